This is an optimization exercise on Yosys and OpenROAD, whose aim is small area and a short achievable clock period, not a production implementation.
At most, simulation tests tie the RTL to the original design; equivalence was not proved.
Order is by start time. A run may have started before the one above it ended, and the first run may already hold edits.
Not every run is shown, and edits may drop behaviour that the tests do not exercise.
No functional check of the RTL was part of runs 2 and 3.
No activity file was given, so power comes from the tool's default toggle rates.

==> flow/design.v <==
`default_nettype none
module osd_text_overlay #(
  parameter logic [9:0]  X0       = 10'd32,
  parameter logic [8:0]  Y0       = 9'd96,
  parameter logic [14:0] FG_COLOR = 15'h7FE0
) (
  input  logic       clk,
  input  logic       res,
  input  logic       ce,
  input  logic [9:0] osd_hcnt,
  input  logic [8:0] osd_vcnt,
  input  logic       osd_paper,
  input  logic       osd_blink,
  input  logic [4:0] in_red,
  input  logic [4:0] in_grn,
  input  logic [4:0] in_blu,
  input  logic       wr,
  input  logic       ctrl_wr,
  input  logic [7:0] addr,
  input  logic [7:0] d,
  input  logic [7:0] font_data,
  output logic [9:0] font_addr,
  output logic [4:0] out_red,
  output logic [4:0] out_grn,
  output logic [4:0] out_blu,
  output logic       busy
);
  typedef enum logic [0:0] {IDLE = 1'b0, CLEAR = 1'b1} state_t;
  localparam logic [7:0] C_BLANK = 8'h20;
  logic [7:0] mem [0:255];
  logic [7:0] ram_rd_q;
  state_t     state_q, state_d;
  logic [7:0] cnt_q, cnt_d;
  logic       busy_q, busy_d;
  logic       en_q, en_d;
  logic        hit1_q, hit1_d;
  logic [2:0]  bit1_q, bit1_d;
  logic [2:0]  line1_q, line1_d;
  logic        blink1_q, blink1_d;
  logic [14:0] rgb1_q, rgb1_d;
  logic        hit2_q, hit2_d;
  logic [2:0]  bit2_q, bit2_d;
  logic        attr2_q, attr2_d;
  logic        blink2_q, blink2_d;
  logic [14:0] rgb2_q, rgb2_d;
  logic [9:0]  font_addr_q, font_addr_d;
  logic [14:0] out_q, out_d;
  logic [9:0] w_dx;
  logic [8:0] w_dy;
  logic       w_hit;
  logic [7:0] w_rd_addr;
  logic       w_mem_we;
  logic [7:0] w_mem_wa;
  logic [7:0] w_mem_wd;
  logic       w_pix_on;
  assign w_dx      = osd_hcnt - X0;
  assign w_dy      = osd_vcnt - Y0;
  assign w_hit     = osd_paper & en_q & (w_dx[9:8] == 2'b00) & (w_dy[8:6] == 3'b000);
  assign w_rd_addr = {w_dy[5:3], w_dx[7:3]};
  assign w_mem_we = busy_q | wr;
  assign w_mem_wa = busy_q ? cnt_q   : addr;
  assign w_mem_wd = busy_q ? C_BLANK : d;
  assign w_pix_on = font_data[3'd7 - bit2_q] ^ (attr2_q & blink2_q);
  always_ff @(posedge clk) begin
    if (w_mem_we) begin
      mem[w_mem_wa] <= w_mem_wd;
    end
    if (ce) begin
      ram_rd_q <= mem[w_rd_addr];
    end
  end
  always_comb begin
    state_d = state_q;
    cnt_d   = cnt_q;
    busy_d  = busy_q;
    en_d    = en_q;
    if (ctrl_wr) begin
      en_d = d[0];
    end
    case (state_q)
      IDLE: begin
        if (ctrl_wr && d[1]) begin
          state_d = CLEAR;
          cnt_d   = 8'd0;
          busy_d  = 1'b1;
        end
      end
      CLEAR: begin
        if (ctrl_wr && d[1]) begin
          cnt_d = 8'd0;
        end else if (cnt_q == 8'hFF) begin
          state_d = IDLE;
          busy_d  = 1'b0;
        end else begin
          cnt_d = cnt_q + 8'd1;
        end
      end
      default: begin
        state_d = IDLE;
        busy_d  = 1'b0;
      end
    endcase
  end
  always_comb begin
    hit1_d      = hit1_q;
    bit1_d      = bit1_q;
    line1_d     = line1_q;
    blink1_d    = blink1_q;
    rgb1_d      = rgb1_q;
    hit2_d      = hit2_q;
    bit2_d      = bit2_q;
    attr2_d     = attr2_q;
    blink2_d    = blink2_q;
    rgb2_d      = rgb2_q;
    font_addr_d = font_addr_q;
    out_d       = out_q;
    if (ce) begin
      hit1_d      = w_hit;
      bit1_d      = w_dx[2:0];
      line1_d     = w_dy[2:0];
      blink1_d    = osd_blink;
      rgb1_d      = {in_red, in_grn, in_blu};
      font_addr_d = {ram_rd_q[6:0], line1_q};
      attr2_d     = ram_rd_q[7];
      hit2_d      = hit1_q;
      bit2_d      = bit1_q;
      blink2_d    = blink1_q;
      rgb2_d      = rgb1_q;
      if (!hit2_q) begin
        out_d = rgb2_q;
      end else if (w_pix_on) begin
        out_d = FG_COLOR;
      end else begin
        out_d = {1'b0, rgb2_q[14:11], 1'b0, rgb2_q[9:6], 1'b0, rgb2_q[4:1]};
      end
    end
  end
  always_ff @(posedge clk or posedge res) begin
    if (res) begin
      state_q     <= IDLE;
      cnt_q       <= 8'd0;
      busy_q      <= 1'b0;
      en_q        <= 1'b0;
      hit1_q      <= 1'b0;
      bit1_q      <= 3'd0;
      line1_q     <= 3'd0;
      blink1_q    <= 1'b0;
      rgb1_q      <= 15'd0;
      hit2_q      <= 1'b0;
      bit2_q      <= 3'd0;
      attr2_q     <= 1'b0;
      blink2_q    <= 1'b0;
      rgb2_q      <= 15'd0;
      font_addr_q <= 10'd0;
      out_q       <= 15'd0;
    end else begin
      state_q     <= state_d;
      cnt_q       <= cnt_d;
      busy_q      <= busy_d;
      en_q        <= en_d;
      hit1_q      <= hit1_d;
      bit1_q      <= bit1_d;
      line1_q     <= line1_d;
      blink1_q    <= blink1_d;
      rgb1_q      <= rgb1_d;
      hit2_q      <= hit2_d;
      bit2_q      <= bit2_d;
      attr2_q     <= attr2_d;
      blink2_q    <= blink2_d;
      rgb2_q      <= rgb2_d;
      font_addr_q <= font_addr_d;
      out_q       <= out_d;
    end
  end
  assign font_addr = font_addr_q;
  assign out_red   = out_q[14:10];
  assign out_grn   = out_q[9:5];
  assign out_blu   = out_q[4:0];
  assign busy      = busy_q;
endmodule
`default_nettype wire
==> flow/run.sh <==
#!/bin/bash
# synth_recipe.tcl (not shown) runs the flow's synth.tcl, then flattens the netlist and writes it again
# the make line also repeats each setting of config.mk as NAME=value (left out here)
make -C /OpenROAD-flow-scripts/flow DESIGN_CONFIG=/design/flow/config.mk WORK_HOME=/design/flow/orfs CLKGATE_MAP_FILE= SYNTH_SCRIPT=/design/flow/synth_recipe.tcl finish
==> flow/config.mk <==
export PLATFORM = sky130hd
export DESIGN_NAME = osd_text_overlay
export DESIGN_NICKNAME = osd_text_overlay
export VERILOG_FILES = /design/flow/design.v
export SDC_FILE = /design/flow/constraint.sdc
export NUM_CORES = 4
export LEC_CHECK = 0
export CAP_MARGIN = 20
export CORE_MARGIN = 2
export CORE_UTILIZATION = 40
export SLEW_MARGIN = 20
==> flow/constraint.sdc <==
create_clock -name core_clock -period 4.0 [get_ports {clk}]
set_input_delay 0.8000 -clock core_clock [delete_from_list [all_inputs] [get_ports {clk}]]
set_output_delay 0.8000 -clock core_clock [all_outputs]
set_load 0.01 [all_outputs]
==> results.json, run 1 <==
{
  "status": "timing/DRC/antenna clean",
  "reg2reg_to": "mem[224][1]$_DFFE_PP_",
  "clockBufferDepth": 3,
  "postRouteAntennaNets": 0,
  "synth_cells": 3999,
  "grt_busiest_layer": "met2",
  "maxSlewViolCount": 0,
  "fin_hold_ws_ns": 0.387,
  "gr-usage-met3_pct": 4.19,
  "route.detailed.drc": 0,
  "rows": 167,
  "fin_setup_tns_ns": 0,
  "grt-ovfl-total": 0,
  "hold_path.class": "input port to asynchronous set/reset pin",
  "initial_core_util_pct": 40.2,
  "dp_hpwl_mm": 143,
  "finalCritPeriodShare_pct": 91.6,
  "use_met1_pct": 29.0,
  "drt_pre_antenna_iters": 5,
  "finalSetupViolCount": 0,
  "cts_resized": 0,
  "cap_violations": 0,
  "wl_mm": 222,
  "cts_root_buffer": "clkbuf_16",
  "power.density_mw_per_mm2": 485,
  "antenna_found_initial": 8,
  "cts_hold_buf": 0,
  "fp.dieW_um": 460,
  "grt_pass1_wl_mm": 317,
  "coreArea_mm2": 0.207,
  "static-leakage-power_nw": 31.6,
  "reg2reg_from": "busy_q$_DFFE_PP0P_",
  "grt_usage_pct": 20.9,
  "fin_skew_ns": 0.0478,
  "pin_count": 91,
  "fp.dieArea_mm2": 0.212,
  "vias": 43100,
  "grt_pass1_vias": 42800,
  "crit_arrival_ns": 4.22,
  "synth-main-ff-cell": "edfxtp_1",
  "cp-start-kind": "input port",
  "end_kind": "flip-flop",
  "vias_per_cell": 5.73,
  "grt_use_met2_pct": 33.3,
  "rsz0062_at_grt": "no",
  "worst_pin_slew_ns": 1.03,
  "clock_sinks": 2136,
  "cts_buffers": 212,
  "crit_type": "input port to flip-flop",
  "synthDistinctLibCells": 64,
  "path_clk_slew_ns": 0.06,
  "post_cts_buffers": 0,
  "dieHeight_um": 460,
  "gp_congestion": 0.870,
  "fmax_ghz": 0.273,
  "nets": 4698,
  "r2r_cells": 5,
  "cp.required_ns": 4.56,
  "synth-async-reset-ratio_pct": 3.75,
  "hold_violations": 0,
  "cts_tree": "done",
  "vdd_drop_max_v": 0.000441,
  "critPathCapture": "ram_rd_q[4]$_DFFE_PP_",
  "io_buffer_count": 90,
  "cts_htree_levels": 4,
  "synth_edf_count": 2056,
  "syn-num-nets": 4067,
  "synth_area_mm2": 0.0832,
  "drive_gt1_share_pct": 30.7,
  "cp-startpoint": "osd_hcnt[6]",
  "cp_max_fo": 26,
  "ys.warnings.count": 1,
  "insertion_delay_ns": 0.86,
  "drtIter0Drc": 5132,
  "grt_max_degree": 164,
  "yosysSeqAreaShare_pct": 76.6,
  "slew_headroom_pct": 29.2,
  "rrSetupSlack_ns": 1.00,
  "wl_per_cell_um": 29.5,
  "avgSynthCellArea_um2": 20.8,
  "period_needed_ns": 3.66,
  "ys_ff_latch": 2136,
  "area_growth_pct": 17.9
}
-- final cells by class --
| cell class | instances | area, um2 |
|---|---|---|
| antenna | 2 | 5.00 |
| clock buffer | 244 | 5470 |
| clock inverter | 146 | 1400 |
| fill | 17100 | 109000 |
| inverter | 19 | 72.6 |
| multi-input combinational | 1610 | 18200 |
| sequential | 2136 | 63700 |
| tap | 2704 | 3380 |
| timing repair buffer | 651 | 5750 |
-- worst min path at each step --
stage	end	cells past startpoint
after floorplan	rgb2_q[0]$_DFFE_PP0P_	2
after detailed placement	rgb2_q[0]$_DFFE_PP0P_	2
final	bit2_q[2]$_DFFE_PP0P_	2
after global routing	bit1_q[0]$_DFFE_PP0P_	2
after CTS	line1_q[2]$_DFFE_PP0P_	2
after global placement	out_q[0]$_DFFE_PP0P_	1
-- critical path, cell delays in order --
cell,delay (ns)
clkdlybuf4s50_1,0.64
inv_1,0.14
ha_4,0.21
xor2_4,0.23
buf_12,0.23
buf_4,0.35
mux2i_1,0.52
o22ai_1,0.17
nor4_1,0.77
nor4_1,0.11
-- through the flow --
stage	worst slack (ns)	utilization [%]	cells	instance area, um2	total power (W)
floorplan	-1.64	-	3999	83200	0.0269
finish	0.336	47.4	7512	98000	0.0476
global placement	-0.461	44.1	7120	91200	0.0283
CTS	0.454	47.4	7510	98000	0.0479
detailed placement	-0.454	44.1	7120	91200	0.0283
global route	0.158	47.4	7512	98000	0.0489
-- kinds of logic (layout without fill, tap and decap cells) --
logic type,Yosys count,in the layout,share of synthesized area (%)
other,0,2,0
muxes,661,661,15.6
xor gates and xnor gates,6,6,0.0632
buffers and inverters,253,1060,1.61
AOI/OAI and AO/OA,340,340,2.87
DFF,2136,2136,76.6
adders and majority gates,3,3,0.0451
and+or+nand+nor,600,600,3.16
-- power breakdown --
group	leakage, nW	switching, W	internal [W]	total [W]
Sequential	19.4	0.000140	0.0247	0.0248
Clock	3.34	0.00854	0.0112	0.0197
Combinational	8.86	0.00184	0.00122	0.00306
-- synthesized netlist by cell type (5+ instances only) --
cell type  count  share of area [%]
a2111oi_0      6              0.063
a211oi_1      17               0.15
a21boi_0       6              0.054
a21oi_1       60               0.36
a221o_1        7              0.084
a221oi_1      20               0.21
a22o_1        11               0.12
a22oi_1       67               0.60
a31oi_1        5              0.038
and2_1         5              0.038
and3_1         5              0.038
buf_1         23               0.10
buf_2         35               0.21
buf_4         26               0.23
buf_6         32               0.43
clkbuf_1     117               0.53
dfrtp_1       80                2.4
edfxtp_1    2056                 74
inv_1         17              0.077
mux2_2        81                1.1
mux2i_1       77               0.93
mux4_2       502                 14
nand2_1      125               0.56
nand2b_1      11              0.083
nand3_1       49               0.29
nand3b_1       8              0.072
nor2_1       298                1.3
nor2b_1       16               0.12
nor3_1        25               0.15
nor4_1        32               0.24
o211ai_1      13               0.12
o21a_1         5              0.045
o21ai_0       24               0.14
o21ai_1        9              0.054
o221ai_1      15               0.16
o22a_1         5              0.053
o22ai_1       39               0.29
o311ai_0       5              0.053
o31ai_1        9              0.081
or3_1         11              0.083
-- cell usage in the layout (no fill, tap or decap), types with 77 or more instances in the layout --
cell             count
mux4_2             502
mux2i_1             77
edfxtp_1          2056
clkbuf_16          214
buf_4              511
nor2_1             297
mux2_2              81
dfrtp_1             79
nand2_1            125
clkdlybuf4s50_1     85
-- flip-flops by register name, summed over array words and instances, names as in the netlist, 3 cells and up --
name and count:
line1_q 3, mem 2048, bit1_q 3, rgb1_q 15, bit2_q 3, font_addr_q 10
cnt_q 8, ram_rd_q 8, rgb2_q 15, out_q 15
-- routing by layer --
metal / routed length, um / vias to the layer above
li1: - / 17900
met1: 90400 / 23000
met2: 107000 / 1893
met3: 18100 / 329
met4: 6730 / 6
met5: 34 / -
==> run 2: changes to the inputs <==
==> flow/design.v (replaced) <==
`default_nettype none
module osd_text_overlay #(
  parameter logic [9:0]  X0       = 10'd32,
  parameter logic [8:0]  Y0       = 9'd96,
  parameter logic [14:0] FG_COLOR = 15'h7FE0
) (
  input  logic       clk,
  input  logic       res,
  input  logic       ce,
  input  logic [9:0] osd_hcnt,
  input  logic [8:0] osd_vcnt,
  input  logic       osd_paper,
  input  logic       osd_blink,
  input  logic [4:0] in_red,
  input  logic [4:0] in_grn,
  input  logic [4:0] in_blu,
  input  logic       wr,
  input  logic       ctrl_wr,
  input  logic [7:0] addr,
  input  logic [7:0] d,
  input  logic [7:0] font_data,
  output logic [9:0] font_addr,
  output logic [4:0] out_red,
  output logic [4:0] out_grn,
  output logic [4:0] out_blu,
  output logic       busy
);
  localparam int KA = 6;               
  localparam int NG = 1 << (8 - KA);   
  localparam logic [7:0] C_BLANK = 8'h20;
  function automatic logic [7:0] phys(input logic [7:0] a);
    phys = {a[4:2] + 3'd1, a[1:0], ~a[7], a[6:5]};
  endfunction
  logic [7:0] mem [0:255];
  logic       busy_q, en_q;
  logic [7:0] cnt_q;
  logic       wb_we_q;
  logic [7:0] wb_pa_q;
  logic [7:0] wb_d_q;
  logic [7:0]      part_q [0:NG-1];
  logic [7-KA:0]   rhi_q;
  logic            byp_q;
  logic [7:0]      byp_d_q;
  logic        hit1_q, blink1_q;
  logic [2:0]  bit1_q, line1_q;
  logic [14:0] rgb1_q;
  logic        hit2_q, inv2_q;
  logic [7:0]  sel2_q;
  logic [14:0] rgb2_q;
  logic [9:0]  font_addr_q;
  logic [14:0] out_q;
  logic [9:0] w_dx;
  logic [8:0] w_dy;
  logic       w_hit;
  logic [7:0] w_pa;
  logic [7:0] w_c;
  logic       w_raw;
  logic [14:0] w_dim, w_on, w_off;
  assign w_dx  = osd_hcnt - X0;
  assign w_dy  = osd_vcnt - Y0;
  assign w_hit = osd_paper & en_q & (w_dx[9:8] == 2'b00) & (w_dy[8:6] == 3'b000);
  assign w_pa  = {osd_hcnt[7:3], osd_vcnt[5:3]};
  always_ff @(posedge clk) begin
    wb_we_q <= busy_q | wr;
    wb_pa_q <= phys(busy_q ? cnt_q : addr);
    wb_d_q  <= busy_q ? C_BLANK : d;
    if (wb_we_q) begin
      mem[wb_pa_q] <= wb_d_q;
    end
    if (ce) begin
      for (int g = 0; g < NG; g++) begin
        part_q[g] <= mem[{g[7-KA:0], w_pa[KA-1:0]}];
      end
      rhi_q   <= w_pa[7:KA];
      byp_q   <= wb_we_q & (wb_pa_q == w_pa);
      byp_d_q <= wb_d_q;
    end
  end
  assign w_c = byp_q ? byp_d_q : part_q[rhi_q];
  always_ff @(posedge clk or posedge res) begin
    if (res) begin
      busy_q <= 1'b0;
      cnt_q  <= 8'd0;
      en_q   <= 1'b0;
    end else begin
      if (ctrl_wr) begin
        en_q <= d[0];
      end
      if (ctrl_wr && d[1]) begin
        busy_q <= 1'b1;
        cnt_q  <= 8'd0;
      end else if (busy_q) begin
        if (cnt_q == 8'hFF) begin
          busy_q <= 1'b0;
        end
        cnt_q <= cnt_q + 8'd1;
      end
    end
  end
  assign w_raw = |(font_data & sel2_q);
  assign w_dim = {1'b0, rgb2_q[14:11], 1'b0, rgb2_q[9:6], 1'b0, rgb2_q[4:1]};
  assign w_on  = !hit2_q ? rgb2_q : (inv2_q ? w_dim : FG_COLOR);
  assign w_off = !hit2_q ? rgb2_q : (inv2_q ? FG_COLOR : w_dim);
  always_ff @(posedge clk or posedge res) begin
    if (res) begin
      hit1_q      <= 1'b0;
      bit1_q      <= 3'd0;
      line1_q     <= 3'd0;
      blink1_q    <= 1'b0;
      rgb1_q      <= 15'd0;
      hit2_q      <= 1'b0;
      sel2_q      <= 8'h80;
      inv2_q      <= 1'b0;
      rgb2_q      <= 15'd0;
      font_addr_q <= 10'd0;
      out_q       <= 15'd0;
    end else if (ce) begin
      hit1_q      <= w_hit;
      bit1_q      <= w_dx[2:0];
      line1_q     <= w_dy[2:0];
      blink1_q    <= osd_blink;
      rgb1_q      <= {in_red, in_grn, in_blu};
      font_addr_q <= {w_c[6:0], line1_q};
      inv2_q      <= w_c[7] & blink1_q;
      hit2_q      <= hit1_q;
      sel2_q      <= 8'h80 >> bit1_q;
      rgb2_q      <= rgb1_q;
      out_q       <= w_raw ? w_on : w_off;
    end
  end
  assign font_addr = font_addr_q;
  assign out_red   = out_q[14:10];
  assign out_grn   = out_q[9:5];
  assign out_blu   = out_q[4:0];
  assign busy      = busy_q;
endmodule
`default_nettype wire
==> run 2 against run 1 <==
Against the previous run:
- sequential power rose by 2%
- synthesized area rose by 2.2%
- worst hold slack gained 0.0057 ns
- combinational power is 3% lower
- synthesized cell count increased by 2.2%
- fmax increased by 12%
- critical path depth is 5 lower
- cell count decreased by 0.20%
- die area grew 2.2%
- via count is essentially flat
- sequential share of layout area is 1.4 points higher
- still clean on timing, DRC and antenna
- highest routed layer is now met4
==> results.json, run 2 <==
{
  "status": "timing/DRC/antenna clean",
  "cap_violations": 0,
  "route.detailed.drc": 0,
  "pin_count": 91,
  "grt_pass1_vias": 42900,
  "grt_max_degree": 153,
  "final_util_pct": 46.4,
  "cts_htree_levels": 4,
  "grt-ovfl-total": 0,
  "hold_violations": 0,
  "postRouteAntennaNets": 0,
  "seq_area_mm2": 0.0652,
  "synth_common_cells": "2091 x edfxtp_1, 482 x mux4_2, 307 x nor2_1",
  "yosysMostFrequentCell": "edfxtp_1",
  "yosys.area.top_type_share_pct": 73.9,
  "fp.dieArea_mm2": 0.216,
  "p_switching_w": 0.0106,
  "rows": 169,
  "worst_pin_slew_ns": 1.07,
  "largest_register_ffs": 2048,
  "power.density_mw_per_mm2": 490,
  "io_buffer_count": 90,
  "coreArea_mm2": 0.212,
  "cp_max_fo": 9,
  "slew_headroom_pct": 28.4,
  "post_cts_buffers": 0,
  "multi_input_area_mm2": 0.0186,
  "fmax_ghz": 0.307,
  "avgSynthCellArea_um2": 20.8,
  "fin_setup_tns_ns": 0,
  "clock_power_share_pct": 41.1,
  "synth_fa_ha_area_share_pct": 0.0442,
  "synth.area.top_cells": "edfxtp_1 74%, mux4_2 13%, mux2i_1 2.6%",
  "drive_gt1_share_pct": 25.9,
  "synth_compound_area_share_pct": 2.74,
  "clock_sinks": 2191,
  "synth_top_area_cell": "edfxtp_1",
  "ys.warnings.count": 2,
  "static-leakage-power_nw": 32.0,
  "drt_pre_antenna_iters": 6,
  "dp_hpwl_mm": 143,
  "wl_per_cell_um": 30.0,
  "cts_hold_buf": 0,
  "yosys.area_share.simple_pct": 2.84,
  "synth_xor_area_share_pct": 0.185,
  "end_kind": "flip-flop",
  "reg_top3": "mem: 2048 flops, part_q: 32 flops",
  "maxSlewViolCount": 0,
  "synth_edf_count": 2091,
  "period_needed_ns": 3.26,
  "p_int_w": 0.0376,
  "finalCritPeriodShare_pct": 81.5,
  "synth_cells": 4088,
  "rrSetupSlack_ns": 0.74,
  "synth_area_mm2": 0.0850,
  "fin_skew_ns": 0.0435,
  "fp.dieW_um": 465,
  "vdd_drop_max_v": 0.000481,
  "grt_usage_pct": 20.7,
  "syn-num-nets": 4156,
  "vias": 43000,
  "finalSetupViolCount": 0,
  "wl_mm": 225,
  "vias_per_cell": 5.74,
  "regMostFlops": "mem",
  "synth_comb_area_leader": "multiplexers",
  "path_clk_slew_ns": 0.06,
  "nets": 4572,
  "area_growth_pct": 15.6,
  "insertion_delay_ns": 0.87,
  "gp_congestion": 0.847,
  "crit_type": "flip-flop to flip-flop",
  "synth-async-reset-ratio_pct": 3.79,
  "final_common_cell": "edfxtp_1",
  "cts_resized": 0,
  "cts_tree": "done",
  "hold_path.class": "input port to asynchronous set/reset pin",
  "clockBufferDepth": 3,
  "cp-start-kind": "flip-flop",
  "cp.required_ns": 4.48,
  "antenna_found_initial": 6,
  "grt_pass1_wl_mm": 321,
  "drtIter0Drc": 5204,
  "synth_mux_area_share_pct": 16.0,
  "rsz0062_at_grt": "no",
  "cts_root_buffer": "clkbuf_16",
  "sw_frac_of_total_pct": 22.0,
  "dieHeight_um": 465,
  "ys_ff_latch": 2191,
  "cts_buffers": 216,
  "synth-main-ff-cell": "edfxtp_1",
  "fillCellCount": 17400,
  "synthDistinctLibCells": 55,
  "final_cell_mix": "2091 x edfxtp_1, 482 x mux4_2, 308 x buf_4, 305 x nor2_1, 219 x clkbuf_16",
  "crit_arrival_ns": 3.74,
  "pwr-share-comb_pct": 6.1,
  "yosysSeqAreaShare_pct": 76.7,
  "pwr-share-seq_pct": 52.7,
  "initial_core_util_pct": 40.2
}
-- run 2: cell types whose count changed in the layout (fill, tap and decap cells not counted), moves of 31 or more --
| cell | delta |
|---|---|
| edfxtp_1 | +35 |
| buf_4 | -203 |
| mux2_2 | -33 |
| nand2_1 | -51 |
| nor4_1 | -31 |
| mux2i_1 | +140 |
-- run 2: cell families after synthesis --
logic type	count (synthesis)
buffers and inverters	251
adders and majority gates	3
xor gates and xnor gates	18
AOI/OAI and AO/OA	326
muxes	747
DFF	2191
and+or+nand+nor	552
-- run 2: worst max-delay path, stage by stage, from the launching register on --
cell	delay [ns]
dfxtp_1	0.55
nand2b_1	0.24
nor2_1	0.30
nand3_2	0.61
buf_4	0.45
nor2_1	0.72
-- run 2: layout make-up --
| class | instances | area share (%) |
|---|---|---|
| inverter | 11 | 0.0433 |
| multi-input combinational | 1646 | 18.9 |
| antenna | 1 | 0.00255 |
| sequential | 2191 | 66.4 |
| clock inverter | 125 | 1.20 |
| tap | 2821 | 3.59 |
| clock buffer | 264 | 5.78 |
| timing repair buffer | 438 | 4.11 |
-- run 2: path summary, 6_finish.rpt --
kind,from,end,cells past startpoint
setup reg to reg,wb_pa_q[3]$_DFF_P_,mem[59][3]$_DFFE_PP_,5
max in group asynchronous,res,sel2_q[7]$_DFFE_PP1P_,3
min in group core_clock,hit1_q$_DFFE_PP0P_,hit2_q$_DFFE_PP0P_,2
hold reg to reg,hit1_q$_DFFE_PP0P_,hit2_q$_DFFE_PP0P_,2
hold / removal,res,font_addr_q[9]$_DFFE_PP0P_,2
setup / recovery,wb_pa_q[3]$_DFF_P_,mem[59][3]$_DFFE_PP_,5
-- run 2: metrics by stage --
stage / power (W) / hold WS (ns) / instance area (um2) / setup WS, ns / std cells
after floorplan: 0.0275 / 0.446 / 85000 / 1.06 / 4088
after global placement: 0.0288 / 0.469 / 91400 / -0.0836 / 7107
final: 0.0481 / 0.393 / 98300 / 0.740 / 7497
after global routing: 0.0494 / 0.413 / 98300 / 0.653 / 7496
after detailed placement: 0.0288 / 0.468 / 91400 / 0.290 / 7107
after CTS: 0.0484 / 0.356 / 98300 / 0.725 / 7496
-- run 2: power groups by stage --
| stage | Sequential, W | Clock, W | Combinational, W |
|---|---|---|---|
| after global routing | 0.0254 | 0.0209 | 0.00310 |
| after CTS | 0.0254 | 0.0201 | 0.00297 |
| after floorplan | 0.0257 | 0 | 0.00174 |
| after detailed placement | 0.0258 | 0 | 0.00296 |
| final | 0.0254 | 0.0198 | 0.00296 |
| after global placement | 0.0258 | 0 | 0.00294 |
-- run 2: metal layers --
| metal | wire [um] | track usage [%] |
|---|---|---|
| met1 | 91800 | 28.9 |
| met2 | 105000 | 32.0 |
| met3 | 19900 | 4.56 |
| met4 | 8220 | 7.42 |
| met5 | 0 | 0 |
==> run 3: changes to the inputs <==
--- a/flow/design.v
+++ b/flow/design.v
@@ -34,7 +34,6 @@
   logic [7:0] mem [0:255];
-  logic       busy_q, en_q;
+  logic       busy_q, busy_o_q, en_q;
   logic [7:0] cnt_q;
-  logic       wb_we_q;
-  logic [7:0] wb_pa_q;
-  logic [7:0] wb_d_q;
+  logic [15:0] wb_hi_q, wb_lo_q;
+  logic [7:0]  wb_d_q;
   logic [7:0]      part_q [0:NG-1];
@@ -43,2 +42,3 @@
   logic [7:0]      byp_d_q;
+  logic        v1_q, v2_q;
   logic        hit1_q, blink1_q;
@@ -55,2 +55,4 @@
   logic [7:0] w_pa;
+  logic [7:0] w_wa;
+  logic       w_we;
   logic [7:0] w_c;
@@ -62,8 +64,12 @@
   assign w_pa  = {osd_hcnt[7:3], osd_vcnt[5:3]};
+  assign w_we = busy_q | wr;
+  assign w_wa = phys(busy_q ? cnt_q : addr);
   always_ff @(posedge clk) begin
-    wb_we_q <= busy_q | wr;
-    wb_pa_q <= phys(busy_q ? cnt_q : addr);
+    wb_hi_q <= {15'd0, w_we} << w_wa[7:4];
+    wb_lo_q <= 16'd1 << w_wa[3:0];
     wb_d_q  <= busy_q ? C_BLANK : d;
-    if (wb_we_q) begin
-      mem[wb_pa_q] <= wb_d_q;
+    for (int i = 0; i < 256; i++) begin
+      if (wb_hi_q[i >> 4] && wb_lo_q[i & 15]) begin
+        mem[i] <= wb_d_q;
+      end
     end
@@ -74,3 +80,3 @@
       rhi_q   <= w_pa[7:KA];
-      byp_q   <= wb_we_q & (wb_pa_q == w_pa);
+      byp_q   <= wb_hi_q[w_pa[7:4]] & wb_lo_q[w_pa[3:0]];
       byp_d_q <= wb_d_q;
@@ -81,5 +87,6 @@
     if (res) begin
-      busy_q <= 1'b0;
-      cnt_q  <= 8'd0;
-      en_q   <= 1'b0;
+      busy_q   <= 1'b0;
+      busy_o_q <= 1'b0;
+      cnt_q    <= 8'd0;
+      en_q     <= 1'b0;
     end else begin
@@ -89,7 +96,9 @@
       if (ctrl_wr && d[1]) begin
-        busy_q <= 1'b1;
-        cnt_q  <= 8'd0;
+        busy_q   <= 1'b1;
+        busy_o_q <= 1'b1;
+        cnt_q    <= 8'd0;
       end else if (busy_q) begin
         if (cnt_q == 8'hFF) begin
-          busy_q <= 1'b0;
+          busy_q   <= 1'b0;
+          busy_o_q <= 1'b0;
         end
@@ -99,17 +108,23 @@
   end
+  always_ff @(posedge clk) begin
+    if (ce) begin
+      hit1_q   <= w_hit;
+      bit1_q   <= w_dx[2:0];
+      line1_q  <= w_dy[2:0];
+      blink1_q <= osd_blink;
+      rgb1_q   <= {in_red, in_grn, in_blu};
+      inv2_q   <= w_c[7] & blink1_q;
+      hit2_q   <= hit1_q;
+      sel2_q   <= 8'h80 >> bit1_q;
+      rgb2_q   <= rgb1_q;
+    end
+  end
   assign w_raw = |(font_data & sel2_q);
   assign w_dim = {1'b0, rgb2_q[14:11], 1'b0, rgb2_q[9:6], 1'b0, rgb2_q[4:1]};
-  assign w_on  = !hit2_q ? rgb2_q : (inv2_q ? w_dim : FG_COLOR);
-  assign w_off = !hit2_q ? rgb2_q : (inv2_q ? FG_COLOR : w_dim);
+  assign w_on  = !v2_q ? 15'd0 : !hit2_q ? rgb2_q : (inv2_q ? w_dim : FG_COLOR);
+  assign w_off = !v2_q ? 15'd0 : !hit2_q ? rgb2_q : (inv2_q ? FG_COLOR : w_dim);
   always_ff @(posedge clk or posedge res) begin
     if (res) begin
-      hit1_q      <= 1'b0;
-      bit1_q      <= 3'd0;
-      line1_q     <= 3'd0;
-      blink1_q    <= 1'b0;
-      rgb1_q      <= 15'd0;
-      hit2_q      <= 1'b0;
-      sel2_q      <= 8'h80;
-      inv2_q      <= 1'b0;
-      rgb2_q      <= 15'd0;
+      v1_q        <= 1'b0;
+      v2_q        <= 1'b0;
       font_addr_q <= 10'd0;
@@ -117,12 +132,5 @@
     end else if (ce) begin
-      hit1_q      <= w_hit;
-      bit1_q      <= w_dx[2:0];
-      line1_q     <= w_dy[2:0];
-      blink1_q    <= osd_blink;
-      rgb1_q      <= {in_red, in_grn, in_blu};
+      v1_q        <= 1'b1;
+      v2_q        <= v1_q;
       font_addr_q <= {w_c[6:0], line1_q};
-      inv2_q      <= w_c[7] & blink1_q;
-      hit2_q      <= hit1_q;
-      sel2_q      <= 8'h80 >> bit1_q;
-      rgb2_q      <= rgb1_q;
       out_q       <= w_raw ? w_on : w_off;
@@ -134,3 +142,3 @@
   assign out_blu   = out_q[4:0];
-  assign busy      = busy_q;
+  assign busy      = busy_o_q;
 endmodule
--- a/flow/config.mk
+++ b/flow/config.mk
@@ -10,2 +10,3 @@
 export CORE_UTILIZATION = 40
+export SETUP_SLACK_MARGIN = 2.0
 export SLEW_MARGIN = 20
==> run 3 against run 2 <==
Against the previous run:
- power increased by 1.1%
- combinational power decreased by 9.5%
- fmax increased by 34%
- clock skew decreased by 0.013 ns
- register-to-register slack improved by 0.90 ns
- core utilization increased by 5.5 points
- die area decreased by 2.7%
- critical path depth increased by 7
- synthesized area decreased by 2.7%
- synthesized cell count increased by 16%
- critical endpoint is now part_q[3][5]$_DFFE_PP_
==> results.json, run 3 <==
{
  "reg2reg_to": "part_q[2][3]$_DFFE_PP_",
  "grt-ovfl-total": 0,
  "synth_common_cells": "2139 x edfxtp_1, 719 x a22oi_1, 260 x and2_1",
  "cts_tree": "done",
  "synth_edf_count": 2139,
  "crit_type": "input port to flip-flop",
  "drt_pre_antenna_iters": 6,
  "yosysMostFrequentCell": "edfxtp_1",
  "rows": 166,
  "worst_pin_slew_ns": 1.19,
  "end_kind": "flip-flop",
  "maxSlewViolCount": 0,
  "final_cell_mix": "2139 x edfxtp_1, 589 x a22oi_1, 479 x buf_4, 217 x clkbuf_16, 211 x and2_1",
  "cts_buffers": 214,
  "gp_congestion": 0.991,
  "grt_max_degree": 145,
  "crit_arrival_ns": 3.06,
  "postRouteAntennaNets": 0,
  "clock_sinks": 2217,
  "cts_root_buffer": "clkbuf_16",
  "cts_htree_levels": 4,
  "rsz0062_at_grt": "yes",
  "wl_mm": 386,
  "regMostFlops": "mem",
  "dp_hpwl_mm": 240,
  "synthDistinctLibCells": 65,
  "final_common_cell": "edfxtp_1",
  "yosys.area.top_type_share_pct": 77.7,
  "r2r_cells": 6,
  "avgSynthCellArea_um2": 17.4,
  "area_growth_pct": 28.7,
  "antenna_found_initial": 34,
  "insertion_delay_ns": 0.92,
  "synth.area.top_cells": "edfxtp_1 78%, a22oi_1 6.5%, and2_1 2.0%",
  "grt_pass1_vias": 53900,
  "slew_headroom_pct": 20.6,
  "grt_pass1_wl_mm": 501,
  "drtIter0Drc": 12300,
  "hold_violations": 0,
  "synth_top_area_cell": "edfxtp_1",
  "drive_gt1_share_pct": 31.2,
  "cp_slowest_stage_delay_ns": 0.49,
  "power.density_mw_per_mm2": 457,
  "io_buffer_count": 90,
  "fmax_ghz": 0.411,
  "cp.required_ns": 4.63,
  "fp.dieW_um": 459,
  "initial_core_util_pct": 40.3,
  "path_common_cell": "buf_12",
  "status": "timing/DRC/antenna clean",
  "syn-num-nets": 4820,
  "hold_path.class": "input port to asynchronous set/reset pin",
  "finalSetupViolCount": 0,
  "dieHeight_um": 459,
  "rrSetupSlack_ns": 1.64,
  "ys.warnings.count": 3,
  "coreArea_mm2": 0.205,
  "wl_per_cell_um": 45.4,
  "cap_violations": 0,
  "synth_cells": 4752,
  "crit_chain": "buf_16 -> buf_12 -> buf_12 -> and4_4 -> buf_8 -> buf_6 -> and3_4 -> a2111oi_4 -> buf_4 -> nand3_4 -> nor4_4 -> a31oi_1",
  "fin_area_mm2": 0.106,
  "dpl_cell_area_mm2": 0.0907,
  "finalCritPeriodShare_pct": 60.8,
  "ys_ff_latch": 2217,
  "final_util_pct": 51.9,
  "vias": 59000,
  "period_needed_ns": 2.43,
  "cp_max_fo": 7,
  "vdd_drop_max_v": 0.000505,
  "fp.dieArea_mm2": 0.210,
  "yosysSeqAreaShare_pct": 79.8,
  "synth-async-reset-ratio_pct": 1.71,
  "synth_area_mm2": 0.0827,
  "path_clk_slew_ns": 0.06,
  "nets": 5684,
  "crit_slowest_cell": "nor4_4",
  "fin_skew_ns": 0.0309,
  "vias_per_cell": 6.93,
  "route.detailed.drc": 0,
  "synth-main-ff-cell": "edfxtp_1",
  "reg2reg_from": "mem[146][3]$_DFFE_PP_",
  "clockBufferDepth": 3,
  "largest_register_ffs": 2048,
  "grt_usage_pct": 35.8,
  "static-leakage-power_nw": 36.3,
  "cp-start-kind": "input port",
  "reg_top3": "mem: 2048 flops, part_q: 32 flops",
  "pin_count": 91
}
## run 3: changes by cell type after synthesis, sizes merged, moves of 49 or more
cell     previous run  this run
and2               10       260
and3                2       214
nor4                1        62
a2111oi             0        73
mux2i             217        62
buf               137        88
a22oi              90       719
clkbuf            103       195
nand4              17       136
nor2              308       151
mux4              482        18
## run 3: worst max-delay path by stage
stage	startpoint	endpoint	slack, ns	cells past startpoint
CTS	mem[146][3]$_DFFE_PP_	part_q[2][3]$_DFFE_PP_	1.60	6
floorplan	osd_vcnt[3]	part_q[2][3]$_DFFE_PP_	1.27	9
finish	osd_vcnt[3]	part_q[3][5]$_DFFE_PP_	1.57	12
global placement	osd_hcnt[3]	part_q[1][7]$_DFFE_PP_	-0.66	10
detailed placement	osd_hcnt[3]	part_q[1][7]$_DFFE_PP_	-0.67	10
global route	osd_vcnt[3]	part_q[3][5]$_DFFE_PP_	1.54	12
## run 3: cell type report
cell class                      count  area (um2)
Fill cell                       16100       98600
Sequential cell                  2217       66100
Multi-Input combinational cell   2236       19500
Timing Repair Buffer              927       10600
Clock buffer                      270        5640
Tap cell                         2688        3360
Clock inverter                    129        1080
Inverter                           20        81.3
Antenna cell                       23        57.6
## run 3: repair_timing
action,4_1_cts,5_1_grt
setup endpoints to repair,1214,146
hold endpoints to repair,0,0
gates resized for setup,900,217
setup buffers,281,93
pin swaps,254,172
hold buffers,0,0
cloned,28,0
## run 3: through the flow
stage               cells  setup WS (ns)  TNS, ns  total power (W)  hold WS, ns
floorplan            4752           1.27        0           0.0269        0.400
finish               8510           1.57        0           0.0487        0.354
detailed placement   7686         -0.665    -2.30           0.0282        0.405
CTS                  8394           1.60        0           0.0481        0.366
global route         8490           1.54        0           0.0493        0.399
global placement     7685         -0.658    -2.52           0.0282        0.400
## run 3: worst max-delay path, delay by kind of cell
family | cells | cell delay [ns]
compound gates | 2 | 0.46
simple gates | 4 | 0.94
buf+inv | 6 | 0.84
## run 3: logic make-up after synthesis
family	after synthesis	synth area share [%]
compound gates	1001	9.14
xor+xnor	12	0.127
fa+ha+maj	3	0.0454
buf+inv	303	1.52
flops	2217	79.8
mux	112	1.68
simple gates	1104	7.68
## run 3: layer usage
layer  share of wire, %  wire (um)  vias to the layer above  track usage, %
met3                 18      68500                     1585            16.4
li1                   -          -                    21300               -
met4                8.6      33400                       22            23.2
met5              0.075        291                        -           0.528
met2                 40     156000                     6456            49.7
met1                 33     128000                    29600            45.0
## run 3: report_power, final
part           total, W  switching (W)  internal, W
sequential       0.0259       0.000473       0.0254
combinational   0.00268        0.00162      0.00106
clock            0.0201        0.00922       0.0108
total            0.0487         0.0113       0.0373
==> run 4: changes to the inputs <==
--- a/flow/design.v
+++ b/flow/design.v
@@ -28,3 +28,2 @@
   localparam int KA = 6;               
-  localparam int NG = 1 << (8 - KA);   
   localparam logic [7:0] C_BLANK = 8'h20;
@@ -36,5 +35,5 @@
   logic [7:0] cnt_q;
-  logic [15:0] wb_hi_q, wb_lo_q;
+  logic [15:0] wb_hi_n_q, wb_lo_n_q;
   logic [7:0]  wb_d_q;
-  logic [7:0]      part_q [0:NG-1];
+  logic [7:0]      part_q [0:3];
   logic [7-KA:0]   rhi_q;
@@ -42,2 +41,5 @@
   logic [7:0]      byp_d_q;
+  logic            ce_d_q;
+  logic [7:0]      c_hold_q;
+  logic [7:0]      w_c_new;
   logic        v1_q, v2_q;
@@ -67,7 +69,7 @@
   always_ff @(posedge clk) begin
-    wb_hi_q <= {15'd0, w_we} << w_wa[7:4];
-    wb_lo_q <= 16'd1 << w_wa[3:0];
+    wb_hi_n_q <= ~({15'd0, w_we} << w_wa[7:4]);
+    wb_lo_n_q <= ~(16'd1 << w_wa[3:0]);
     wb_d_q  <= busy_q ? C_BLANK : d;
     for (int i = 0; i < 256; i++) begin
-      if (wb_hi_q[i >> 4] && wb_lo_q[i & 15]) begin
+      if (!(wb_hi_n_q[i >> 4] || wb_lo_n_q[i & 15])) begin
         mem[i] <= wb_d_q;
@@ -75,12 +77,32 @@
     end
-    if (ce) begin
-      for (int g = 0; g < NG; g++) begin
-        part_q[g] <= mem[{g[7-KA:0], w_pa[KA-1:0]}];
-      end
-      rhi_q   <= w_pa[7:KA];
-      byp_q   <= wb_hi_q[w_pa[7:4]] & wb_lo_q[w_pa[3:0]];
-      byp_d_q <= wb_d_q;
+    for (int g = 0; g < 4; g++) begin
+      part_q[g] <= w_part[g];
+    end
+    rhi_q   <= w_pa[7:KA];
+    byp_q   <= !(wb_hi_n_q[w_pa[7:4]] || wb_lo_n_q[w_pa[3:0]]);
+    byp_d_q <= wb_d_q;
+    ce_d_q  <= ce;
+    if (ce_d_q) begin
+      c_hold_q <= w_c_new;
     end
   end
-  assign w_c = byp_q ? byp_d_q : part_q[rhi_q];
+  logic [7:0] w_v_oh, w_h_oh;
+  logic [7:0] w_part [0:3];
+  assign w_v_oh = 8'd1 << w_pa[2:0];
+  assign w_h_oh = 8'd1 << w_pa[5:3];
+  for (genvar g = 0; g < 4; g++) begin : g_grp
+    for (genvar b = 0; b < 8; b++) begin : g_bit
+      logic [7:0] t;
+      for (genvar j = 0; j < 8; j++) begin : g_run
+        logic [7:0] m;
+        for (genvar i = 0; i < 8; i++) begin : g_ent
+          assign m[i] = mem[g * 64 + j * 8 + i][b];
+        end
+        osd_aoi8 u_v (.d(m), .s(w_v_oh), .y(t[j]));
+      end
+      osd_aoi8 u_h (.d(t), .s(w_h_oh), .y(w_part[g][b]));
+    end
+  end
+  assign w_c_new = byp_q ? byp_d_q : part_q[rhi_q];
+  assign w_c     = ce_d_q ? w_c_new : c_hold_q;
   always_ff @(posedge clk or posedge res) begin
@@ -144,2 +166,9 @@
 endmodule
+module osd_aoi8 (
+  input  logic [7:0] d,
+  input  logic [7:0] s,
+  output logic       y
+);
+  assign y = |(d & s);
+endmodule
 `default_nettype wire
--- a/flow/config.mk
+++ b/flow/config.mk
@@ -7,6 +7,10 @@
 export LEC_CHECK = 0
-export CAP_MARGIN = 20
+export CAP_MARGIN = 30
 export CORE_MARGIN = 2
 export CORE_UTILIZATION = 40
+export CTS_CLUSTER_DIAMETER = 80
+export CTS_CLUSTER_SIZE = 30
 export SETUP_SLACK_MARGIN = 2.0
 export SLEW_MARGIN = 20
+export SYNTH_HIERARCHICAL = 1
+export TNS_END_PERCENT = 20
==> run 4 against run 3 <==
Against the previous run:
- clock-buffer cell count fell by 143
- clock power fell by 36%
- largest cell class unchanged
- highest routed layer unchanged
- sequential power barely moved
- sequential share of layout area rose by 11 points
- global-route usage fell by 15 points
- clock skew rose by 0.015 ns
- setup slack improved by 0.29 ns
- core utilization fell by 6.3 points
- die area fell by 3.8%
- cell count fell by 14%
- synthesized cell count fell by 9.7%
==> results.json, run 4 <==
{
  "wl_met2_mm": 106,
  "crit_chain": "buf_6",
  "drt_pre_antenna_iters": 6,
  "rsz0062_at_grt": "yes",
  "routed-wl-met3_mm": 16.0,
  "static-leakage-power_nw": 27.1,
  "cts_root_buffer": "clkbuf_16",
  "dieHeight_um": 450,
  "fin_skew_ns": 0.0458,
  "synth_cells": 4293,
  "coreArea_mm2": 0.197,
  "path_clk_slew_ns": 0.11,
  "fp.dieArea_mm2": 0.202,
  "finalCritPeriodShare_pct": 53.6,
  "slew_headroom_pct": 29.9,
  "worst_pin_slew_ns": 1.05,
  "pre_cts_ws_ns": 0.293,
  "vias_per_cell": 6.05,
  "yosys.area.top_type_share_pct": 79.1,
  "synth.area.top_cells": "edfxtp_1 79%, a22oi_1 11%, dfxtp_1 2.3%",
  "setup_ws_ns": 1.86,
  "largest_register_ffs": 2048,
  "vdd_drop_max_v": 0.000361,
  "ys.warnings.count": 12,
  "cp.required_ns": 3.20,
  "io_buffer_count": 90,
  "drtIter0Drc": 5474,
  "cts_buffers": 98,
  "fin_area_mm2": 0.0899,
  "synth_common_cells": "2096 x edfxtp_1, 1157 x a22oi_1, 306 x nor2_1",
  "maxSlewViolCount": 0,
  "crit_arrival_ns": 1.34,
  "drive_gt1_share_pct": 11.3,
  "cp_max_fo": 2,
  "cp_slowest_stage_delay_ns": 0.44,
  "dp_hpwl_mm": 132,
  "synth_edf_count": 2096,
  "dpl_cell_area_mm2": 0.0855,
  "rows": 163,
  "cts_tree": "done",
  "wl_per_cell_um": 29.9,
  "crit_type": "flip-flop to primary output",
  "rrSetupSlack_ns": 1.97,
  "cap_violations": 0,
  "grt_pass1_wl_mm": 314,
  "pin_count": 91,
  "synth-main-ff-cell": "edfxtp_1",
  "yosysMostFrequentCell": "edfxtp_1",
  "met1Wirelength_mm": 90.6,
  "synth_area_mm2": 0.0795,
  "end_kind": "primary output",
  "fillCellCount": 16900,
  "grt-ovfl-total": 0,
  "crit_family": "flip-flops",
  "final_cell_mix": "2096 x edfxtp_1, 1086 x a22oi_1, 301 x nor2_1, 293 x nand4_1, 103 x clkbuf_16",
  "insertion_delay_ns": 0.78,
  "hold_violations": 0,
  "route.detailed.drc": 0,
  "clockBufferDepth": 3,
  "area_growth_pct": 13.1,
  "vias": 44200,
  "antenna_found_initial": 10,
  "grt_pass1_vias": 43000,
  "power.density_mw_per_mm2": 455,
  "postRouteAntennaNets": 0,
  "finalSetupViolCount": 0,
  "regMostFlops": "mem",
  "crit_slowest_cell": "dfrtp_1",
  "initial_core_util_pct": 40.3,
  "synth_top_area_cell": "edfxtp_1",
  "cp-startpoint": "out_q[12]$_DFFE_PP0P_",
  "fp.dieW_um": 450,
  "period_needed_ns": 2.14,
  "cp-start-kind": "flip-flop",
  "grt_max_degree": 153,
  "crit_buf_inv": 1,
  "yosysSeqAreaShare_pct": 82.7,
  "gp_congestion": 0.835,
  "synth-async-reset-ratio_pct": 1.71,
  "wl_mm": 218,
  "syn-num-nets": 4361,
  "clock_sinks": 2226,
  "reg_top3": "mem: 2048 flops, part_q: 32 flops",
  "reg2reg_from": "rhi_q[0]$_DFF_P_",
  "cts_htree_levels": 3,
  "ys_ff_latch": 2226,
  "fmax_ghz": 0.467,
  "final_common_cell": "edfxtp_1",
  "nets": 4647,
  "hold_path.class": "input port to asynchronous set/reset pin",
  "status": "timing/DRC/antenna clean",
  "avgSynthCellArea_um2": 18.5,
  "grt_usage_pct": 21.1,
  "highest_layer": "met5",
  "synthDistinctLibCells": 46
}
## run 4: power breakdown
group	leakage, nW	switching [W]	internal, W
combinational	5.00	0.00140	0.000819
sequential	20.5	0.000436	0.0254
clock	1.64	0.00750	0.00536
## run 4: logic make-up after synthesis
logic type / synth area share (%)
multiplexers: 0.865
AND/OR/NAND/NOR: 4.52
adder cells (fa/ha/maj): 0.0472
buffers and inverters: 0.472
XOR/XNOR: 0.132
AO/OA/AOI/OAI: 11.3
flip-flops: 82.7
## run 4: path summary, 6_finish.rpt
kind	endpoint	cells after the start
hold / removal	font_addr_q[0]$_DFFE_PP0P_	2
max in group asynchronous	en_q$_DFFE_PP0P_	3
setup / recovery	out_red[2]	1
min in group core_clock	rgb2_q[5]$_DFFE_PP_	0
setup reg to reg	font_addr_q[5]$_DFFE_PP0P_	4
hold reg to reg	rgb2_q[5]$_DFFE_PP_	0
## run 4: repair_timing
| action | in CTS | in global routing |
|---|---|---|
| cloned | 11 | 0 |
| gates resized for setup | 233 | 21 |
| setup buffers | 17 | 1 |
| setup endpoints to repair | 101 | 118 |
| pin swaps | 37 | 1 |
| hold buffers | 0 | 0 |
## run 4: layout make-up
class                   count  area [um2]  share of cell area [%]
clock inverters            58         737                   0.820
diodes                      2        5.00                 0.00557
inverters                   9        36.3                  0.0404
flip-flops and latches   2226       65800                    73.2
multi-input cells        1971       14000                    15.5
clock buffers             127        2660                    2.95
well taps                2640        3300                    3.67
repair buffers            273        3440                    3.82
## run 4: per-layer routing
metal | vias up | global-route usage (%)
met3 | 262 | 3.08
met4 | 6 | 5.08
met1 | 23400 | 29.9
met5 | - | 0
met2 | 1789 | 34.4
li1 | 18800 | -
## run 4: Yosys stat by module (local to each module, per instance)
| module | flops+latches | cell area [um2] | times used |
|---|---|---|---|
| osd_aoi8 | 0 | 36.3 | 288 |
| osd_text_overlay | 2226 | 69100 | 1 |
## run 4: worst register-to-register path, cell delays in order (launching register included)
cell,delay (ns)
dfxtp_2,0.52
mux4_2,0.63
mux2i_1,0.31
a21oi_1,0.17
mux2_2,0.30
## run 4: per-stage QoR
step	instances	hold WS (ns)	total power [W]	utilization, %	TNS [ns]
global placement	7078	0.402	0.0284	43.2	0
CTS	7298	0.380	0.0411	45.5	0
global route	7305	0.221	0.0420	45.5	0
finish	7306	0.266	0.0410	45.5	0
floorplan	4293	0.400	0.0273	-	-81.06
detailed placement	7085	0.406	0.0285	43.3	0
==> run 5: changes to the inputs <==
--- a/flow/config.mk
+++ b/flow/config.mk
@@ -10,4 +10,4 @@
 export CORE_UTILIZATION = 40
-export CTS_CLUSTER_DIAMETER = 80
-export CTS_CLUSTER_SIZE = 30
+export CTS_CLUSTER_DIAMETER = 60
+export CTS_CLUSTER_SIZE = 24
 export SETUP_SLACK_MARGIN = 2.0
==> run 5 against run 4 <==
Against the previous run:
- still clean
- power rose by 5.1%
- core utilization increased by 0.30 points
- sequential share of layout area is 0.48 points lower
- clock skew fell by 0.0047 ns
- via count about the same
- largest power group unchanged
==> results.json, run 5 <==
{
  "multi_input_area_mm2": 0.0138,
  "clock_sinks": 2226,
  "vias_per_cell": 6.02,
  "crit_arrival_ns": 1.36,
  "regMostFlops": "mem",
  "crit_family": "flip-flops",
  "fp.dieW_um": 450,
  "final_common_cell": "edfxtp_1",
  "synth-async-reset-ratio_pct": 1.71,
  "slew_headroom_pct": 30.0,
  "crit_chain": "buf_6",
  "synth_common_cells": "2096 x edfxtp_1, 1157 x a22oi_1, 306 x nor2_1",
  "wl_per_cell_um": 29.6,
  "power.density_mw_per_mm2": 475,
  "cp_slowest_stage_delay_ns": 0.43,
  "path_clk_slew_ns": 0.07,
  "cts_root_buffer": "clkbuf_16",
  "yosys.area_share.simple_pct": 4.52,
  "dp_hpwl_mm": 132,
  "fp.dieArea_mm2": 0.202,
  "pre_cts_ws_ns": 0.293,
  "cp.required_ns": 3.20,
  "fillCellCount": 16900,
  "synth_edf_count": 2096,
  "worst_pin_slew_ns": 1.05,
  "synth-main-ff-cell": "edfxtp_1",
  "cp_max_fo": 2,
  "coreArea_mm2": 0.197,
  "fmax_ghz": 0.464,
  "synth_comb_area_leader": "compound AO/OA/AOI/OAI gates",
  "drtIter0Drc": 5173,
  "grt_pass1_wl_mm": 314,
  "largest_register_ffs": 2048,
  "finalSetupViolCount": 0,
  "maxSlewViolCount": 0,
  "vdd_drop_max_v": 0.000458,
  "crit_buf_inv": 1,
  "end_kind": "primary output",
  "clockBufferDepth": 3,
  "postRouteAntennaNets": 0,
  "r2r_cells": 4,
  "fin_hold_ws_ns": 0.261,
  "rrSetupSlack_ns": 1.96,
  "synth_area_mm2": 0.0795,
  "rows": 163,
  "gp_congestion": 0.835,
  "dieHeight_um": 450,
  "insertion_delay_ns": 0.82,
  "dpl_cell_area_mm2": 0.0855,
  "yosysMostFrequentCell": "edfxtp_1",
  "cts_buffers": 131,
  "crit_type": "flip-flop to primary output",
  "final_cell_mix": "2096 x edfxtp_1, 1111 x a22oi_1, 301 x nor2_1, 293 x nand4_1, 138 x clkbuf_16",
  "setup_ws_ns": 1.84,
  "grt_usage_pct": 21.1,
  "status": "timing/DRC/antenna clean",
  "yosysSeqAreaShare_pct": 82.7,
  "reg2reg_to": "inv2_q$_DFFE_PP_",
  "ys.warnings.count": 12,
  "initial_core_util_pct": 40.3,
  "nets": 4670,
  "synth_mux_area_share_pct": 0.865,
  "synth_compound_area_share_pct": 11.3,
  "route.detailed.drc": 0,
  "vias": 44200,
  "final_util_pct": 45.8,
  "reg2reg_from": "rhi_q[1]$_DFF_P_",
  "cts_tree": "done",
  "wl_mm": 218,
  "synthDistinctLibCells": 46,
  "synth_fa_ha_area_share_pct": 0.0472,
  "antenna_found_initial": 4,
  "cp-start-kind": "flip-flop",
  "synth_cells": 4293,
  "cts_hold_buf": 0,
  "yosys.area.top_type_share_pct": 79.1,
  "synth_top_area_cell": "edfxtp_1",
  "synth_xor_area_share_pct": 0.132,
  "hold_path.class": "input port to asynchronous set/reset pin",
  "fin_area_mm2": 0.0905,
  "grt-ovfl-total": 0,
  "grt_max_degree": 153,
  "ys_ff_latch": 2226,
  "syn-num-nets": 4361,
  "avgSynthCellArea_um2": 18.5,
  "drt_pre_antenna_iters": 6,
  "stdcell_count": 7343,
  "fin_skew_ns": 0.0411,
  "area_growth_pct": 13.8,
  "synth.area.top_cells": "edfxtp_1 79%, a22oi_1 11%, dfxtp_1 2.3%",
  "dp.cells": 7085,
  "cts_htree_levels": 4,
  "pin_count": 91,
  "rsz0062_at_grt": "yes",
  "drive_gt1_share_pct": 11.4,
  "io_buffer_count": 90,
  "reg_top3": "mem: 2048 flops, part_q: 32 flops",
  "static-leakage-power_nw": 27.4,
  "grt_pass1_vias": 43200,
  "seq_area_mm2": 0.0658,
  "crit_slowest_cell": "dfrtp_1",
  "finalCritPeriodShare_pct": 53.9,
  "period_needed_ns": 2.16,
  "cap_violations": 0,
  "hold_violations": 0
}
## run 5: worst max path at each step
stage / start / to / cells past startpoint
finish: out_q[12]$_DFFE_PP0P_ / out_red[2] / 1
global route: font_addr_q[7]$_DFFE_PP0P_ / font_addr[7] / 1
CTS: out_q[12]$_DFFE_PP0P_ / out_red[2] / 1
detailed placement: osd_vcnt[4] / part_q[2][5]$_DFF_P_ / 9
global placement: osd_vcnt[4] / part_q[2][5]$_DFF_P_ / 9
floorplan: osd_vcnt[4] / part_q[0][0]$_DFF_P_ / 6
## run 5: timing repair
item | in CTS | in global routing
endpoints found under the setup margin | 102 | 116
pin swaps | 20 | 0
resized for setup | 200 | 22
gates cloned | 5 | 0
setup buffers | 13 | 1
## run 5: kinds of logic after synthesis
group | Yosys count
mux | 43
compound gates | 1203
simple gates | 710
xor+xnor | 12
fa+ha+maj | 3
flops | 2226
buf+inv | 96
## run 5: worst reg2reg max path, stage by stage, from the launching register on
cell and delay (ns):
dfxtp_2 0.47, mux4_2 0.65, mux2i_1 0.24, a21oi_1 0.16
and2_1 0.24
## run 5: stage by stage
| stage | TNS, ns | power, W |
|---|---|---|
| final | 0 | 0.0430 |
| after CTS | 0 | 0.0432 |
| after global routing | 0 | 0.0441 |
| after global placement | 0 | 0.0284 |
| after floorplan | -81.06 | 0.0273 |
| after detailed placement | 0 | 0.0285 |
## run 5: metal layers
layer | wire length, um | part of all wire (%) | track usage [%] | vias up
met3 | 16400 | 7.5 | 3.55 | 287
met2 | 105000 | 48 | 34.2 | 1865
met4 | 5820 | 2.7 | 5.68 | 2
li1 | - | - | - | 18800
met5 | 12 | 0.0055 | 0 | -
met1 | 90000 | 41 | 29.5 | 23200
## run 5: power by group
part	internal (W)	switching (W)	leakage (nW)	total [W]
registers	0.0254	0.000420	20.5	0.0259
logic	0.000801	0.00140	4.86	0.00220
clock network	0.00715	0.00783	2.11	0.0150
total	0.0334	0.00964	27.4	0.0430
## run 5: area by class of cell
type,instances,share of cell area [%]
Antenna cell,4,0.0111
Clock buffer,153,3.86
Clock inverter,77,0.973
Inverter,9,0.0401
Multi-Input combinational cell,1971,15.3
Sequential cell,2226,72.7
Tap cell,2640,3.65
Timing Repair Buffer,263,3.51
## run 5: modules after synthesis (local to each module, per instance)
module,copies in the design,cells inside
osd_text_overlay,1,2853
osd_aoi8,288,5
==> run 6: changes to the inputs <==
--- a/flow/design.v
+++ b/flow/design.v
@@ -27,3 +27,2 @@
 );
-  localparam int KA = 6;               
   localparam logic [7:0] C_BLANK = 8'h20;
@@ -37,4 +36,3 @@
   logic [7:0]  wb_d_q;
-  logic [7:0]      part_q [0:3];
-  logic [7-KA:0]   rhi_q;
+  logic [7:0]      rd_q;
   logic            byp_q;
@@ -77,6 +75,3 @@
     end
-    for (int g = 0; g < 4; g++) begin
-      part_q[g] <= w_part[g];
-    end
-    rhi_q   <= w_pa[7:KA];
+    rd_q    <= w_rd;
     byp_q   <= !(wb_hi_n_q[w_pa[7:4]] || wb_lo_n_q[w_pa[3:0]]);
@@ -89,5 +84,8 @@
   logic [7:0] w_v_oh, w_h_oh;
+  logic [3:0] w_g_oh;
   logic [7:0] w_part [0:3];
+  logic [7:0] w_rd;
   assign w_v_oh = 8'd1 << w_pa[2:0];
   assign w_h_oh = 8'd1 << w_pa[5:3];
+  assign w_g_oh = 4'd1 << w_pa[7:6];
   for (genvar g = 0; g < 4; g++) begin : g_grp
@@ -105,3 +103,7 @@
   end
-  assign w_c_new = byp_q ? byp_d_q : part_q[rhi_q];
+  for (genvar b = 0; b < 8; b++) begin : g_rd
+    osd_aoi4 u_g (.d({w_part[3][b], w_part[2][b], w_part[1][b], w_part[0][b]}),
+                  .s(w_g_oh), .y(w_rd[b]));
+  end
+  assign w_c_new = byp_q ? byp_d_q : rd_q;
   assign w_c     = ce_d_q ? w_c_new : c_hold_q;
@@ -166,2 +168,9 @@
 endmodule
+module osd_aoi4 (
+  input  logic [3:0] d,
+  input  logic [3:0] s,
+  output logic       y
+);
+  assign y = |(d & s);
+endmodule
 module osd_aoi8 (
--- a/flow/config.mk
+++ b/flow/config.mk
@@ -9,5 +9,5 @@
 export CORE_MARGIN = 2
-export CORE_UTILIZATION = 40
-export CTS_CLUSTER_DIAMETER = 60
-export CTS_CLUSTER_SIZE = 24
+export CORE_UTILIZATION = 60
+export CTS_CLUSTER_DIAMETER = 80
+export CTS_CLUSTER_SIZE = 30
 export SETUP_SLACK_MARGIN = 2.0
==> run 6 against run 5 <==
Against the previous run:
- still clean on timing, DRC and antenna
- register-to-register slack worse by 0.04 ns
- sequential share of layout area is 0.73 points lower
- via count is 2.7% higher
- clock skew hardly changed
- die area is 34% lower
- setup slack worse by 0.44 ns
- sequential power is 2% lower
- critical path type is now input port to flip-flop
==> results.json, run 6 <==
{
  "status": "timing/DRC/antenna clean",
  "hold_path.class": "flip-flop to flip-flop",
  "ys.warnings.count": 10,
  "cp_slowest_stage_delay_ns": 0.39,
  "drt_pre_antenna_iters": 6,
  "gp_congestion": 0.921,
  "stdcell_count": 6511,
  "io_buffer_count": 90,
  "fp.dieArea_mm2": 0.135,
  "grt_max_degree": 158,
  "cts_root_buffer": "clkbuf_16",
  "grt_pass1_wl_mm": 316,
  "cts_hold_buf": 0,
  "worst_pin_slew_ns": 1.11,
  "hold_path_depth": 0,
  "grt_pass1_vias": 43000,
  "maxSlewViolCount": 0,
  "cp-start-kind": "input port",
  "pin_count": 91,
  "synthDistinctLibCells": 42,
  "dp.cells": 6245,
  "postRouteAntennaNets": 0,
  "drive_gt1_share_pct": 16.5,
  "synth-main-ff-cell": "edfxtp_1",
  "slew_headroom_pct": 26.0,
  "fin_hold_ws_ns": 0.432,
  "path_clk_slew_ns": 0.12,
  "final_util_pct": 69.2,
  "hp-start": "rgb1_q[11]$_DFFE_PP_",
  "rsz0062_at_grt": "yes",
  "clock_sinks": 2200,
  "vdd_drop_max_v": 0.000485,
  "largest_register_ffs": 2048,
  "synth_cells": 4289,
  "reg_top3": "mem: 2048 flops, wb_hi_n_q: 16 flops, wb_lo_n_q: 16 flops",
  "antenna_found_initial": 5,
  "cts_tree": "done",
  "rrSetupSlack_ns": 1.92,
  "synth_common_cells": "2096 x edfxtp_1, 1175 x a22oi_1, 305 x nor2_1",
  "dp_hpwl_mm": 128,
  "yosys.area.top_type_share_pct": 79.7,
  "final_cell_mix": "2096 x edfxtp_1, 937 x a22oi_1, 300 x nor2_1, 292 x nand4_1, 238 x a22oi_2",
  "power.density_mw_per_mm2": 440,
  "end_kind": "flip-flop",
  "synth_area_mm2": 0.0790,
  "dpl_cell_area_mm2": 0.0841,
  "static-leakage-power_nw": 27.8,
  "drtIter0Drc": 6344,
  "fin_area_mm2": 0.0907,
  "vias_per_cell": 6.98,
  "regMostFlops": "mem",
  "r2r_cells": 6,
  "synth.area.top_cells": "edfxtp_1 80%, a22oi_1 11%, nand4_1 2.3%",
  "synth-async-reset-ratio_pct": 1.73,
  "synth_edf_count": 2096,
  "cts_htree_levels": 3,
  "whs_endpoint": "rgb2_q[11]$_DFFE_PP_",
  "fmax_ghz": 0.385,
  "yosysSeqAreaShare_pct": 82.6,
  "crit_chain": "buf_12 -> buf_12 -> nor3b_4 -> buf_12 -> buf_16 -> buf_16 -> a22oi_2 -> nand4_1 -> a22oi_2 -> nand4_1 -> a22oi_2 -> nand2_1",
  "cp.required_ns": 4.66,
  "nets": 4766,
  "grt-ovfl-total": 0,
  "reg2reg_to": "rd_q[3]$_DFF_P_",
  "crit_slowest_cell": "a22oi_2",
  "insertion_delay_ns": 0.77,
  "clockBufferDepth": 3,
  "area_growth_pct": 14.9,
  "yosysMostFrequentCell": "edfxtp_1",
  "syn-num-nets": 4357,
  "synth_top_area_cell": "edfxtp_1",
  "reg2reg_from": "mem[203][3]$_DFFE_PN_",
  "hold_violations": 0,
  "setup_ws_ns": 1.41,
  "cp_max_fo": 7,
  "fin_skew_ns": 0.0415,
  "fp.dieW_um": 367,
  "rows": 133,
  "crit_arrival_ns": 3.25,
  "coreArea_mm2": 0.131,
  "final_common_cell": "edfxtp_1",
  "ys_ff_latch": 2200,
  "finalSetupViolCount": 0,
  "crit_type": "input port to flip-flop",
  "route.detailed.drc": 0,
  "dieHeight_um": 367,
  "wl_mm": 223,
  "cts_buffers": 93,
  "grt_usage_pct": 32.8,
  "wl_per_cell_um": 34.2,
  "initial_core_util_pct": 60.2,
  "finalCritPeriodShare_pct": 64.9,
  "period_needed_ns": 2.59,
  "avgSynthCellArea_um2": 18.4,
  "vias": 45400,
  "pre_cts_ws_ns": -0.225,
  "cap_violations": 0
}
run 6: worst max-delay path by stage:
stage                     cells past startpoint         endpoint                  startpoint  slack, ns
final                                        12  rd_q[3]$_DFF_P_                 osd_vcnt[4]       1.41
after global routing                         12  rd_q[1]$_DFF_P_                 osd_vcnt[4]       1.45
after CTS                                     1     font_addr[9]  font_addr_q[9]$_DFFE_PP0P_       1.51
after floorplan                               8  rd_q[0]$_DFF_P_                 osd_vcnt[4]      -2.73
after global placement                       11  rd_q[3]$_DFF_P_                 osd_vcnt[5]      -0.21
after detailed placement                     12  rd_q[7]$_DFF_P_                 osd_vcnt[5]      -0.22
run 6: timing repair:
| action | 4_1_cts | 5_1_grt |
|---|---|---|
| setup endpoints to repair | 97 | 155 |
| pin swaps | 170 | 76 |
| setup buffers | 56 | 13 |
| cloned | 38 | 4 |
| resized for setup | 355 | 94 |
run 6: final cells by class:
type	instances	area, um2
Antenna cell	1	2.50
Clock buffer	109	2410
Clock inverter	43	572
Fill cell	8470	40400
Inverter	9	33.8
Multi-Input combinational cell	1997	14800
Sequential cell	2200	65300
Tap cell	1755	2200
Timing Repair Buffer	397	5440
run 6: logic make-up after synthesis:
family / count (synthesis) / synth area share, %
xor+xnor: 10 / 0.111
fa+ha+maj: 3 / 0.0475
buf+inv: 94 / 0.469
mux: 36 / 0.607
compound gates: 1224 / 11.6
flops: 2200 / 82.6
simple gates: 722 / 4.60
run 6: routing by layer:
layer	routed length, um	global-route usage [%]	share of wire (%)
met5	0	0	0
met4	7690	9.82	3.4
met3	21500	5.42	9.6
met2	106000	51.2	47
met1	88000	48.5	39
run 6: worst max-delay path: cells and delay by family:
family          cells  cell delay [ns]
buf+inv             5             0.70
simple gates        4             0.79
compound gates      3             0.90
run 6: through the flow:
step	TNS, ns	total power (W)
after global routing	0	0.0408
after global placement	-0.536	0.0280
after detailed placement	-0.598	0.0281
after CTS	0	0.0398
final	0	0.0399
after floorplan	-21.68	0.0270
run 6: modules after synthesis (local to each module, per instance):
module / cells / area (um2)
osd_aoi4: 3 / 18.8
osd_aoi8: 5 / 36.3
osd_text_overlay: 2825 / 68400
run 6: report_power, final:
group | switching [W] | internal, W | total (W) | leakage (nW)
combinational | 0.00156 | 0.000949 | 0.00251 | 6.11
clock | 0.00714 | 0.00476 | 0.0119 | 1.44
sequential | 0.000350 | 0.0251 | 0.0255 | 20.3
==> run 7: changes to the inputs <==
--- a/flow/design.v
+++ b/flow/design.v
@@ -27,2 +27,3 @@
 );
+  localparam int KA = 6;               
   localparam logic [7:0] C_BLANK = 8'h20;
@@ -36,3 +37,4 @@
   logic [7:0]  wb_d_q;
-  logic [7:0]      rd_q;
+  logic [7:0]      part_q [0:3];
+  logic [7-KA:0]   rhi_q;
   logic            byp_q;
@@ -75,3 +77,6 @@
     end
-    rd_q    <= w_rd;
+    for (int g = 0; g < 4; g++) begin
+      part_q[g] <= w_part[g];
+    end
+    rhi_q   <= w_pa[7:KA];
     byp_q   <= !(wb_hi_n_q[w_pa[7:4]] || wb_lo_n_q[w_pa[3:0]]);
@@ -84,8 +89,5 @@
   logic [7:0] w_v_oh, w_h_oh;
-  logic [3:0] w_g_oh;
   logic [7:0] w_part [0:3];
-  logic [7:0] w_rd;
   assign w_v_oh = 8'd1 << w_pa[2:0];
   assign w_h_oh = 8'd1 << w_pa[5:3];
-  assign w_g_oh = 4'd1 << w_pa[7:6];
   for (genvar g = 0; g < 4; g++) begin : g_grp
@@ -103,7 +105,3 @@
   end
-  for (genvar b = 0; b < 8; b++) begin : g_rd
-    osd_aoi4 u_g (.d({w_part[3][b], w_part[2][b], w_part[1][b], w_part[0][b]}),
-                  .s(w_g_oh), .y(w_rd[b]));
-  end
-  assign w_c_new = byp_q ? byp_d_q : rd_q;
+  assign w_c_new = byp_q ? byp_d_q : part_q[rhi_q];
   assign w_c     = ce_d_q ? w_c_new : c_hold_q;
@@ -168,9 +166,2 @@
 endmodule
-module osd_aoi4 (
-  input  logic [3:0] d,
-  input  logic [3:0] s,
-  output logic       y
-);
-  assign y = |(d & s);
-endmodule
 module osd_aoi8 (
--- a/flow/config.mk
+++ b/flow/config.mk
@@ -9,4 +9,4 @@
 export CORE_MARGIN = 2
-export CORE_UTILIZATION = 60
-export CTS_CLUSTER_DIAMETER = 80
+export CORE_UTILIZATION = 40
+export CTS_CLUSTER_DIAMETER = 50
 export CTS_CLUSTER_SIZE = 30
==> run 7 against run 6 <==
Against the previous run:
- setup slack improved by 0.39 ns
- sequential power rose by 2%
- via count shrank 2.2%
- first-iteration DRC count decreased by 17%
- global-route usage down 12 points
- clock power increased by 47%
- die area increased by 50%
- synthesized cell count about the same
- sequential share of layout area down 0.41 points
- cell count is 14% higher
==> results.json, run 7 <==
{
  "finalSetupViolCount": 0,
  "io_buffer_count": 90,
  "route.detailed.drc": 0,
  "final_cell_mix": "2096 x edfxtp_1, 1092 x a22oi_1, 301 x nor2_1, 293 x nand4_1, 161 x clkbuf_16",
  "period_needed_ns": 2.20,
  "ys_ff_latch": 2226,
  "grt_pass1_vias": 43300,
  "synthDistinctLibCells": 46,
  "crit_type": "flip-flop to primary output",
  "yosys.area_share.simple_pct": 4.52,
  "fin_skew_ns": 0.0485,
  "cap_violations": 0,
  "clock_sinks": 2226,
  "worst_pin_slew_ns": 1.03,
  "syn-num-nets": 4361,
  "crit_buf_inv": 1,
  "crit_arrival_ns": 1.40,
  "r2r_cells": 4,
  "end_kind": "primary output",
  "drive_gt1_share_pct": 13.3,
  "synth_edf_count": 2096,
  "avgSynthCellArea_um2": 18.5,
  "yosysMostFrequentCell": "edfxtp_1",
  "hold_violations": 0,
  "coreArea_mm2": 0.197,
  "dp_hpwl_mm": 132,
  "vias": 44400,
  "synth_xor_area_share_pct": 0.132,
  "power.density_mw_per_mm2": 496,
  "grt_pass1_wl_mm": 315,
  "grt_usage_pct": 21.1,
  "fmax_ghz": 0.455,
  "power.total_w": 0.0456,
  "synth-async-reset-ratio_pct": 1.71,
  "drtIter0Drc": 5252,
  "clockBufferDepth": 3,
  "wl_mm": 218,
  "antenna_found_initial": 7,
  "status": "timing/DRC/antenna clean",
  "ys.warnings.count": 12,
  "pin_count": 91,
  "area_growth_pct": 15.6,
  "maxSlewViolCount": 0,
  "synth_comb_area_leader": "compound AO/OA/AOI/OAI gates",
  "yosysSeqAreaShare_pct": 82.7,
  "drt_pre_antenna_iters": 6,
  "gp_congestion": 0.835,
  "path_clk_slew_ns": 0.08,
  "crit_chain": "buf_6",
  "cts_root_buffer": "clkbuf_16",
  "cp_max_fo": 2,
  "cts_buffers": 158,
  "cp_slowest_stage_delay_ns": 0.43,
  "regMostFlops": "mem",
  "nets": 4705,
  "final_common_cell": "edfxtp_1",
  "crit_slowest_cell": "dfrtp_1",
  "cp.required_ns": 3.20,
  "rsz0062_at_grt": "yes",
  "reg2reg_to": "byp_q$_DFF_P_",
  "fin_hold_ws_ns": 0.218,
  "fp.dieArea_mm2": 0.202,
  "synth_fa_ha_area_share_pct": 0.0472,
  "synth_top_area_cell": "edfxtp_1",
  "synth_area_mm2": 0.0795,
  "synth.area.top_cells": "edfxtp_1 79%, a22oi_1 11%, dfxtp_1 2.3%",
  "synth_mux_area_share_pct": 0.865,
  "dp.cells": 7085,
  "vias_per_cell": 5.99,
  "grt-ovfl-total": 0,
  "postRouteAntennaNets": 0,
  "initial_core_util_pct": 40.3,
  "rows": 163,
  "stdcell_count": 7416,
  "rrSetupSlack_ns": 1.83,
  "crit_family": "flip-flops",
  "cts_htree_levels": 4,
  "fp.dieW_um": 450,
  "fillCellCount": 16800,
  "cts_tree": "done",
  "grt_max_degree": 153,
  "pre_cts_ws_ns": 0.293,
  "hold_path.class": "input port to asynchronous set/reset pin",
  "synth-main-ff-cell": "edfxtp_1",
  "wl_per_cell_um": 29.4,
  "finalCritPeriodShare_pct": 55.0,
  "reg_top3": "mem: 2048 flops, part_q: 32 flops",
  "cp-start-kind": "flip-flop",
  "synth_common_cells": "2096 x edfxtp_1, 1157 x a22oi_1, 306 x nor2_1",
  "yosys.area.top_type_share_pct": 79.1,
  "slew_headroom_pct": 31.3,
  "insertion_delay_ns": 0.84,
  "static-leakage-power_nw": 28.1,
  "synth_compound_area_share_pct": 11.3,
  "reg2reg_from": "wb_lo_n_q[13]$_DFF_P_",
  "dieHeight_um": 450,
  "vdd_drop_max_v": 0.000449,
  "synth_cells": 4293,
  "largest_register_ffs": 2048,
  "setup_ws_ns": 1.80
}
## run 7: cell types whose count changed after synthesis, sizes merged, moves of 3 or more
| cell | before | now |
|---|---|---|
| mux4 | 8 | 18 |
| clkbuf | 73 | 79 |
| a22oi | 1175 | 1157 |
| xnor2 | 5 | 8 |
| dfxtp | 66 | 92 |
| nand2 | 56 | 45 |
| buf | 12 | 8 |
## run 7: cells by family (layout without fill, tap and decap cells)
group,Yosys count,after routing
xor gates and xnor gates,12,12
other,0,5
adders and majority gates,3,3
AOI/OAI and AO/OA,1203,1203
buffers and inverters,96,574
and+or+nand+nor,710,710
DFF,2226,2226
muxes,43,43
## run 7: final cells by class
cell class	instances	area (um2)	area share (%)
multi-input cells	1971	13900	15.1
inverters	9	36.3	0.0395
well taps	2640	3300	3.59
diodes	5	12.5	0.0136
clock inverters	123	1630	1.78
flip-flops and latches	2226	65800	71.5
clock buffers	171	4060	4.41
repair buffers	271	3210	3.49
## run 7: modules after synthesis (local to each module, per instance)
module            area (um2)  cells  copies in the design
osd_aoi8                36.3      5                   288
osd_text_overlay       69100   2853                     1
## run 7: stage by stage
stage / TNS [ns] / instance area [um2] / utilization, %
2_1_floorplan: -81.06 / 79700 / -
3_3_place_gp: 0 / 85300 / 43.2
3_5_place_dp: 0 / 85500 / 43.3
4_1_cts: 0 / 91700 / 46.5
5_1_grt: 0 / 91900 / 46.6
6_report: 0 / 92000 / 46.6
## run 7: how the worst max path moves through the flow
stage / from / cells after the start / endpoint / slack, ns
6_report: out_q[12]$_DFFE_PP0P_ / 1 / out_red[2] / 1.80
5_1_grt: out_q[12]$_DFFE_PP0P_ / 1 / out_red[2] / 1.75
4_1_cts: out_q[12]$_DFFE_PP0P_ / 1 / out_red[2] / 1.74
3_5_place_dp: osd_vcnt[4] / 9 / part_q[2][5]$_DFF_P_ / 0.29
3_3_place_gp: osd_vcnt[4] / 9 / part_q[2][5]$_DFF_P_ / 0.30
2_1_floorplan: osd_vcnt[4] / 6 / part_q[0][0]$_DFF_P_ / -2.57
## run 7: layer usage
| layer | track usage (%) | share of wire [%] | vias to the layer above |
|---|---|---|---|
| li1 | - | - | 19000 |
| met1 | 29.6 | 41 | 23200 |
| met2 | 34.1 | 48 | 1908 |
| met3 | 3.66 | 7.9 | 313 |
| met4 | 5.86 | 2.7 | 2 |
| met5 | 0 | 0.0073 | - |
## run 7: power by group
part / internal, W / switching (W) / total (W)
Combinational: 0.000806 / 0.00141 / 0.00222
Sequential: 0.0254 / 0.000417 / 0.0259
Clock: 0.00849 / 0.00904 / 0.0175
## run 7: what timing repair did
item	CTS	global route
endpoints found under the hold margin	0	0
pin swaps	26	0
endpoints found under the setup margin	100	118
cloned	5	0
hold buffers	0	0
setup buffers	15	6
gates resized for setup	216	13
==> run 8: changes to the inputs <==
--- a/flow/config.mk
+++ b/flow/config.mk
@@ -10,4 +10,5 @@
 export CORE_UTILIZATION = 40
-export CTS_CLUSTER_DIAMETER = 50
-export CTS_CLUSTER_SIZE = 30
+export CTS_CLUSTER_DIAMETER = 60
+export CTS_CLUSTER_SIZE = 24
+export PLACE_DENSITY = 0.72
 export SETUP_SLACK_MARGIN = 2.0
==> run 8 against run 7 <==
Against the previous run:
- critical endpoint is now part_q[0][1]$_DFF_P_
- non-clock buffer count is 30 higher
- critical path type is now input port to flip-flop
- synthesized cell count unchanged
- largest power group unchanged
- still clean on timing, DRC and antenna
- synthesized area is the same
- critical path depth rose by 8
- core utilization is 0.52 points lower
- clock skew increased by 0.0032 ns
- power decreased by 8.3%
- flip-flop and latch count stayed put
==> results.json, run 8 <==
{
  "period_needed_ns": 2.15,
  "rows": 163,
  "fin_hold_ws_ns": 0.290,
  "synth_top_area_cell": "edfxtp_1",
  "static-leakage-power_nw": 27.6,
  "largest_register_ffs": 2048,
  "cp-start-kind": "input port",
  "cap_violations": 0,
  "power.total_w": 0.0418,
  "antenna_found_initial": 5,
  "yosysSeqAreaShare_pct": 82.7,
  "yosysMostFrequentCell": "edfxtp_1",
  "synth-async-reset-ratio_pct": 1.71,
  "cts_htree_levels": 3,
  "finalSetupViolCount": 0,
  "fin_setup_tns_ns": 0,
  "io_buffer_count": 90,
  "cts_root_buffer": "clkbuf_16",
  "wl_per_cell_um": 29.3,
  "regMostFlops": "mem",
  "finalCritPeriodShare_pct": 53.7,
  "setup_ws_ns": 1.85,
  "yosys.area.top_type_share_pct": 79.1,
  "synth_edf_count": 2096,
  "insertion_delay_ns": 0.78,
  "reg_top3": "mem: 2048 flops, part_q: 32 flops",
  "vias": 45800,
  "cp.required_ns": 4.63,
  "route.detailed.drc": 0,
  "end_kind": "flip-flop",
  "dieHeight_um": 450,
  "ys.warnings.count": 12,
  "pre_cts_ws_ns": 0.278,
  "maxSlewViolCount": 0,
  "pin_count": 91,
  "grt_pass1_wl_mm": 311,
  "routed-wl-met3_mm": 25.6,
  "fin_area_mm2": 0.0909,
  "drtIter0Drc": 6286,
  "crit_arrival_ns": 2.77,
  "slew_headroom_pct": 27.1,
  "wl_met2_mm": 103,
  "synth-main-ff-cell": "edfxtp_1",
  "initial_core_util_pct": 40.3,
  "cts_buffers": 120,
  "grt_pass1_vias": 43900,
  "coreArea_mm2": 0.197,
  "highest_layer": "met4",
  "fin_skew_ns": 0.0518,
  "wl_mm": 216,
  "grt-ovfl-total": 0,
  "dpl_cell_area_mm2": 0.0854,
  "ys_ff_latch": 2226,
  "vias_per_cell": 6.21,
  "avgSynthCellArea_um2": 18.5,
  "worst_pin_slew_ns": 1.09,
  "synth_common_cells": "2096 x edfxtp_1, 1157 x a22oi_1, 306 x nor2_1",
  "path_clk_slew_ns": 0.09,
  "grt_usage_pct": 20.7,
  "fp.dieArea_mm2": 0.202,
  "power.density_mw_per_mm2": 460,
  "hold_violations": 0,
  "hold_path.class": "input port to asynchronous set/reset pin",
  "synth.area.top_cells": "edfxtp_1 79%, a22oi_1 11%, dfxtp_1 2.3%",
  "crit_type": "input port to flip-flop",
  "drt_pre_antenna_iters": 7,
  "fp.dieW_um": 450,
  "nets": 4700,
  "final_common_cell": "edfxtp_1",
  "synthDistinctLibCells": 46,
  "cts_hold_buf": 0,
  "clock_sinks": 2226,
  "drive_gt1_share_pct": 12.7,
  "synth_area_mm2": 0.0795,
  "final_cell_mix": "2096 x edfxtp_1, 1056 x a22oi_1, 301 x nor2_1, 293 x nand4_1, 125 x clkbuf_16",
  "status": "timing/DRC/antenna clean",
  "fillCellCount": 16300,
  "gp_congestion": 0.854,
  "cp_max_fo": 46,
  "area_growth_pct": 14.4,
  "fmax_ghz": 0.466,
  "vdd_drop_max_v": 0.000322,
  "synth_cells": 4293,
  "grt_max_degree": 167,
  "syn-num-nets": 4361,
  "postRouteAntennaNets": 0,
  "rsz0062_at_grt": "yes",
  "dp_hpwl_mm": 126,
  "met1Wirelength_mm": 78.2,
  "cts_tree": "done",
  "clockBufferDepth": 3
}
## run 8: modules after synthesis, one instance, submodules excluded
module	copies in the design	flip-flops and latches	cell area, um2	cells inside
osd_aoi8	288	0	36.3	5
osd_text_overlay	1	2226	69100	2853
## run 8: layer usage
| layer | vias up | global-route usage, % |
|---|---|---|
| met5 | - | 0 |
| met1 | 23300 | 27.8 |
| met2 | 3031 | 33.6 |
| li1 | 18900 | - |
| met4 | 0 | 7.15 |
| met3 | 473 | 4.33 |
## run 8: critical path, cell delays in order
cell and delay, ns:
buf_4 0.23, buf_6 0.20, nor3b_4 0.07, buf_4 0.19, buf_12 0.19, a22oi_1 0.32
nand4_1 0.29, a22oi_2 0.30, nand4_1 0.11
## run 8: final timing paths
| check | from | depth (start not counted) | to | slack, ns |
|---|---|---|---|---|
| setup / recovery | osd_vcnt[3] | 9 | part_q[0][1]$_DFF_P_ | 1.85 |
| hold reg to reg | hit1_q$_DFFE_PP_ | 0 | hit2_q$_DFFE_PP_ | 0.42 |
| setup reg to reg | busy_q$_DFF_PP0_ | 9 | wb_hi_n_q[6]$_DFF_P_ | 1.99 |
| max in group asynchronous | res | 3 | out_q[14]$_DFFE_PP0P_ | 3.26 |
| hold / removal | res | 2 | font_addr_q[1]$_DFFE_PP0P_ | 0.29 |
| min in group core_clock | hit1_q$_DFFE_PP_ | 0 | hit2_q$_DFFE_PP_ | 0.42 |
## run 8: repair_timing
item,CTS,global route
setup buffers,26,3
gates cloned,21,1
gates resized for setup,279,17
endpoints found under the setup margin,99,104
pin swaps,41,5
## run 8: per-stage QoR
step / util, % / std cells
final: 46.1 / 7372
after global routing: 46.1 / 7370
after CTS: 46.0 / 7361
after detailed placement: 43.2 / 7094
after global placement: 43.2 / 7087
after floorplan: - / 4293
## run 8: kinds of logic after synthesis
family / after synthesis / synth area share, %
compound gates: 1203 / 11.3
flops: 2226 / 82.7
fa+ha+maj: 3 / 0.0472
simple gates: 710 / 4.52
mux: 43 / 0.865
xor+xnor: 12 / 0.132
buf+inv: 96 / 0.472
## run 8: layout make-up
class | instances | area (um2) | area share (%)
Sequential cell | 2226 | 65800 | 72.3
Multi-Input combinational cell | 1974 | 14100 | 15.5
Timing Repair Buffer | 301 | 3810 | 4.19
Tap cell | 2640 | 3300 | 3.63
Clock buffer | 154 | 3250 | 3.57
Clock inverter | 66 | 659 | 0.725
Inverter | 9 | 33.8 | 0.0371
Antenna cell | 2 | 5.00 | 0.00550
## run 8: report_power, final
group	total, W	internal, W	switching (W)
Clock	0.0137	0.00616	0.00759
Combinational	0.00221	0.000814	0.00139
Sequential	0.0259	0.0254	0.000443
==> run 9: changes to the inputs <==
--- a/flow/design.v
+++ b/flow/design.v
@@ -88,7 +88,7 @@
   end
-  logic [7:0] w_v_oh, w_h_oh;
   logic [7:0] w_part [0:3];
-  assign w_v_oh = 8'd1 << w_pa[2:0];
-  assign w_h_oh = 8'd1 << w_pa[5:3];
   for (genvar g = 0; g < 4; g++) begin : g_grp
+    logic [7:0] w_v_oh, w_h_oh;
+    osd_dec3 u_vd (.a(w_pa[2:0]), .y(w_v_oh));
+    osd_dec3 u_hd (.a(w_pa[5:3]), .y(w_h_oh));
     for (genvar b = 0; b < 8; b++) begin : g_bit
@@ -166,2 +166,8 @@
 endmodule
+module osd_dec3 (
+  input  logic [2:0] a,
+  output logic [7:0] y
+);
+  assign y = 8'd1 << a;
+endmodule
 module osd_aoi8 (
--- a/flow/config.mk
+++ b/flow/config.mk
@@ -12,3 +12,2 @@
 export CTS_CLUSTER_SIZE = 24
-export PLACE_DENSITY = 0.72
 export SETUP_SLACK_MARGIN = 2.0
==> run 9 against run 8 <==
Against the previous run:
- combinational power decreased by 5%
- largest cell class unchanged
- flip-flop and latch count unchanged
- clock-buffer cell count is 10 higher
- critical path type is now flip-flop to primary output
- worst hold slack gained 0.084 ns
- highest routed layer is now met5
==> results.json, run 9 <==
{
  "synth-async-reset-ratio_pct": 1.71,
  "pre_cts_ws_ns": 0.465,
  "power.total_w": 0.0440,
  "grt_pass1_wl_mm": 308,
  "static-leakage-power_nw": 27.7,
  "final_cell_mix": "2096 x edfxtp_1, 1110 x a22oi_1, 301 x nor2_1, 294 x nand4_1, 147 x clkbuf_16",
  "clock_sinks": 2226,
  "area_growth_pct": 14.1,
  "period_needed_ns": 2.15,
  "reg2reg_from": "rhi_q[0]$_DFF_P_",
  "synth_edf_count": 2096,
  "wl_per_cell_um": 28.8,
  "cts_buffers": 138,
  "drt_pre_antenna_iters": 6,
  "finalCritPeriodShare_pct": 53.7,
  "finalSetupViolCount": 0,
  "synth_cells": 4335,
  "postRouteAntennaNets": 0,
  "fin_setup_tns_ns": 0,
  "nets": 4707,
  "rrSetupSlack_ns": 1.99,
  "avgSynthCellArea_um2": 18.4,
  "grt-ovfl-total": 0,
  "insertion_delay_ns": 0.81,
  "synthDistinctLibCells": 44,
  "synth_top_area_cell": "edfxtp_1",
  "crit_buf_inv": 1,
  "largest_register_ffs": 2048,
  "final_common_cell": "edfxtp_1",
  "worst_pin_slew_ns": 1.08,
  "cts_tree": "done",
  "cts_root_buffer": "clkbuf_16",
  "vdd_drop_max_v": 0.000342,
  "gp_congestion": 0.844,
  "cp_max_fo": 2,
  "synth_common_cells": "2096 x edfxtp_1, 1157 x a22oi_1, 305 x nor2_1",
  "io_buffer_count": 90,
  "pin_count": 91,
  "power.density_mw_per_mm2": 483,
  "yosysMostFrequentCell": "edfxtp_1",
  "drive_gt1_share_pct": 12.4,
  "setup_ws_ns": 1.85,
  "drtIter0Drc": 5238,
  "crit_type": "flip-flop to primary output",
  "cp_slowest_stage_delay_ns": 0.40,
  "crit_chain": "buf_2",
  "r2r_cells": 4,
  "fin_hold_ws_ns": 0.374,
  "fmax_ghz": 0.466,
  "coreArea_mm2": 0.199,
  "crit_family": "flip-flops",
  "ys_ff_latch": 2226,
  "wl_mm": 213,
  "synth-main-ff-cell": "edfxtp_1",
  "crit_arrival_ns": 1.35,
  "status": "timing/DRC/antenna clean",
  "vias": 44400,
  "antenna_found_initial": 7,
  "syn-num-nets": 4403,
  "dp_hpwl_mm": 129,
  "fp.dieArea_mm2": 0.203,
  "dieHeight_um": 451,
  "crit_slowest_cell": "dfrtp_1",
  "reg2reg_to": "font_addr_q[3]$_DFFE_PP0P_",
  "grt_max_degree": 121,
  "path_clk_slew_ns": 0.08,
  "fp.dieW_um": 451,
  "grt_usage_pct": 20.5,
  "cap_violations": 0,
  "end_kind": "primary output",
  "hold_violations": 0,
  "ys.warnings.count": 12,
  "fin_skew_ns": 0.0445,
  "initial_core_util_pct": 40.1,
  "reg_top3": "mem: 2048 flops, part_q: 32 flops",
  "yosys.area.top_type_share_pct": 78.8,
  "yosysSeqAreaShare_pct": 82.2,
  "vias_per_cell": 6.00,
  "regMostFlops": "mem",
  "cp-start-kind": "flip-flop",
  "cp.required_ns": 3.20,
  "slew_headroom_pct": 27.7,
  "maxSlewViolCount": 0,
  "cts_htree_levels": 4,
  "synth.area.top_cells": "edfxtp_1 79%, a22oi_1 11%, dfxtp_1 2.3%",
  "clockBufferDepth": 3,
  "rsz0062_at_grt": "yes",
  "hold_path.class": "input port to asynchronous set/reset pin",
  "route.detailed.drc": 0,
  "rows": 164,
  "synth_area_mm2": 0.0799,
  "grt_pass1_vias": 42900
}
[run 9: final cells by class]
type / instances / area, um2
fillers: 16700 / 108000
flip-flops and latches: 2226 / 65800
multi-input cells: 2020 / 14300
clock buffers: 164 / 3760
well taps: 2656 / 3320
repair buffers: 243 / 2780
clock inverters: 87 / 1140
inverters: 10 / 41.3
diodes: 3 / 7.51
[run 9: per-stage QoR]
| step | instance area, um2 | cells | util (%) |
|---|---|---|---|
| CTS | 90900 | 7393 | 45.6 |
| global placement | 85300 | 7120 | 42.8 |
| global route | 91200 | 7408 | 45.8 |
| floorplan | 80100 | 4335 | - |
| finish | 91200 | 7409 | 45.8 |
| detailed placement | 85500 | 7127 | 42.9 |
[run 9: cells by family (layout without fill, tap and decap cells)]
group,count (synthesis),count (layout),share of synthesized area (%)
and+or+nand+nor,756,758,4.99
buffers and inverters,91,504,0.484
AOI/OAI and AO/OA,1205,1205,11.3
DFF,2226,2226,82.2
adders and majority gates,3,3,0.0470
xor gates and xnor gates,11,11,0.121
other,0,3,0
muxes,43,43,0.856
[run 9: per-module statistics from Yosys, one instance, submodules excluded]
module,cells,area [um2],flip-flops and latches
osd_aoi8,5,36.3,0
osd_text_overlay,2831,69000,2226
osd_dec3,8,65.1,0
[run 9: power breakdown]
part | internal, W | switching [W]
Combinational | 0.000770 | 0.00134
Clock | 0.00781 | 0.00818
Sequential | 0.0254 | 0.000482
Total | 0.0340 | 0.0100
[run 9: worst max-delay path by stage]
| stage | start | to | slack [ns] | depth (start not counted) |
|---|---|---|---|---|
| final | out_q[7]$_DFFE_PP0P_ | out_grn[2] | 1.85 | 1 |
| after floorplan | osd_vcnt[4] | part_q[0][0]$_DFF_P_ | 1.35 | 5 |
| after global placement | osd_vcnt[4] | part_q[1][1]$_DFF_P_ | 0.52 | 8 |
| after detailed placement | osd_vcnt[4] | part_q[1][1]$_DFF_P_ | 0.47 | 8 |
| after CTS | out_q[7]$_DFFE_PP0P_ | out_grn[2] | 1.80 | 1 |
| after global routing | out_q[7]$_DFFE_PP0P_ | out_grn[2] | 1.79 | 1 |
[run 9: metal layers]
metal  wire [um]  part of all wire, %  vias to the layer above  global-route usage [%]
met5          54                0.025                        -                       0
met4        6220                  2.9                        8                    5.93
met3       14900                  7.0                      295                    3.37
met2      105000                   49                     1830                    33.9
met1       87300                   41                    23300                    28.1
li1            -                    -                    19000                       -
[run 9: what timing repair did]
action                                 CTS  global route
cloned                                   3             1
endpoints found under the hold margin    0             0
pin swaps                                7             7
gates resized for setup                233            24
setup buffers                           12             7
hold buffers                             0             0
setup endpoints to repair              373            82
==> run 10: changes to the inputs <==
--- a/flow/config.mk
+++ b/flow/config.mk
@@ -10,4 +10,4 @@
 export CORE_UTILIZATION = 40
-export CTS_CLUSTER_DIAMETER = 60
-export CTS_CLUSTER_SIZE = 24
+export CTS_CLUSTER_DIAMETER = 80
+export CTS_CLUSTER_SIZE = 30
 export SETUP_SLACK_MARGIN = 2.0
==> run 10 against run 9 <==
Against the previous run:
- synthesized cell count is the same
- worst hold slack gained 0.040 ns
- routed wire length shrank 0.32%
- global-route usage shrank 0.095 points
- critical path depth is the same
- register-to-register slack is essentially flat
- critical path type unchanged
- critical endpoint unchanged
- highest routed layer unchanged
==> results.json, run 10 <==
{
  "hold_path.class": "input port to asynchronous set/reset pin",
  "crit_chain": "buf_2",
  "yosys.area.top_type_share_pct": 78.8,
  "cp_max_fo": 2,
  "drtIter0Drc": 5197,
  "reg_top3": "mem: 2048 flops, part_q: 32 flops",
  "synth_top_area_cell": "edfxtp_1",
  "clock_sinks": 2226,
  "synth-async-reset-ratio_pct": 1.71,
  "vias": 44200,
  "grt_max_degree": 121,
  "clockBufferDepth": 3,
  "regMostFlops": "mem",
  "initial_core_util_pct": 40.1,
  "fmax_ghz": 0.474,
  "fillCellCount": 16800,
  "p_int_w": 0.0317,
  "pin_count": 91,
  "period_needed_ns": 2.11,
  "slew_headroom_pct": 32.4,
  "synthDistinctLibCells": 44,
  "crit_arrival_ns": 1.31,
  "fin_setup_tns_ns": 0,
  "final_cell_mix": "2096 x edfxtp_1, 1064 x a22oi_1, 300 x nor2_1, 294 x nand4_1, 107 x clkbuf_16",
  "fp.dieW_um": 451,
  "cp.required_ns": 3.20,
  "insertion_delay_ns": 0.80,
  "pwr-share-comb_pct": 5.2,
  "nets": 4674,
  "dp_hpwl_mm": 129,
  "hold_violations": 0,
  "grt_usage_pct": 20.4,
  "fin_skew_ns": 0.0708,
  "dieHeight_um": 451,
  "io_buffer_count": 90,
  "drt_pre_antenna_iters": 6,
  "finalSetupViolCount": 0,
  "wl_mm": 213,
  "cap_violations": 0,
  "cts_buffers": 102,
  "clock_power_share_pct": 31.9,
  "postRouteAntennaNets": 0,
  "pwr-share-seq_pct": 62.9,
  "cts_root_buffer": "clkbuf_16",
  "grt-ovfl-total": 0,
  "yosysSeqAreaShare_pct": 82.2,
  "rsz0062_at_grt": "yes",
  "p_switching_w": 0.00957,
  "antenna_found_initial": 6,
  "crit_family": "flip-flops",
  "static-leakage-power_nw": 27.1,
  "cts_htree_levels": 3,
  "end_kind": "primary output",
  "wl_per_cell_um": 28.9,
  "largest_register_ffs": 2048,
  "grt_pass1_wl_mm": 307,
  "synth_edf_count": 2096,
  "finalCritPeriodShare_pct": 52.8,
  "power.total_w": 0.0412,
  "route.detailed.drc": 0,
  "synth_cells": 4335,
  "seq_area_mm2": 0.0658,
  "multi_input_area_mm2": 0.0146,
  "cp_slowest_stage_delay_ns": 0.41,
  "crit_buf_inv": 1,
  "synth_common_cells": "2096 x edfxtp_1, 1157 x a22oi_1, 305 x nor2_1",
  "sw_frac_of_total_pct": 23.2,
  "worst_pin_slew_ns": 1.01,
  "crit_type": "flip-flop to primary output",
  "vias_per_cell": 6.02,
  "fp.dieArea_mm2": 0.203,
  "yosysMostFrequentCell": "edfxtp_1",
  "path_clk_slew_ns": 0.10,
  "cp-start-kind": "flip-flop",
  "avgSynthCellArea_um2": 18.4,
  "coreArea_mm2": 0.199,
  "final_common_cell": "edfxtp_1",
  "synth.area.top_cells": "edfxtp_1 79%, a22oi_1 11%, dfxtp_1 2.3%",
  "grt_pass1_vias": 42700,
  "drive_gt1_share_pct": 12.3,
  "ys_ff_latch": 2226,
  "cts_hold_buf": 0,
  "maxSlewViolCount": 0,
  "rows": 164,
  "syn-num-nets": 4403,
  "gp_congestion": 0.844,
  "synth-main-ff-cell": "edfxtp_1",
  "crit_slowest_cell": "dfrtp_1",
  "vdd_drop_max_v": 0.000388,
  "ys.warnings.count": 12,
  "status": "timing/DRC/antenna clean",
  "area_growth_pct": 12.8,
  "power.density_mw_per_mm2": 457,
  "cts_tree": "done",
  "synth_area_mm2": 0.0799
}
-- run 10: final timing paths --
kind | slack, ns | endpoint | start | cells past startpoint
min in group core_clock | 0.43 | rgb2_q[3]$_DFFE_PP_ | rgb1_q[3]$_DFFE_PP_ | 0
worst max-delay path | 1.89 | out_grn[2] | out_q[7]$_DFFE_PP0P_ | 1
max in group asynchronous | 3.04 | busy_q$_DFF_PP0_ | res | 3
worst min register to register | 0.43 | rgb2_q[3]$_DFFE_PP_ | rgb1_q[3]$_DFFE_PP_ | 0
worst max register to register | 2.00 | font_addr_q[3]$_DFFE_PP0P_ | rhi_q[0]$_DFF_P_ | 4
worst min-delay path | 0.41 | font_addr_q[8]$_DFFE_PP0P_ | res | 2
-- run 10: layout make-up --
cell class                 count  share of cell area [%]
clock buffer                 122                    3.01
multi-input combinational   2022                    16.2
inverter                      10                  0.0458
tap                         2656                    3.69
antenna                        4                  0.0111
timing repair buffer         244                    3.12
clock inverter                66                   0.948
sequential                  2226                    73.0
-- run 10: cell families (layout without fill, tap and decap cells) --
family,after synthesis,in the layout,share of synthesized area [%]
flops,2226,2226,82.2
compound gates,1205,1205,11.3
simple gates,756,760,4.99
buf+inv,91,442,0.484
mux,43,43,0.856
xor+xnor,11,11,0.121
fa+ha+maj,3,3,0.0470
other cells,0,4,0
-- run 10: metrics by stage --
step | utilization, % | area [um2] | worst slack, ns | std cells | hold WS [ns]
CTS | 45.0 | 89600 | 1.83 | 7332 | 0.372
floorplan | - | 80100 | 1.35 | 4335 | 0.400
detailed placement | 42.9 | 85500 | 0.465 | 7127 | 0.405
global route | 45.2 | 90100 | 1.84 | 7348 | 0.436
finish | 45.2 | 90100 | 1.89 | 7350 | 0.415
global placement | 42.8 | 85300 | 0.525 | 7120 | 0.401
-- run 10: repair_timing --
item / 4_1_cts / 5_1_grt
setup buffers: 12 / 8
pin swaps: 12 / 13
cloned: 5 / 1
gates resized for setup: 250 / 62
endpoints found under the setup margin: 342 / 85
-- run 10: power by group through the flow --
stage                     logic [W]  clock network (W)  registers, W
after floorplan             0.00117                  0        0.0261
after global placement      0.00194                  0        0.0265
after detailed placement    0.00199                  0        0.0264
after CTS                   0.00208             0.0133        0.0259
after global routing        0.00228             0.0141        0.0260
final                       0.00214             0.0132        0.0259
-- run 10: Yosys stat by module (local to each module, per instance) --
module / area [um2] / copies in the design / flip-flops and latches / cells inside
osd_aoi8: 36.3 / 288 / 0 / 5
osd_text_overlay: 69000 / 1 / 2226 / 2831
osd_dec3: 65.1 / 8 / 0 / 8
-- run 10: layer usage --
| metal | global-route usage [%] | part of all wire [%] |
|---|---|---|
| met1 | 28.2 | 40 |
| met2 | 33.8 | 49 |
| met3 | 2.82 | 7.8 |
| met4 | 6.20 | 3.2 |
| met5 | 0 | 0.0066 |
==> run 11: changes to the inputs <==
--- a/flow/config.mk
+++ b/flow/config.mk
@@ -9,3 +9,3 @@
 export CORE_MARGIN = 2
-export CORE_UTILIZATION = 40
+export CORE_UTILIZATION = 50
 export CTS_CLUSTER_DIAMETER = 80
==> run 11 against run 10 <==
Against the previous run:
- critical path depth is the same
- clock-buffer cell count shrank 7
- still clean on timing, DRC and antenna
- critical endpoint is now busy
- highest routed layer unchanged
- setup slack worse by 0.098 ns
- clock power about the same
==> results.json, run 11 <==
{
  "status": "timing/DRC/antenna clean",
  "synth_compound_area_share_pct": 11.3,
  "yosysMostFrequentCell": "edfxtp_1",
  "finalSetupViolCount": 0,
  "fin_hold_ws_ns": 0.414,
  "nets": 4686,
  "synth_area_mm2": 0.0799,
  "hold_violations": 0,
  "cp.required_ns": 3.20,
  "final_util_pct": 56.3,
  "ys_ff_latch": 2226,
  "path_clk_slew_ns": 0.11,
  "io_buffer_count": 90,
  "crit_family": "flip-flops",
  "drtIter0Drc": 5427,
  "cap_violations": 0,
  "synth.area.top_cells": "edfxtp_1 79%, a22oi_1 11%, dfxtp_1 2.3%",
  "rows": 146,
  "synthDistinctLibCells": 44,
  "crit_arrival_ns": 1.41,
  "period_needed_ns": 2.21,
  "vias_per_cell": 6.53,
  "dieHeight_um": 404,
  "synth_edf_count": 2096,
  "fp.dieArea_mm2": 0.163,
  "grt_pass1_vias": 42700,
  "synth_fa_ha_area_share_pct": 0.0470,
  "gp_congestion": 0.868,
  "cts_tree": "done",
  "synth_mux_area_share_pct": 0.856,
  "area_growth_pct": 11.7,
  "wl_per_cell_um": 31.4,
  "final_cell_mix": "2096 x edfxtp_1, 1092 x a22oi_1, 301 x nor2_1, 294 x nand4_1, 107 x clkbuf_16",
  "synth-main-ff-cell": "edfxtp_1",
  "crit_slowest_cell": "dfrtp_2",
  "fmax_ghz": 0.453,
  "synth_top_area_cell": "edfxtp_1",
  "drive_gt1_share_pct": 11.9,
  "synth_cells": 4335,
  "vdd_drop_max_v": 0.000408,
  "end_kind": "primary output",
  "dp_hpwl_mm": 130,
  "avgSynthCellArea_um2": 18.4,
  "fin_setup_tns_ns": 0,
  "worst_pin_slew_ns": 1.03,
  "synth_xor_area_share_pct": 0.121,
  "antenna_found_initial": 15,
  "grt_max_degree": 152,
  "yosysSeqAreaShare_pct": 82.2,
  "cp-start-kind": "flip-flop",
  "yosys.area.top_type_share_pct": 78.8,
  "cts_buffers": 104,
  "pin_count": 91,
  "final_common_cell": "edfxtp_1",
  "power.density_mw_per_mm2": 461,
  "ys.warnings.count": 12,
  "crit_chain": "buf_6",
  "fin_skew_ns": 0.0424,
  "vias": 44200,
  "synth_common_cells": "2096 x edfxtp_1, 1157 x a22oi_1, 305 x nor2_1",
  "cp_max_fo": 2,
  "clock_sinks": 2226,
  "reg_top3": "mem: 2048 flops, part_q: 32 flops",
  "yosys.area_share.simple_pct": 4.99,
  "cts_root_buffer": "clkbuf_16",
  "clockBufferDepth": 3,
  "cts_htree_levels": 3,
  "drt_pre_antenna_iters": 6,
  "coreArea_mm2": 0.159,
  "static-leakage-power_nw": 27.1,
  "crit_buf_inv": 1,
  "largest_register_ffs": 2048,
  "syn-num-nets": 4403,
  "grt_usage_pct": 25.6,
  "postRouteAntennaNets": 0,
  "slew_headroom_pct": 31.0,
  "grt-ovfl-total": 0,
  "crit_type": "flip-flop to primary output",
  "regMostFlops": "mem",
  "wl_mm": 213,
  "finalCritPeriodShare_pct": 55.2,
  "synth-async-reset-ratio_pct": 1.71,
  "route.detailed.drc": 0,
  "synth_comb_area_leader": "compound AO/OA/AOI/OAI gates",
  "rsz0062_at_grt": "yes",
  "hold_path.class": "flip-flop to flip-flop",
  "fp.dieW_um": 404,
  "cp_slowest_stage_delay_ns": 0.49,
  "initial_core_util_pct": 50.4,
  "insertion_delay_ns": 0.78,
  "grt_pass1_wl_mm": 305,
  "maxSlewViolCount": 0
}
run 11: cell counts after synthesis:
Identical to the previous run, type by type.
run 11: stage by stage:
| step | power (W) | cells | instance area, um2 | setup WS [ns] |
|---|---|---|---|---|
| finish | 0.0411 | 6772 | 89300 | 1.79 |
| floorplan | 0.0272 | 4335 | 80100 | 1.35 |
| global route | 0.0422 | 6769 | 89300 | 1.72 |
| global placement | 0.0284 | 6550 | 84700 | 0.417 |
| CTS | 0.0412 | 6756 | 88900 | 1.74 |
| detailed placement | 0.0284 | 6550 | 84700 | 0.410 |
run 11: logic make-up (layout without fill, tap and decap cells):
kind of cell / after synthesis / after routing
adders and majority gates: 3 / 3
other: 0 / 3
buffers and inverters: 91 / 449
and+or+nand+nor: 756 / 760
AOI/OAI and AO/OA: 1205 / 1205
xor gates and xnor gates: 11 / 11
muxes: 43 / 43
DFF: 2226 / 2226
run 11: layer usage:
layer | GRT usage [%] | share of wire [%]
met5 | 0 | 0.040
met4 | 6.36 | 2.7
met3 | 4.93 | 9.0
met2 | 40.3 | 47
met1 | 37.2 | 41
run 11: report_power, final:
part	internal (W)	switching, W
logic	0.000797	0.00138
registers	0.0254	0.000438
clock network	0.00533	0.00777
run 11: repair_timing:
| item | CTS | global route |
|---|---|---|
| cloned | 3 | 4 |
| hold buffers | 0 | 0 |
| setup buffers | 18 | 3 |
| pin swaps | 21 | 14 |
| resized for setup | 206 | 78 |
| endpoints found under the setup margin | 288 | 176 |
run 11: area by class of cell:
type / instances / area [um2]
Inverter: 10 / 41.3
Sequential cell: 2226 / 65800
Antenna cell: 3 / 7.51
Multi-Input combinational cell: 2022 / 14400
Fill cell: 12100 / 69300
Tap cell: 2072 / 2590
Clock buffer: 115 / 2700
Clock inverter: 70 / 852
Timing Repair Buffer: 254 / 2870
run 11: per-module statistics from Yosys, one instance, submodules excluded:
| module | copies in the design | flops+latches | cells | area, um2 |
|---|---|---|---|---|
| osd_text_overlay | 1 | 2226 | 2831 | 69000 |
| osd_dec3 | 8 | 0 | 8 | 65.1 |
| osd_aoi8 | 288 | 0 | 5 | 36.3 |
run 11: final timing paths:
path,start,end,slack (ns),cells past startpoint
max in group asynchronous,res,out_q[14]$_DFFE_PP0P_,2.77,3
setup reg to reg,rhi_q[0]$_DFF_P_,font_addr_q[4]$_DFFE_PP0P_,2.02,4
min in group asynchronous,res,font_addr_q[2]$_DFFE_PP0P_,0.53,2
hold reg to reg,rgb1_q[5]$_DFFE_PP_,rgb2_q[5]$_DFFE_PP_,0.41,0
hold / removal,rgb1_q[5]$_DFFE_PP_,rgb2_q[5]$_DFFE_PP_,0.41,0
setup / recovery,busy_o_q$_DFFE_PP0P_,busy,1.79,1
==> run 12: changes to the inputs <==
--- a/flow/config.mk
+++ b/flow/config.mk
@@ -9,5 +9,6 @@
 export CORE_MARGIN = 2
-export CORE_UTILIZATION = 50
+export CORE_UTILIZATION = 45
 export CTS_CLUSTER_DIAMETER = 80
 export CTS_CLUSTER_SIZE = 30
+export PLACE_DENSITY = 0.65
 export SETUP_SLACK_MARGIN = 2.0
==> run 12 against run 11 <==
Against the previous run:
- clock-buffer cell count is 3 higher
- non-clock buffer count is 9 higher
- die area is 11% higher
- via count is 0.30% higher
==> results.json, run 12 <==
{
  "synth_cells": 4335,
  "hold_violations": 0,
  "initial_core_util_pct": 45.3,
  "cp-startpoint": "font_addr_q[5]$_DFFE_PP0P_",
  "grt_usage_pct": 22.7,
  "vdd_drop_max_v": 0.000336,
  "synth-async-reset-ratio_pct": 1.71,
  "r2r_cells": 4,
  "avgSynthCellArea_um2": 18.4,
  "path_clk_slew_ns": 0.11,
  "fin_skew_ns": 0.0457,
  "regMostFlops": "mem",
  "hold_path.class": "input port to asynchronous set/reset pin",
  "fillCellCount": 14100,
  "ys_ff_latch": 2226,
  "grt_pass1_wl_mm": 303,
  "wl_mm": 208,
  "nets": 4688,
  "cts_hold_buf": 0,
  "synth-main-ff-cell": "edfxtp_1",
  "coreArea_mm2": 0.176,
  "cts_tree": "done",
  "cap_violations": 0,
  "slew_headroom_pct": 31.7,
  "pin_count": 91,
  "rsz0062_at_grt": "yes",
  "grt-ovfl-total": 0,
  "period_needed_ns": 2.13,
  "critPathCapture": "font_addr[5]",
  "cp_slowest_stage_delay_ns": 0.42,
  "fin_setup_tns_ns": 0,
  "cp_max_fo": 2,
  "synth_area_mm2": 0.0799,
  "path_depth": 1,
  "crit_slowest_cell": "dfrtp_1",
  "reg_top3": "mem: 2048 flops, part_q: 32 flops",
  "largest_register_ffs": 2048,
  "crit_family": "flip-flops",
  "drt_pre_antenna_iters": 5,
  "fp.dieArea_mm2": 0.181,
  "final_common_cell": "edfxtp_1",
  "cts_root_buffer": "clkbuf_16",
  "insertion_delay_ns": 0.78,
  "wl_per_cell_um": 29.5,
  "grt_max_degree": 162,
  "finalCritPeriodShare_pct": 53.3,
  "synthDistinctLibCells": 44,
  "synth_common_cells": "2096 x edfxtp_1, 1157 x a22oi_1, 305 x nor2_1",
  "reg2reg_from": "wb_lo_n_q[4]$_DFF_P_",
  "rrSetupSlack_ns": 1.87,
  "ys.warnings.count": 12,
  "yosysMostFrequentCell": "edfxtp_1",
  "stdcell_count": 7039,
  "finalSetupViolCount": 0,
  "rows": 154,
  "vias_per_cell": 6.30,
  "gp_congestion": 0.840,
  "maxSlewViolCount": 0,
  "crit_type": "flip-flop to primary output",
  "synth_top_area_cell": "edfxtp_1",
  "static-leakage-power_nw": 27.1,
  "clockBufferDepth": 3,
  "io_buffer_count": 90,
  "yosysSeqAreaShare_pct": 82.2,
  "cts_buffers": 100,
  "dp.cells": 6829,
  "syn-num-nets": 4403,
  "end_kind": "primary output",
  "route.detailed.drc": 0,
  "synth_edf_count": 2096,
  "antenna_found_initial": 6,
  "cp-start-kind": "flip-flop",
  "vias": 44400,
  "final_cell_mix": "2096 x edfxtp_1, 1129 x a22oi_1, 301 x nor2_1, 294 x nand4_1, 121 x buf_4",
  "crit_buf_inv": 1,
  "dp_hpwl_mm": 127,
  "yosys.area.top_type_share_pct": 78.8,
  "worst_pin_slew_ns": 1.02,
  "crit_chain": "buf_6",
  "cts_htree_levels": 3,
  "dieHeight_um": 425,
  "drive_gt1_share_pct": 10.6,
  "crit_arrival_ns": 1.33,
  "fp.dieW_um": 425,
  "dpl_cell_area_mm2": 0.0852,
  "power.total_w": 0.0409,
  "grt_pass1_vias": 43000,
  "power.density_mw_per_mm2": 460,
  "drtIter0Drc": 5958,
  "postRouteAntennaNets": 0,
  "area_growth_pct": 11.5,
  "fmax_ghz": 0.469,
  "clock_sinks": 2226,
  "cp.required_ns": 3.20,
  "reg2reg_to": "byp_q$_DFF_P_",
  "synth.area.top_cells": "edfxtp_1 79%, a22oi_1 11%, dfxtp_1 2.3%",
  "fin_area_mm2": 0.0891,
  "status": "timing/DRC/antenna clean"
}
[run 12: cell counts after synthesis]
Identical to the previous run, type by type.
[run 12: repair_timing]
| item | CTS | global route |
|---|---|---|
| setup buffers | 20 | 3 |
| cloned | 1 | 0 |
| setup endpoints to repair | 183 | 108 |
| pin swaps | 10 | 0 |
| hold endpoints to repair | 0 | 0 |
| resized for setup | 176 | 15 |
[run 12: worst min-delay path by stage]
stage	start	endpoint	slack, ns	cells after the start
CTS	res	out_q[5]$_DFFE_PP0P_	0.33	2
finish	res	out_q[5]$_DFFE_PP0P_	0.35	2
global route	res	out_q[5]$_DFFE_PP0P_	0.38	2
detailed placement	rgb1_q[14]$_DFFE_PP_	rgb2_q[14]$_DFFE_PP_	0.41	0
global placement	rgb1_q[8]$_DFFE_PP_	rgb2_q[8]$_DFFE_PP_	0.40	0
floorplan	hit1_q$_DFFE_PP_	hit2_q$_DFFE_PP_	0.40	0
[run 12: logic make-up (layout without fill, tap and decap cells)]
logic type,count (synthesis),in the layout,synth area share [%]
AO/OA/AOI/OAI,1205,1205,11.3
XOR/XNOR,11,11,0.121
adder cells (fa/ha/maj),3,3,0.0470
buffers and inverters,91,451,0.484
flip-flops,2226,2226,82.2
multiplexers,43,43,0.856
other,0,3,0
AND/OR/NAND/NOR,756,757,4.99
[run 12: modules after synthesis (local to each module, per instance)]
module            cells inside  area [um2]  flip-flops and latches
osd_aoi8                     5        36.3                       0
osd_dec3                     8        65.1                       0
osd_text_overlay          2831       69000                    2226
[run 12: power breakdown]
group	leakage [nW]	internal, W	switching [W]	total [W]
clock network	1.68	0.00538	0.00757	0.0130
registers	20.5	0.0254	0.000477	0.0259
logic	4.92	0.000741	0.00133	0.00207
total	27.1	0.0316	0.00937	0.0409
[run 12: layout make-up]
class / count / area [um2] / share of cell area (%)
Multi-Input combinational cell: 2019 / 14200 / 15.9
Sequential cell: 2226 / 65800 / 73.8
Inverter: 10 / 37.5 / 0.0421
Clock inverter: 60 / 798 / 0.896
Antenna cell: 3 / 7.51 / 0.00843
Clock buffer: 118 / 2620 / 2.94
Tap cell: 2340 / 2930 / 3.29
Timing Repair Buffer: 263 / 2720 / 3.05
[run 12: worst register-to-register path, delay by kind of cell (launching register included)]
kind,cells,cell delay [ns]
muxes,2,1.02
DFF,1,0.50
buffers and inverters,1,0.33
and+or+nand+nor,1,0.21
[run 12: per-stage QoR]
step	hold slack [ns]	utilization, %	setup WS [ns]
floorplan	0.400	-	1.35
global placement	0.401	48.3	0.534
detailed placement	0.405	48.3	0.472
CTS	0.332	50.4	1.82
global route	0.384	50.5	1.81
finish	0.353	50.5	1.87
[run 12: per-layer routing]
layer	up-vias	part of all wire [%]	global-route usage (%)
met5	-	0	0
met2	2060	48	36.5
met1	23100	40	32.1
met4	0	3.2	6.77
met3	270	8.3	3.51
li1	19000	-	-

## what the ideal ports hide
The flow's constraints put no driver on any port. The routed layouts listed below were extracted and timed again, unchanged, in two steps.
Step 1: set_driving_cell puts a clkbuf_16 on clk and a buf_2 on each other input, an assumption about the parent block.
Step 2 times the ports against the registers' clock, not the clock port: input delays grow and output delays shrink by t, the midpoint of the rising clock arrivals with the driver on.
Slacks: no drivers / after step 1 / after step 2; pairs: no drivers / after step 1.
run | t, ns | slack for setup (ns) | worst setup path after step 2 | worst slew at a driven data input, ns | cell pins on the clock port's net
run 1 | 0.918 | 0.336 / 0.393 / -0.526 | input to register | 0.24 | 1
run 2 | 0.936 | 0.740 / 0.703 / 0.273 | input to register | 0.07 | 1
run 3 | 0.996 | 1.569 / 1.390 / 0.394 | input to register | 0.33 | 1
run 4 | 0.839 | 1.857 / 1.780 / 1.023 | input to register | 0.12 | 1
run 5 | 0.878 | 1.844 / 1.760 / 1.006 | input to register | 0.11 | 1
run 6 | 0.828 | 1.405 / 1.435 / 0.607 | input to register | 0.08 | 1
run 7 | 0.899 | 1.800 / 1.723 / 0.991 | input to register | 0.11 | 1
run 8 | 0.837 | 1.853 / 1.790 / 1.000 | input to register | 0.09 | 1
run 9 | 0.871 | 1.853 / 1.776 / 0.987 | input to register | 0.12 | 1
run 10 | 0.859 | 1.889 / 1.796 / 1.078 | input to register | 0.12 | 1
run 11 | 0.831 | 1.790 / 1.716 / 0.997 | input to register | 0.26 | 1
run 12 | 0.845 | 1.866 / 1.786 / 1.059 | input to register | 0.09 | 1
Met with ideal ports but missed after step 2: setup timing in run 1. For run 3, which loses most, drivers alone change the setup slack by -0.179 ns; drivers and shift together by -1.175 ns.
